Source: an optimization exercise on an open RTL-to-GDS flow (aim: small area, a short achievable clock period and few clock cycles per item). Production flows keep margins and buffers that such runs may drop.
In this exercise RTL edits were held to simulation tests only and were not proved equivalent to the original.
Runs are listed by start time; runs that overlapped did not see each other's results, and the first one shown may already differ from the original design.
Not every run is shown, and edits may drop behaviour that the tests do not exercise.
Power figures rest on the tool's default switching activity, not on a simulated workload.

==> design/flow/run.sh <==
#!/bin/bash
# synth_recipe.tcl (not shown) runs the flow's synth.tcl, then flattens the netlist and writes it again
# the make line also repeats each setting of config.mk as NAME=value (left out here)
make -C /OpenROAD-flow-scripts/flow DESIGN_CONFIG=/design/flow/config.mk WORK_HOME=/design/flow/orfs CLKGATE_MAP_FILE= SYNTH_SCRIPT=/design/flow/synth_recipe.tcl finish
==> design/flow/config.mk <==
export PLATFORM = sky130hd
export DESIGN_NAME = alu
export DESIGN_NICKNAME = alu
export VERILOG_FILES = /design/flow/design.v
export SDC_FILE = /design/flow/constraint.sdc
export NUM_CORES = 4
export LEC_CHECK = 0
export CAP_MARGIN = 20
export CORE_MARGIN = 2
export CORE_UTILIZATION = 40
export SLEW_MARGIN = 20
==> design/flow/constraint.sdc <==
create_clock -name core_clock -period 10.0 [get_ports {clk}]
set_input_delay 2.0000 -clock core_clock [delete_from_list [all_inputs] [get_ports {clk}]]
set_output_delay 2.0000 -clock core_clock [all_outputs]
set_load 0.01 [all_outputs]
==> design/flow/design.v <==
module alu #(
  parameter int WIDTH = 32
) (
  input  logic             clk,
  input  logic             rst_b,
  input  logic [3:0]       opcode,
  input  logic [WIDTH-1:0] ibus,
  output logic [WIDTH-1:0] obus,
  output logic             fin
);
  localparam int CW = $clog2(WIDTH);
  localparam int AW = WIDTH + 2;
  typedef enum logic [3:0] {
    OP_NOP = 4'b0000,
    OP_ADD = 4'b0011,
    OP_SUB = 4'b0100,
    OP_SHR = 4'b0101,
    OP_SHL = 4'b0110,
    OP_AND = 4'b0111,
    OP_OR  = 4'b1000,
    OP_NEG = 4'b1001,
    OP_MUL = 4'b1010,
    OP_DIV = 4'b1011
  } op_e;
  typedef enum logic [2:0] {
    S_IDLE,
    S_LOAD_Y,
    S_EXEC,
    S_ITER,
    S_OUT1
  } state_e;
  state_e           r_state;
  state_e           w_state_nxt;
  op_e              r_op;
  logic [WIDTH-1:0] r_x;
  logic [WIDTH-1:0] r_y;
  logic [WIDTH-1:0] r_q;
  logic [AW-1:0]    r_acc;
  logic             r_qm1;
  logic [CW-1:0]    r_cnt;
  logic             w_op_valid;
  logic             w_is_iter;
  logic             w_last;
  logic [WIDTH-1:0] w_exec;
  logic             w_x_neg;
  logic             w_y_neg;
  logic [WIDTH-1:0] w_x_mag;
  logic [WIDTH-1:0] w_y_mag;
  logic [AW-1:0]    w_m;
  logic [AW-1:0]    w_d;
  logic [AW-1:0]    w_booth_sum;
  logic [AW-1:0]    w_div_sh;
  logic [AW-1:0]    w_acc_nxt;
  logic [WIDTH-1:0] w_q_nxt;
  logic [WIDTH-1:0] w_rem_mag;
  logic [WIDTH-1:0] w_quot;
  logic [WIDTH-1:0] w_rem;
  assign w_op_valid = (opcode == OP_ADD) || (opcode == OP_SUB) || (opcode == OP_SHR) ||
                      (opcode == OP_SHL) || (opcode == OP_AND) || (opcode == OP_OR)  ||
                      (opcode == OP_NEG) || (opcode == OP_MUL) || (opcode == OP_DIV);
  assign w_is_iter  = (r_op == OP_MUL) || (r_op == OP_DIV);
  assign w_last     = (r_cnt == CW'(WIDTH - 1));
  assign w_x_neg    = r_x[WIDTH-1];
  assign w_y_neg    = r_y[WIDTH-1];
  assign w_x_mag    = w_x_neg ? -r_x : r_x;
  assign w_y_mag    = w_y_neg ? -r_y : r_y;
  always_ff @(posedge clk) begin
    if (rst_b) r_state <= S_IDLE;
    else       r_state <= w_state_nxt;
  end
  always_comb begin
    w_state_nxt = r_state;
    case (r_state)
      S_IDLE:   if (w_op_valid) w_state_nxt = S_LOAD_Y;
      S_LOAD_Y: w_state_nxt = w_is_iter ? S_ITER : S_EXEC;
      S_EXEC:   w_state_nxt = S_IDLE;
      S_ITER:   if (w_last) w_state_nxt = S_OUT1;
      S_OUT1:   w_state_nxt = S_IDLE;
      default:  w_state_nxt = S_IDLE;
    endcase
  end
  always_comb begin
    w_exec = '0;
    case (r_op)
      OP_ADD:  w_exec = r_x + r_y;
      OP_SUB:  w_exec = r_x - r_y;
      OP_SHR:  w_exec = $signed(r_x) >>> r_y[CW-1:0];
      OP_SHL:  w_exec = r_x << r_y[CW-1:0];
      OP_AND:  w_exec = r_x & r_y;
      OP_OR:   w_exec = r_x | r_y;
      OP_NEG:  w_exec = -r_x;
      default: w_exec = '0;
    endcase
  end
  always_comb begin
    w_m         = {{2{r_y[WIDTH-1]}}, r_y};
    w_d         = {2'b00, w_y_mag};
    w_booth_sum = r_acc;
    w_div_sh    = {r_acc[AW-2:0], r_q[WIDTH-1]};
    w_acc_nxt   = r_acc;
    w_q_nxt     = r_q;
    if (r_op == OP_MUL) begin
      case ({r_q[0], r_qm1})
        2'b01:   w_booth_sum = r_acc + w_m;
        2'b10:   w_booth_sum = r_acc - w_m;
        default: w_booth_sum = r_acc;
      endcase
      w_acc_nxt = {w_booth_sum[AW-1], w_booth_sum[AW-1:1]};
      w_q_nxt   = {w_booth_sum[0], r_q[WIDTH-1:1]};
    end else begin
      w_acc_nxt = r_acc[AW-1] ? (w_div_sh + w_d) : (w_div_sh - w_d);
      w_q_nxt   = {r_q[WIDTH-2:0], ~w_acc_nxt[AW-1]};
    end
    w_rem_mag = w_acc_nxt[AW-1] ? (w_acc_nxt[WIDTH-1:0] + w_y_mag) : w_acc_nxt[WIDTH-1:0];
    w_quot    = (w_x_neg ^ w_y_neg) ? -w_q_nxt : w_q_nxt;
    w_rem     = w_x_neg ? -w_rem_mag : w_rem_mag;
    if (r_y == '0) begin
      w_quot = '1;
      w_rem  = r_x;
    end
  end
  always_ff @(posedge clk) begin
    if (rst_b) begin
      r_op  <= OP_NOP;
      r_x   <= '0;
      r_y   <= '0;
      r_q   <= '0;
      r_acc <= '0;
      r_qm1 <= 1'b0;
      r_cnt <= '0;
      obus  <= '0;
      fin   <= 1'b0;
    end else begin
      case (r_state)
        S_IDLE: begin
          obus <= '0;
          fin  <= 1'b0;
          if (w_op_valid) begin
            r_op <= op_e'(opcode);
            r_x  <= ibus;
          end
        end
        S_LOAD_Y: begin
          r_y   <= ibus;
          r_acc <= '0;
          r_qm1 <= 1'b0;
          r_cnt <= '0;
          r_q   <= (r_op == OP_MUL) ? r_x : w_x_mag;
        end
        S_EXEC: begin
          obus <= w_exec;
          fin  <= 1'b1;
        end
        S_ITER: begin
          r_acc <= w_acc_nxt;
          r_q   <= w_q_nxt;
          r_qm1 <= r_q[0];
          r_cnt <= r_cnt + CW'(1);
          if (w_last) begin
            fin <= 1'b1;
            if (r_op == OP_MUL) begin
              obus <= w_q_nxt;
            end else begin
              obus  <= w_quot;
              r_acc <= {2'b00, w_rem};
            end
          end
        end
        S_OUT1: obus <= r_acc[WIDTH-1:0];
        default: ;
      endcase
    end
  end
endmodule
==> summary.txt, run 1 <==
Most frequent cells in the layout: nand2_1, a21oi_1, nor2_1
Critical Path Sink: r_acc[28]
Final ANT Viol Nets: 0
Worst setup SP type: register
CP max stage delay: 0.52 ns
DP Cell Count: 4573
Area after DPL: 0.0279 mm2
Max FO, Critical Path: 10
Hold_buf cts: 0
Final Total Pwr: 6.13 mW
Commonest non-fill, non-tap cell in the layout: nand2_1
First-pass iteration count of the detailed router: 8
Avg WL per Cell: 28.1 um
Clock skew: 0.0174 ns
Slew @ Worst Pin: 1.25 ns
Achievable Freq: 107 MHz
CTS Root Cell: clkbuf_16
Syn_nets: 4017
Global placement routability congestion: 1.06
CP top delay family: simple AND/OR/NAND/NOR gates
Cells after Synth: 3826
Max_slew headroom: 15.5%
Status: timing/DRC/antenna clean
TNS Setup: 0 ns
Port Buffers: 70
Synthesized area: 0.0264 mm2
Initial antenna violation count: 2
Worst path bufs/invs: 3
Core area: 0.0655 mm2
CP endpoint kind: register
P&R area growth vs syn: 7.87%
Final Non-Filler Cells: 4605
Final WL: 130000 um
# IOs: 71
Final nets: 3919
Overall Global Routing Usage: 37.1%
Ys Warns: 1
Final min period: 9.35 ns
Final global-route overflow total: 0
Number of enable flip-flop cells after synthesis: 0
Max-slew violations: 0
Avg Cell Area, Syn: 6.90 um2
TritonCTS buffer count: 17
DR vias: 30479
CP Launch Point: r_y[1]
Peak VDD IR: 201 uV
Post-route cell area: 0.0285 mm2
Largest net degree at the start of global routing: 89
LEAKAGE: 11.2 nW
Post-synth top area share: 13.3%
DIE AREA: 0.0681 mm2
Final core occ: 43.5%
DR DRC count: 0
Worst min path class: reg -> reg
Top post-synthesis cells by area: dfxtp_1, a21oi_1, ha_1
HPWL Detailed: 97800 um
Initial Util: 40.3%
Htree depth: 4
Crit Path Class: reg -> reg
DRT iter0 DRCs: 4050
Layout cell share with drive strength beyond 1: 7.06%
# Max-Cap Violations: 0
Worst-path clk slew: 0.08 ns
First-pass GRT wire length: 187000 um
Tcrit/Tclk final: 93.5%
R2R Setup Slk: 0.65 ns
Synth cell types: 103
Met3 wire length: 14400 um
RSZ-0062 raised after global routing: false
Most frequent cell on the critical path: ha_1
FF-to-FF Start: r_y[1]
M1 WL: 54400 um
Met2 Wirelength: 52700 um
Synth Register Bits: 176
# setup viols final: 0
PD cells: 215 mW/mm2
Hold Crit Depth: 2
Clock buffer depth: 2
Sequential-to-total area share from yosys stat: 13.3%
Crit. path cell count: 35
Clk sinks: 176
Number of global-route vias before repair: 27262
R2R depth: 35
DR vias/cell: 6.62
Endpoints failing hold: 0
Worst skew pair latency: 0.52 ns
WP data arrival: 9.79 ns
FFs w/ async S/R, synth: 0%
Die extent in y: 261 um
Uppermost layer routed: met5
Row count: 94
Worst reg2reg endpoint: r_acc[28]
Slowest CP cell: or3_1
Die X: 261 um
Ys flop type: dfxtp_1
Worst EP required: 10.44 ns
Top cell type by total area after synthesis: dfxtp_1
CTS tree: built
==> cell usage after synthesis, types with 38 or more instances <==
| master | instances |
|---|---|
| xor2_1 | 88 |
| a21oi_1 | 389 |
| o211ai_1 | 71 |
| mux2i_1 | 138 |
| nor2_1 | 373 |
| dfxtp_1 | 176 |
| o21a_1 | 39 |
| or3_1 | 47 |
| a22oi_1 | 54 |
| a21o_1 | 74 |
| nand3_1 | 85 |
| nand2_1 | 468 |
| a211oi_1 | 48 |
| clkbuf_1 | 227 |
| o22ai_1 | 38 |
| nor3_1 | 103 |
| nand2b_1 | 45 |
| inv_1 | 93 |
| o21ai_0 | 244 |
| buf_1 | 49 |
| ha_1 | 149 |
| a31oi_1 | 70 |
| xnor2_1 | 201 |
==> power breakdown <==
part | switching, mW | internal, mW | total, mW | leakage [nW]
Sequential | 0.103 | 0.744 | 0.847 | 1.43
Combinational | 2.90 | 1.69 | 4.59 | 9.50
Clock | 0.353 | 0.342 | 0.695 | 0.252
Total | 3.35 | 2.78 | 6.13 | 11.2
==> how the worst min path moves through the flow <==
| stage | startpoint | endpoint | slack [ns] |
|---|---|---|---|
| detailed placement | r_qm1 | r_qm1 | 0.45 |
| global placement | r_cnt[4] | r_cnt[4] | 0.45 |
| CTS | r_qm1 | r_qm1 | 0.46 |
| floorplan | r_qm1 | r_qm1 | 0.43 |
| finish | r_qm1 | r_qm1 | 0.46 |
| global route | r_cnt[4] | r_cnt[4] | 0.48 |
==> through the flow <==
| stage | worst slack, ns | hold slack [ns] |
|---|---|---|
| after floorplan | 0.796 | 0.432 |
| after global routing | 0.0762 | 0.477 |
| after global placement | 0.810 | 0.446 |
| after detailed placement | 0.687 | 0.452 |
| after CTS | 0.643 | 0.461 |
| final | 0.645 | 0.459 |
==> tightest hold or removal path, stage by stage (launching register included) <==
cell     delay [ns]
dfxtp_1        0.31
nand2_1        0.05
a21oi_1        0.05
==> kinds of logic (layout without fill, tap and decap cells) <==
group	count (synthesis)	in the layout	share of synthesized area (%)
other	0	2	0
and+or+nand+nor	1352	1352	23.9
muxes	185	185	8.62
xor gates and xnor gates	289	289	9.59
DFF	176	176	13.3
AOI/OAI and AO/OA	1280	1280	31.4
adders and majority gates	153	153	7.37
buffers and inverters	391	304	5.78
==> what timing repair did <==
action,4_1_cts,5_1_grt
resized for setup,0,5
setup buffers,0,0
endpoints found under the setup margin,0,5
==> metal layers <==
| layer | GRT usage (%) | up-vias |
|---|---|---|
| met5 | 0 | - |
| met4 | 20.7 | 4 |
| met3 | 7.42 | 316 |
| met2 | 53.7 | 1836 |
| met1 | 51.2 | 14470 |
| li1 | - | 13853 |
==> registers in the layout, indices dropped and copies added (netlist names) <==
| signal | count |
|---|---|
| r_acc | 34 |
| obus | 32 |
| r_q | 32 |
| r_x | 32 |
| r_y | 32 |
| r_cnt | 5 |
| r_op | 4 |
| r_state | 3 |
| fin | 1 |
| r_qm1 | 1 |
==> cell type report <==
type,instances,area [um2]
diodes,2,5.00
clock buffers,19,433
clock inverters,11,109
fillers,6928,37000
inverters,97,364
multi-input cells,3259,21400
flip-flops and latches,176,3540
well taps,864,1080
repair buffers,177,1520
Testbench counts, summed over its fixed seeds: cycles 40,640, ops 3,200.
==> run 2: changes to the inputs <==
==> design/flow/design.v (replaced) <==
module alu #(
  parameter int WIDTH = 32
) (
  input  logic             clk,
  input  logic             rst_b,
  input  logic [3:0]       opcode,
  input  logic [WIDTH-1:0] ibus,
  output logic [WIDTH-1:0] obus,
  output logic             fin
);
  localparam logic [3:0] OP_ADD = 4'b0011;
  localparam logic [3:0] OP_SUB = 4'b0100;
  localparam logic [3:0] OP_SHR = 4'b0101;
  localparam logic [3:0] OP_SHL = 4'b0110;
  localparam logic [3:0] OP_AND = 4'b0111;
  localparam logic [3:0] OP_OR  = 4'b1000;
  localparam logic [3:0] OP_NEG = 4'b1001;
  localparam logic [3:0] OP_MUL = 4'b1010;
  localparam logic [3:0] OP_DIV = 4'b1011;
  localparam logic [2:0] S_IDLE  = 3'd0;
  localparam logic [2:0] S_LOADY = 3'd1;
  localparam logic [2:0] S_EXEC  = 3'd2;
  localparam logic [2:0] S_MSTEP = 3'd3;
  localparam logic [2:0] S_SU1   = 3'd4;
  localparam logic [2:0] S_SU2   = 3'd5;
  localparam logic [2:0] S_DSTEP = 3'd6;
  localparam logic [2:0] S_OUT   = 3'd7;
  function automatic logic [5:0] lzc32(input logic [31:0] v);
    logic [15:0] z1, c1;
    logic [7:0]  z2;
    logic [15:0] c2;
    logic [3:0]  z3;
    logic [11:0] c3;
    logic [1:0]  z4;
    logic [7:0]  c4;
    logic        z5;
    logic [4:0]  c5;
    for (int i = 0; i < 16; i++) begin
      z1[i] = ~(v[2*i+1] | v[2*i]);
      c1[i] = ~v[2*i+1];
    end
    for (int i = 0; i < 8; i++) begin
      z2[i] = z1[2*i+1] & z1[2*i];
      c2[2*i +: 2] = z1[2*i+1] ? {1'b1, c1[2*i]} : {1'b0, c1[2*i+1]};
    end
    for (int i = 0; i < 4; i++) begin
      z3[i] = z2[2*i+1] & z2[2*i];
      c3[3*i +: 3] = z2[2*i+1] ? {1'b1, c2[2*(2*i) +: 2]} : {1'b0, c2[2*(2*i+1) +: 2]};
    end
    for (int i = 0; i < 2; i++) begin
      z4[i] = z3[2*i+1] & z3[2*i];
      c4[4*i +: 4] = z3[2*i+1] ? {1'b1, c3[3*(2*i) +: 3]} : {1'b0, c3[3*(2*i+1) +: 3]};
    end
    z5 = z4[1] & z4[0];
    c5 = z4[1] ? {1'b1, c4[3:0]} : {1'b0, c4[7:4]};
    lzc32 = z5 ? 6'd32 : {1'b0, c5};
  endfunction
  logic [2:0]  r_state;
  logic [3:0]  r_op;
  logic [31:0] r_x;      
  logic [33:0] r_y;      
  logic [31:0] r_acc;    
  logic        r_qm1;
  logic [6:0]  r_cnt;
  logic        r_sx, r_sy, r_yz, r_w1;
  logic        w_op_valid;
  logic [31:0] w_alu;
  logic [31:0] w_sum;
  logic [35:0] w_mul;
  logic [31:0] w_mul_lo;
  logic [34:0] w_dt;
  logic        w_dq;
  logic [6:0]  w_k;
  logic [31:0] w_cn_in;
  logic        w_cn_neg;
  logic [31:0] w_cn;
  assign w_op_valid = (opcode == OP_ADD) || (opcode == OP_SUB) || (opcode == OP_SHR) ||
                      (opcode == OP_SHL) || (opcode == OP_AND) || (opcode == OP_OR)  ||
                      (opcode == OP_NEG) || (opcode == OP_MUL) || (opcode == OP_DIV);
  always_comb begin
    logic [31:0] a, b;
    logic        ci;
    a  = (r_op == OP_NEG) ? 32'd0 : r_x;
    b  = (r_op == OP_ADD) ? r_y[31:0] : (r_op == OP_SUB) ? ~r_y[31:0] : ~r_x;
    ci = (r_op != OP_ADD);
    w_sum = a + b + {31'd0, ci};
    case (r_op)
      OP_SHR:  w_alu = $signed(r_x) >>> r_y[4:0];
      OP_SHL:  w_alu = r_x << r_y[4:0];
      OP_AND:  w_alu = r_x & r_y[31:0];
      OP_OR:   w_alu = r_x | r_y[31:0];
      default: w_alu = w_sum;
    endcase
  end
  always_comb begin
    logic [2:0]  b0, b1;
    logic        one0, two0, neg0, one1, two1, neg1;
    logic [35:0] ys, m0, m1, p0, p1, a, s, c;
    b0 = {r_x[1:0], r_qm1};
    b1 = r_x[3:1];
    one0 = b0[1] ^ b0[0];
    two0 = (b0 == 3'b011) || (b0 == 3'b100);
    neg0 = b0[2] & ~(b0[1] & b0[0]);
    one1 = b1[1] ^ b1[0];
    two1 = (b1 == 3'b011) || (b1 == 3'b100);
    neg1 = b1[2] & ~(b1[1] & b1[0]);
    ys = {{2{r_y[33]}}, r_y};
    m0 = ({36{one0}} & ys) | ({36{two0}} & {ys[34:0], 1'b0});
    m1 = ({36{one1}} & ys) | ({36{two1}} & {ys[34:0], 1'b0});
    p0 = m0 ^ {36{neg0}};
    p1 = {m1[33:0] ^ {34{neg1}}, neg1, neg1};
    a  = {{4{r_acc[31]}}, r_acc};
    s  = a ^ p0 ^ p1;
    c  = {(a[34:0] & p0[34:0]) | (a[34:0] & p1[34:0]) | (p0[34:0] & p1[34:0]), neg1};
    w_mul = s + c + {35'd0, neg0};
    w_mul_lo = {w_mul[3:0], r_x[31:4]};
  end
  assign w_dt = {3'b000, r_acc} + (r_sy ? {r_y[33], r_y} : ~{r_y[33], r_y}) + {34'd0, ~r_sy};
  assign w_dq = ~w_dt[34];
  assign w_k = 7'(lzc32(r_y[31:0] ^ {32{r_sy}})) - 7'(lzc32(r_acc));
  assign w_cn_in  = r_w1 ? r_acc : r_x;
  assign w_cn_neg = (r_op == OP_DIV) & (r_w1 ? r_sx : (r_sx ^ r_sy));
  assign w_cn     = (w_cn_in ^ {32{w_cn_neg}}) + {31'd0, w_cn_neg};
  always_ff @(posedge clk) begin
    if (rst_b) begin
      r_state <= S_IDLE;
      obus    <= '0;
      fin     <= 1'b0;
    end else begin
      obus <= '0;
      fin  <= 1'b0;
      case (r_state)
        S_IDLE: begin
          if (w_op_valid) begin
            r_op    <= opcode;
            r_x     <= ibus;
            r_state <= S_LOADY;
          end
        end
        S_LOADY: begin
          r_y   <= {{2{ibus[31]}}, ibus};
          r_sy  <= ibus[31];
          r_yz  <= (ibus == 32'd0);
          r_sx  <= r_x[31];
          r_acc <= (r_op == OP_DIV) ? (r_x[31] ? -r_x : r_x) : 32'd0;
          r_qm1 <= 1'b0;
          r_cnt <= '0;
          r_w1  <= 1'b0;
          if (r_op == OP_MUL)      r_state <= S_MSTEP;
          else if (r_op == OP_DIV) r_state <= S_SU1;
          else                     r_state <= S_EXEC;
        end
        S_EXEC: begin
          obus    <= w_alu;
          fin     <= 1'b1;
          r_state <= S_IDLE;
        end
        S_MSTEP: begin
          r_acc <= w_mul[35:4];
          r_x   <= w_mul_lo;
          r_qm1 <= r_x[3];
          r_cnt <= r_cnt + 7'd1;
          if (r_cnt == 7'd7) begin
            obus    <= w_mul_lo;
            fin     <= 1'b1;
            r_w1    <= 1'b1;
            r_state <= S_OUT;
          end
        end
        S_SU1: begin
          r_cnt   <= w_k;
          r_x     <= '0;
          r_state <= S_SU2;
        end
        S_SU2: begin
          r_y <= r_y << r_cnt[5:0];
          if (r_cnt[6] || r_yz) r_state <= S_OUT;
          else                  r_state <= S_DSTEP;
        end
        S_DSTEP: begin
          if (w_dq) r_acc <= w_dt[31:0];
          r_x   <= {r_x[30:0], w_dq};
          r_y   <= {r_y[33], r_y[33:1]};
          r_cnt <= r_cnt - 7'd1;
          if (r_cnt == 7'd0) r_state <= S_OUT;
        end
        S_OUT: begin
          obus <= (r_yz && !r_w1) ? 32'hFFFF_FFFF : w_cn;
          fin  <= 1'b1;
          r_w1 <= 1'b1;
          if (r_w1) r_state <= S_IDLE;
        end
        default: r_state <= S_IDLE;
      endcase
    end
  end
endmodule
==> run 2 against run 1 <==
Against the previous run:
- critical path type unchanged
- final cell count shrank 18%
- global-route usage shrank 2.1 points
- sequential cell count shrank 26
- count of clock-buffer cells in the layout shrank 2
- area after synthesis shrank 7.7%
- critical path depth shrank 17
- largest cell class unchanged
- largest power group unchanged
- synthesized cell count shrank 19%
- combinational power shrank 4%
==> summary.txt, run 2 <==
Status: timing/DRC/antenna clean
Post-synth top area share: 14.1%
Port Buffers: 70
DR DRC count: 0
CP endpoint kind: register
FF-to-FF Start: r_op[1]
Slew @ Worst Pin: 1.18 ns
Clock power share: 11.4%
Tcrit/Tclk final: 63.0%
Final nets: 3192
Top post-synthesis cells by area: edfxtp_1, xnor2_1, mux4_2
Cells after Synth: 3109
Initial antenna violation count: 2
Ys flop type: edfxtp_1
TritonCTS buffer count: 17
Top cell type by total area after synthesis: edfxtp_1
Syn_nets: 3304
WP data arrival: 6.64 ns
Achievable Freq: 159 MHz
Top-count cell post-synth: a21oi_1
CTS Root Cell: clkbuf_16
Psw: 3.22 mW
PD cells: 230 mW/mm2
Die X: 251 um
Ys Warns: 1
Synthesized area: 0.0244 mm2
Worst skew pair latency: 0.51 ns
Htree depth: 4
DRT iter0 DRCs: 3801
Final min period: 6.30 ns
First-pass GRT wire length: 164000 um
Synth top cells by count: a21oi_1, nand2_1, clkbuf_1, o21ai_0, nor2_1
DR vias: 26268
CP Launch Point: r_op[1]
Core area: 0.0602 mm2
Max reg flops: 34
DIE AREA: 0.0629 mm2
TNS Setup: 0 ns
Clock buffer depth: 2
Crit Path Class: reg -> reg
Final WL: 113000 um
RSZ-0062 raised after global routing: false
Worst reg2reg endpoint: obus[31]
Postcts setup bufs: 0
Clock skew: 0.0208 ns
P&R area growth vs syn: 8.13%
Clk sinks: 150
Sequential power share: 15.7%
# setup viols final: 0
Initial Util: 40.4%
R2R Setup Slk: 3.70 ns
DR vias/cell: 6.92
Final global-route overflow total: 0
Synth Register Bits: 150
Avg Cell Area, Syn: 7.83 um2
# Max-Cap Violations: 0
Layout cell share with drive strength beyond 1: 8.64%
# IOs: 71
Number of global-route vias before repair: 24290
HPWL Detailed: 81200 um
First-pass iteration count of the detailed router: 6
Max_slew headroom: 21.4%
Worst EP required: 10.34 ns
Worst setup SP type: register
Sequential-to-total area share from yosys stat: 17.0%
Number of enable flip-flop cells after synthesis: 114
R2R depth: 18
Hold_buf cts: 0
Worst min path class: reg -> reg
Global placement routability congestion: 0.984
Most frequent cells in the layout: a21oi_1, nand2_1, o21ai_0
Final core occ: 43.7%
Endpoints failing hold: 0
Final ANT Viol Nets: 0
Peak VDD IR: 139 uV
Max-slew violations: 0
Avg WL per Cell: 29.8 um
Row count: 90
CTS tree: built
Overall Global Routing Usage: 35.1%
Die extent in y: 251 um
Reg with most FFs: r_y
CTS-repair resized insts: 0
Worst-path clk slew: 0.08 ns
LEAKAGE: 9.80 nW
Max FO, Critical Path: 33
Internal Power: 2.84 mW
Largest net degree at the start of global routing: 73
Synth cell types: 86
Commonest non-fill, non-tap cell in the layout: a21oi_1
FFs w/ async S/R, synth: 0%
Switching part of the total: 53.1%
Critical Path Sink: obus[31]
Combinational share of power: 72.9%
[run 2: cell types whose count changed after synthesis, sizes merged, moves of 61 or more]
cell and change:
nand2 -200, dfxtp -140, nor2 -139, edfxtp +114
a21oi -93, a22oi +61
[run 2: worst min path at each step]
stage,slack (ns),endpoint,depth (start not counted),startpoint
5_1_grt,0.64,r_y[8],2,r_y[9]
4_1_cts,0.60,r_y[8],2,r_y[9]
3_3_place_gp,0.58,r_y[8],2,r_y[9]
3_5_place_dp,0.58,r_y[8],2,r_y[9]
6_report,0.61,r_y[6],2,r_y[7]
2_1_floorplan,0.42,r_sx,0,r_x[31]
[run 2: layer usage]
layer	up-vias	routed length [um]	track usage [%]
met4	2	7050	20.7
met3	333	13600	8.64
met2	1765	47300	50.7
li1	11423	-	-
met1	12745	45300	47.4
met5	-	13	0
[run 2: layout make-up]
class / count / area, um2
antenna: 2 / 5.00
clock buffer: 17 / 425
clock inverter: 15 / 161
fill: 5954 / 33900
inverter: 80 / 300
multi-input combinational: 2584 / 18900
sequential: 150 / 4140
tap: 782 / 978
timing repair buffer: 164 / 1450
[run 2: kinds of logic after synthesis]
group           synth area share, %
compound gates                 29.9
simple gates                   16.1
buf+inv                        5.89
xor+xnor                       9.64
mux                            12.2
fa+ha+maj                      9.33
flops                          17.0
[run 2: through the flow]
stage,area [um2],setup slack [ns],power [mW],hold WS [ns],std cells
floorplan,24400,4.11,4.02,0.424,3109
global placement,25700,3.69,5.15,0.580,3758
detailed placement,25700,3.62,5.19,0.582,3758
CTS,26300,3.57,5.90,0.600,3790
global route,26300,3.46,6.41,0.636,3792
finish,26300,3.70,6.05,0.606,3794
[run 2: power groups by stage]
stage               Combinational, mW  Sequential (mW)  Clock [mW]
floorplan                        3.18            0.842           0
global placement                 4.20            0.952           0
detailed placement               4.24            0.953           0
CTS                              4.27            0.940       0.695
global route                     4.75            0.950       0.713
finish                           4.41            0.950       0.689
[run 2: critical path, stage by stage, from the launching register on]
cell	delay (ns)
edfxtp_1	0.69
nand2_1	0.14
or3_1	0.32
buf_4	0.28
inv_1	0.09
buf_4	0.40
a211oi_1	0.10
a21o_1	0.21
ha_1	0.39
nand4_1	0.20
a2111oi_0	0.55
nor3_1	0.21
o31ai_2	0.80
a41oi_1	0.32
o31ai_1	0.44
a221oi_1	0.23
nor2b_1	0.19
mux2i_1	0.11
o32ai_1	0.44
Testbench counts for the RTL of run 2, summed over its fixed seeds: cycles 18,153, ops 3,200.
==> run 3: changes to the inputs <==
==> design/flow/design.v (replaced) <==
module alu #(
  parameter int WIDTH = 32
) (
  input  logic             clk,
  input  logic             rst_b,
  input  logic [3:0]       opcode,
  input  logic [WIDTH-1:0] ibus,
  output logic [WIDTH-1:0] obus,
  output logic             fin
);
  localparam logic [3:0] OP_ADD = 4'b0011;
  localparam logic [3:0] OP_SUB = 4'b0100;
  localparam logic [3:0] OP_SHR = 4'b0101;
  localparam logic [3:0] OP_SHL = 4'b0110;
  localparam logic [3:0] OP_AND = 4'b0111;
  localparam logic [3:0] OP_OR  = 4'b1000;
  localparam logic [3:0] OP_NEG = 4'b1001;
  localparam logic [3:0] OP_MUL = 4'b1010;
  localparam logic [3:0] OP_DIV = 4'b1011;
  localparam logic [2:0] S_IDLE  = 3'd0;
  localparam logic [2:0] S_LOADY = 3'd1;
  localparam logic [2:0] S_EXEC  = 3'd2;
  localparam logic [2:0] S_MSTEP = 3'd3;
  localparam logic [2:0] S_ALIGN = 3'd4;
  localparam logic [2:0] S_DSTEP = 3'd5;
  localparam logic [2:0] S_OUTQ  = 3'd6;
  localparam logic [2:0] S_OUTR  = 3'd7;
  function automatic logic [5:0] lzc32(input logic [31:0] v);
    logic [15:0] z1, c1;
    logic [7:0]  z2;
    logic [15:0] c2;
    logic [3:0]  z3;
    logic [11:0] c3;
    logic [1:0]  z4;
    logic [7:0]  c4;
    logic        z5;
    logic [4:0]  c5;
    for (int i = 0; i < 16; i++) begin
      z1[i] = ~(v[2*i+1] | v[2*i]);
      c1[i] = ~v[2*i+1];
    end
    for (int i = 0; i < 8; i++) begin
      z2[i] = z1[2*i+1] & z1[2*i];
      c2[2*i +: 2] = z1[2*i+1] ? {1'b1, c1[2*i]} : {1'b0, c1[2*i+1]};
    end
    for (int i = 0; i < 4; i++) begin
      z3[i] = z2[2*i+1] & z2[2*i];
      c3[3*i +: 3] = z2[2*i+1] ? {1'b1, c2[2*(2*i) +: 2]} : {1'b0, c2[2*(2*i+1) +: 2]};
    end
    for (int i = 0; i < 2; i++) begin
      z4[i] = z3[2*i+1] & z3[2*i];
      c4[4*i +: 4] = z3[2*i+1] ? {1'b1, c3[3*(2*i) +: 3]} : {1'b0, c3[3*(2*i+1) +: 3]};
    end
    z5 = z4[1] & z4[0];
    c5 = z4[1] ? {1'b1, c4[3:0]} : {1'b0, c4[7:4]};
    lzc32 = z5 ? 6'd32 : {1'b0, c5};
  endfunction
  function automatic logic [32:0] rev33(input logic [32:0] v);
    for (int i = 0; i < 33; i++) rev33[i] = v[32-i];
  endfunction
  logic [2:0]  r_state;
  logic [3:0]  r_op;
  logic [31:0] r_x;      
  logic [33:0] r_y;      
  logic [31:0] r_acc;    
  logic        r_qm1;
  logic [5:0]  r_cnt;
  logic [5:0]  r_lzx, r_lzy;
  logic        r_sx, r_sy, r_yz;
  logic        r_fx, r_fa;   
  logic        w_op_valid;
  logic        w_is_mul, w_is_div;
  logic [35:0] w_a, w_b, w_sum;
  logic        w_binv, w_ci;
  logic [35:0] w_cs_s, w_cs_c;
  logic        w_neg0;
  logic [32:0] w_sh_in, w_sh_out, w_shl;
  logic        w_sh_left, w_sh_fill;
  logic [4:0]  w_sh_amt;
  logic [31:0] w_alu;
  logic [5:0]  w_k;
  logic        w_dq;
  logic [5:0]  w_lzy;
  assign w_op_valid = (opcode == OP_ADD) || (opcode == OP_SUB) || (opcode == OP_SHR) ||
                      (opcode == OP_SHL) || (opcode == OP_AND) || (opcode == OP_OR)  ||
                      (opcode == OP_NEG) || (opcode == OP_MUL) || (opcode == OP_DIV);
  assign w_is_mul = (r_op == OP_MUL);
  assign w_is_div = (r_op == OP_DIV);
  always_comb begin
    logic [2:0]  b0, b1;
    logic        one0, two0, one1, two1, neg1;
    logic [35:0] ys, m0, m1, p0, p1, a;
    b0 = {r_x[1:0], r_qm1};
    b1 = r_x[3:1];
    one0 = b0[1] ^ b0[0];
    two0 = (b0 == 3'b011) || (b0 == 3'b100);
    w_neg0 = b0[2] & ~(b0[1] & b0[0]);
    one1 = b1[1] ^ b1[0];
    two1 = (b1 == 3'b011) || (b1 == 3'b100);
    neg1 = b1[2] & ~(b1[1] & b1[0]);
    ys = {{2{r_y[33]}}, r_y};
    m0 = ({36{one0}} & ys) | ({36{two0}} & {ys[34:0], 1'b0});
    m1 = ({36{one1}} & ys) | ({36{two1}} & {ys[34:0], 1'b0});
    p0 = m0 ^ {36{w_neg0}};
    p1 = {m1[33:0] ^ {34{neg1}}, neg1, neg1};
    a  = {{4{r_acc[31]}}, r_acc};
    w_cs_s = a ^ p0 ^ p1;
    w_cs_c = {(a[34:0] & p0[34:0]) | (a[34:0] & p1[34:0]) | (p0[34:0] & p1[34:0]), neg1};
  end
  always_comb begin
    logic [35:0] bsrc;
    w_a    = 36'd0;
    bsrc   = {4'd0, r_x};
    w_binv = 1'b0;
    w_ci   = 1'b0;
    case (r_state)
      S_LOADY: begin                           
        bsrc   = {4'd0, r_x};
        w_binv = r_x[31];
      end
      S_EXEC: begin
        if (r_op == OP_NEG) begin
          bsrc   = {4'd0, r_x};
          w_binv = 1'b1;
        end else begin
          w_a    = {4'd0, r_x};
          bsrc   = {2'd0, r_y};
          w_binv = (r_op != OP_ADD);
        end
      end
      S_MSTEP: begin
        w_a  = w_cs_s;
        bsrc = w_cs_c;
      end
      S_DSTEP: begin                           
        w_a    = {4'd0, r_acc};
        bsrc   = {{2{r_y[33]}}, r_y};
        w_binv = ~r_sy;
      end
      S_OUTQ: begin                            
        bsrc   = {4'd0, r_x};
        w_binv = r_sx ^ r_sy;
      end
      default: begin                           
        bsrc   = {4'd0, r_acc};
        w_binv = r_sx;
      end
    endcase
    w_b   = bsrc ^ {36{w_binv}};
    w_ci  = (r_state == S_MSTEP) ? w_neg0 : w_binv;
    w_sum = w_a + w_b + {35'd0, w_ci};
  end
  always_comb begin
    logic [32:0] vl;
    w_sh_left = (r_state == S_ALIGN) || (r_op == OP_SHL);
    vl        = (r_state == S_ALIGN) ? r_y[32:0] : {1'b0, r_x};
    w_sh_in   = w_sh_left ? rev33(vl) : {r_x[31], r_x};
    w_sh_fill = ~w_sh_left & r_x[31];
    w_sh_amt  = (r_state == S_ALIGN) ? w_k[4:0] : r_y[4:0];
    w_sh_out  = 33'($signed({w_sh_fill, w_sh_in}) >>> w_sh_amt);
    w_shl     = rev33(w_sh_out);
  end
  always_comb begin
    case (r_op)
      OP_SHR:  w_alu = w_sh_out[31:0];
      OP_SHL:  w_alu = w_shl[31:0];
      OP_AND:  w_alu = r_x & r_y[31:0];
      OP_OR:   w_alu = r_x | r_y[31:0];
      default: w_alu = w_sum[31:0];
    endcase
  end
  always_comb begin
    logic [5:0] l;
    l     = lzc32(ibus ^ {32{ibus[31]}});
    w_lzy = l[5] ? 6'd31 : l;
  end
  assign w_k  = r_lzy - r_lzx;
  assign w_dq = ~w_sum[35];
  assign obus = ({32{r_fx}} & r_x) | ({32{r_fa}} & r_acc);
  always_ff @(posedge clk) begin
    if (rst_b) begin
      r_state <= S_IDLE;
      r_fx    <= 1'b0;
      r_fa    <= 1'b0;
      fin     <= 1'b0;
    end else begin
      r_fx <= 1'b0;
      r_fa <= 1'b0;
      fin  <= 1'b0;
      case (r_state)
        S_IDLE: begin
          if (w_op_valid) begin
            r_op    <= opcode;
            r_x     <= ibus;
            r_state <= S_LOADY;
          end
        end
        S_LOADY: begin
          r_y   <= {{2{ibus[31]}}, ibus};
          r_sy  <= ibus[31];
          r_yz  <= (ibus == 32'd0);
          r_lzy <= w_lzy;
          r_lzx <= lzc32(w_sum[31:0]);
          r_sx  <= r_x[31];
          r_acc <= w_is_div ? w_sum[31:0] : 32'd0;
          r_qm1 <= 1'b0;
          r_cnt <= '0;
          if (w_is_mul)      r_state <= S_MSTEP;
          else if (w_is_div) r_state <= S_ALIGN;
          else               r_state <= S_EXEC;
        end
        S_EXEC: begin
          r_acc   <= w_alu;
          r_fa    <= 1'b1;
          fin     <= 1'b1;
          r_state <= S_IDLE;
        end
        S_MSTEP: begin
          r_acc <= w_sum[35:4];
          r_x   <= {w_sum[3:0], r_x[31:4]};
          r_qm1 <= r_x[3];
          r_cnt <= r_cnt + 6'd1;
          if (r_cnt[2:0] == 3'd7) begin
            r_fx    <= 1'b1;
            fin     <= 1'b1;
            r_state <= S_OUTR;
          end
        end
        S_ALIGN: begin
          r_y   <= {r_sy, w_shl};
          r_cnt <= w_k;
          r_x   <= '0;
          if (w_k[5] || r_yz) r_state <= S_OUTQ;
          else                r_state <= S_DSTEP;
        end
        S_DSTEP: begin
          if (w_dq) r_acc <= w_sum[31:0];
          r_x   <= {r_x[30:0], w_dq};
          r_y   <= {r_y[33], r_y[33:1]};
          r_cnt <= r_cnt - 6'd1;
          if (r_cnt == 6'd0) r_state <= S_OUTQ;
        end
        S_OUTQ: begin
          r_x     <= r_yz ? 32'hFFFF_FFFF : w_sum[31:0];
          r_fx    <= 1'b1;
          fin     <= 1'b1;
          r_state <= S_OUTR;
        end
        default: begin                         
          if (w_is_div) r_acc <= w_sum[31:0];
          r_fa    <= 1'b1;
          fin     <= 1'b1;
          r_state <= S_IDLE;
        end
      endcase
    end
  end
endmodule
==> run 3 against run 2 <==
Against the previous run:
- area after synthesis is 23% lower
- still clean on timing, DRC and antenna
- fmax is 16% lower
- sequential share of layout area is 2.8 points higher
- clock skew is 0.0048 ns lower
- core utilization is 0.75 points higher
- critical path depth is 2 higher
- cell area is 22% lower
- via count is 17% lower
- sequential cell count is 21 lower
- worst setup slack worse by 1.2 ns
- global-route usage is 8.2 points higher
- die area is 23% lower
==> summary.txt, run 3 <==
Final min period: 7.52 ns
Hold_buf cts: 0
Synth cell types: 84
CTS Root Cell: clkbuf_16
Ys flop type: edfxtp_1
Largest net degree at the start of global routing: 67
Post-synth top area share: 19.8%
FFs w/ async S/R, synth: 0%
DR DRC count: 0
HPWL Detailed: 77400 um
Core area: 0.0463 mm2
# IOs: 71
Top post-synthesis cells by area: edfxtp_1, a21oi_1, xnor2_1
Crit Path Class: reg -> reg
Worst setup SP type: register
Postcts setup bufs: 0
Clock buffer depth: 2
Number of enable flip-flop cells after synthesis: 123
Final nets: 2498
Syn_nets: 2569
DR vias: 21924
Synthesized area: 0.0186 mm2
P&R area growth vs syn: 10.4%
Synth top cells by count: nand2_1, nor2_1, a21oi_1, o21ai_0, clkbuf_1
CP endpoint kind: register
R2R Setup Slk: 2.48 ns
CTS-repair resized insts: 0
Worst min path class: reg -> reg
Synth Register Bits: 129
Status: timing/DRC/antenna clean
Worst EP required: 10.22 ns
Ys Warns: 1
Largest regs: r_y (34), r_acc (32), r_x (32)
Largest family of logic cells by synthesized area: compound AO/OA/AOI/OAI gates
TritonCTS buffer count: 17
WP data arrival: 7.75 ns
CP Launch Point: r_state[2]
Adder-Cell Fraction of Synth Area: 7.48%
Clock skew: 0.0161 ns
R2R depth: 20
Avg WL per Cell: 35.4 um
Max reg flops: 34
First-pass GRT wire length: 148000 um
Tcrit/Tclk final: 75.2%
DR vias/cell: 7.31
FF-to-FF Start: r_state[2]
Initial antenna violation count: 10
Endpoints failing hold: 0
Top-count cell post-synth: nand2_1
RSZ-0062 raised after global routing: false
Max_slew headroom: 12.8%
Worst reg2reg endpoint: r_lzx[2]
Post-synthesis compound-gate area fraction: 34.6%
Row count: 79
Max-slew violations: 0
Achievable Freq: 133 MHz
Port Buffers: 70
Overall Global Routing Usage: 43.2%
Post-synthesis mux area share: 8.15%
Initial Util: 40.3%
Sequential-to-total area share from yosys stat: 20.5%
Htree depth: 4
Die X: 220 um
CTS tree: built
Final WL: 106000 um
Most frequent cells in the layout: nand2_1, nor2_1, a21oi_1
Final global-route overflow total: 0
Reg with most FFs: r_y
TNS Setup: 0 ns
Post-synthesis simple-gate area fraction: 15.7%
Number of global-route vias before repair: 19767
Avg Cell Area, Syn: 7.63 um2
Commonest non-fill, non-tap cell in the layout: nand2_1
Worst skew pair latency: 0.47 ns
Die extent in y: 220 um
Critical Path Sink: r_lzx[2]
First-pass iteration count of the detailed router: 10
Layout cell share with drive strength beyond 1: 9.31%
Cells after Synth: 2443
Final Non-Filler Cells: 2998
Final ANT Viol Nets: 0
Top cell type by total area after synthesis: edfxtp_1
DP Cell Count: 2960
Max FO, Critical Path: 63
# setup viols final: 0
Global placement routability congestion: 1.05
# Max-Cap Violations: 0
DRT iter0 DRCs: 3945
XOR/XNOR Fraction of Synth Area: 6.49%
Clk sinks: 129
Worst-path clk slew: 0.07 ns
Slew @ Worst Pin: 1.27 ns
DIE AREA: 0.0483 mm2
-- run 3: changes by cell type after synthesis, sizes merged, moves of 31 or more --
cell | previous run | this run
a21o | 116 | 32
xnor2 | 198 | 119
a21oi | 297 | 221
ha | 116 | 49
clkbuf | 248 | 194
xor2 | 70 | 19
mux4 | 75 | 26
a22o | 5 | 48
mux2i | 115 | 73
nor2b | 45 | 14
-- run 3: how the worst min path moves through the flow --
stage	from	depth (start not counted)	endpoint
final	r_sy	2	r_y[33]
after global placement	r_sy	2	r_y[33]
after floorplan	r_x[31]	0	r_sx
after CTS	r_sy	2	r_y[33]
after detailed placement	r_sy	2	r_y[33]
after global routing	r_sy	2	r_y[33]
-- run 3: logic make-up after synthesis --
group | count (synthesis)
compound gates | 961
simple gates | 667
buf+inv | 343
xor+xnor | 138
flops | 129
mux | 117
fa+ha+maj | 88
-- run 3: cell type report --
| class | count | area (um2) |
|---|---|---|
| diodes | 6 | 15.0 |
| clock buffers | 19 | 433 |
| fillers | 4740 | 25700 |
| clock inverters | 13 | 155 |
| inverters | 86 | 323 |
| repair buffers | 167 | 1430 |
| well taps | 607 | 759 |
| multi-input cells | 1971 | 13600 |
| flip-flops and latches | 129 | 3820 |
-- run 3: critical path, cell delays in order (launching register included) --
cell and delay [ns]:
dfxtp_2 0.31, buf_4 0.58, nor2b_2 0.29, and2_1 0.13, buf_4 0.47, inv_1 0.41, o21ai_2 0.43, a221oi_1 0.21
a21oi_1 0.21, xnor2_1 0.12, fa_1 0.47, nor2b_1 0.20, o2111ai_1 0.19, a211oi_1 0.77, o21ai_0 0.51, a2111oi_0 0.53
a211oi_1 0.20, a21oi_1 0.29, nand4_1 0.19, or4_4 0.49, o2111a_1 0.26
-- run 3: per-stage QoR --
step           setup slack (ns)  instance area, um2  hold WS, ns  utilization [%]
2_1_floorplan              1.24               18600        0.466                -
3_3_place_gp               2.84               20000        0.591             43.1
3_5_place_dp               2.80               20000        0.598             43.2
4_1_cts                    2.79               20600        0.612             44.4
5_1_grt                    2.33               20600        0.628             44.4
6_report                   2.48               20600        0.614             44.5
-- run 3: routing by layer --
metal | GRT usage [%] | share of wire (%) | up-vias
li1 | - | - | 9038
met1 | 58.9 | 39 | 10482
met2 | 58.3 | 39 | 1975
met3 | 15.3 | 15 | 421
met4 | 24.8 | 7.0 | 8
met5 | 0.313 | 0.074 | -
Testbench counts for the RTL of run 3, summed over its fixed seeds: cycles 17,664, ops 3,200.
Power of run 3 is not shown: the default activity estimate is doubtful for this run.
==> run 4: changes to the inputs <==
--- a/design/flow/config.mk
+++ b/design/flow/config.mk
@@ -5,7 +5,9 @@
 export SDC_FILE = /design/flow/constraint.sdc
 export NUM_CORES = 4
 export LEC_CHECK = 0
+export ABC_CLOCK_PERIOD_IN_PS = 4000
 export CAP_MARGIN = 20
 export CORE_MARGIN = 2
 export CORE_UTILIZATION = 40
+export SETUP_SLACK_MARGIN = 5
 export SLEW_MARGIN = 20
==> run 4 against run 3 <==
Against the previous run:
- wire length grew 13%
- hold slack gained 0.031 ns
- cell area grew 18%
- area after synthesis is the same
- via count grew 6.7%
- core utilization grew 8.1 points
- sequential share of layout area shrank 2.9 points
- global-route usage grew 5.0 points
- die area is the same
- non-clock buffer count grew 153
- largest cell class unchanged
==> summary.txt, run 4 <==
Status: timing/DRC/antenna clean
Max FO, Critical Path: 13
Number of global-route vias before repair: 20957
DR DRC count: 0
P&R area growth vs syn: 30.6%
Worst path bufs/invs: 5
Final WL: 120000 um
CP endpoint kind: register
Max_slew headroom: 14.4%
Most frequent cell on the critical path: buf_4
Initial antenna violation count: 8
Cells after Synth: 2443
Ys Warns: 1
Max reg flops: 34
Met2 Resource Use GR: 64.0%
Endpoints failing hold: 0
Top cell type by total area after synthesis: edfxtp_1
Met1 usage: 63.4%
Final min period: 6.14 ns
First-pass iteration count of the detailed router: 10
TNS Setup: 0 ns
Layout cell share with drive strength beyond 1: 25.9%
Core area: 0.0463 mm2
Crit-path cells: inv_2, ha_4, buf_4, mux2_4, a22oi_2, xnor2_1, fa_2, a222oi_1, inv_1, ha_4, a211o_1, o211ai_1, a31oi_4, buf_4, buf_4, mux2_2, a211oi_4, a21oi_2, nand4_1, or4_4, o2111a_1
RSZ-0062 raised after global routing: true
Post-synth top area share: 19.8%
Area occupied by registers: 0.00382 mm2
Clock buffer depth: 2
Slew @ Worst Pin: 1.28 ns
Worst EP required: 10.21 ns
Port Buffers: 70
Largest net degree at the start of global routing: 80
Htree depth: 4
# IOs: 71
Avg WL per Cell: 37.9 um
First-pass GRT wire length: 163000 um
DIE AREA: 0.0483 mm2
DR vias: 23402
Worst skew pair latency: 0.46 ns
Synth cell types: 84
Achievable Freq: 163 MHz
CP max stage delay: 0.74 ns
DRT iter0 DRCs: 4254
Max-slew violations: 0
Die extent in y: 220 um
Worst min path class: reg -> reg
Syn_nets: 2569
Clk sinks: 129
Sequential-to-total area share from yosys stat: 20.5%
Top post-synthesis cells by area: edfxtp_1, a21oi_1, xnor2_1
Largest regs: r_y (34), r_acc (32), r_x (32)
Area after DPL: 0.0205 mm2
CTS tree: built
Final ANT Viol Nets: 0
DR vias/cell: 7.42
Synthesized area: 0.0186 mm2
Met3 Track Usage GR: 19.5%
Post-route cell area: 0.0243 mm2
Pre-CTS setup slack: 2.96 ns
Final global-route overflow total: 0
Crit Path Class: reg -> reg
Most frequent cells in the layout: nand2_1, nor2_1, buf_4
Ys flop type: edfxtp_1
Multi-input gate area: 0.0157 mm2
Number of enable flip-flop cells after synthesis: 123
CP top delay family: compound AO/OA/AOI/OAI gates
Slowest CP cell: a222oi_1
Final WS setup: 3.86 ns
Overall Global Routing Usage: 48.3%
# setup viols final: 0
Row count: 79
Synth top cells by count: nand2_1, nor2_1, a21oi_1, o21ai_0, clkbuf_1
# Max-Cap Violations: 0
GRT busiest layer: met2
HPWL Detailed: 81100 um
Avg Cell Area, Syn: 7.63 um2
WP data arrival: 6.36 ns
Final nets: 2656
CTS Root Cell: clkbuf_16
Reg with most FFs: r_y
FFs w/ async S/R, synth: 0%
Global placement routability congestion: 1.05
R2R Setup Slk: 3.86 ns
Synth Register Bits: 129
Top-count cell post-synth: nand2_1
Clock skew: 0.0152 ns
Die X: 220 um
Worst setup SP type: register
Commonest non-fill, non-tap cell in the layout: nand2_1
Tcrit/Tclk final: 61.4%
TritonCTS buffer count: 17
Fill count: 4353
Worst-path clk slew: 0.07 ns
Initial Util: 40.3%
[run 4: path summary, 6_finish.rpt]
path               start  endpoint  cells past startpoint
setup / recovery  r_x[2]  r_lzx[2]                     21
hold / removal      r_sy   r_y[33]                      2
setup reg to reg  r_x[2]  r_lzx[2]                     21
hold reg to reg     r_sy   r_y[33]                      2
[run 4: per-stage QoR]
step	cells	utilization [%]	hold WS, ns
after floorplan	2443	-	0.466
after global placement	2960	44.2	0.595
after detailed placement	2960	44.3	0.616
after CTS	3112	50.5	0.630
after global routing	3151	52.6	0.648
final	3153	52.6	0.645
[run 4: worst reg2reg max path: stages, from the launching register on]
cell and delay [ns]:
edfxtp_1 0.56, inv_2 0.11, ha_4 0.21, buf_4 0.14
mux2_4 0.36, a22oi_2 0.17, xnor2_1 0.17, fa_2 0.48
a222oi_1 0.74, inv_1 0.21, ha_4 0.36, a211o_1 0.27
o211ai_1 0.24, a31oi_4 0.21, buf_4 0.18, buf_4 0.12
mux2_2 0.25, a211oi_4 0.05, a21oi_2 0.14, nand4_1 0.15
or4_4 0.51, o2111a_1 0.27
[run 4: final cells by class]
cell class | instances | area share, %
Sequential cell | 129 | 15.7
Multi-Input combinational cell | 1976 | 64.6
Antenna cell | 3 | 0.0308
Inverter | 86 | 1.45
Tap cell | 607 | 3.12
Clock inverter | 13 | 0.463
Timing Repair Buffer | 320 | 12.9
Clock buffer | 19 | 1.78
[run 4: metal layers]
metal	share of wire [%]	wire, um
met1	37	44600
met2	39	46200
met3	16	18700
met4	8.4	10000
met5	0.022	26
[run 4: logic make-up (layout without fill, tap and decap cells)]
| family | after synthesis | count (layout) | synth area share, % |
|---|---|---|---|
| compound gates | 961 | 961 | 34.6 |
| simple gates | 667 | 668 | 15.7 |
| buf+inv | 343 | 438 | 7.11 |
| xor+xnor | 138 | 138 | 6.49 |
| flops | 129 | 129 | 20.5 |
| mux | 117 | 121 | 8.15 |
| fa+ha+maj | 88 | 88 | 7.48 |
| other cells | 0 | 3 | 0 |
[run 4: what timing repair did]
| item | CTS | global route |
|---|---|---|
| hold buffers | 0 | 0 |
| setup endpoints to repair | 103 | 83 |
| setup buffers | 108 | 38 |
| pin swaps | 93 | 86 |
| gates cloned | 12 | 0 |
| resized for setup | 226 | 136 |
Power of run 4 is not shown: the default activity estimate is doubtful for this run.
==> run 5: changes to the inputs <==
==> design/flow/design.v (replaced) <==
module alu #(
  parameter int WIDTH = 32
) (
  input  logic             clk,
  input  logic             rst_b,
  input  logic [3:0]       opcode,
  input  logic [WIDTH-1:0] ibus,
  output logic [WIDTH-1:0] obus,
  output logic             fin
);
  localparam logic [3:0] OP_ADD = 4'b0011;
  localparam logic [3:0] OP_SUB = 4'b0100;
  localparam logic [3:0] OP_SHR = 4'b0101;
  localparam logic [3:0] OP_SHL = 4'b0110;
  localparam logic [3:0] OP_AND = 4'b0111;
  localparam logic [3:0] OP_OR  = 4'b1000;
  localparam logic [3:0] OP_NEG = 4'b1001;
  localparam logic [3:0] OP_MUL = 4'b1010;
  localparam logic [3:0] OP_DIV = 4'b1011;
  function automatic logic [5:0] lzc32(input logic [31:0] v);
    logic [15:0] z1, c1;
    logic [7:0]  z2;
    logic [15:0] c2;
    logic [3:0]  z3;
    logic [11:0] c3;
    logic [1:0]  z4;
    logic [7:0]  c4;
    logic        z5;
    logic [4:0]  c5;
    for (int i = 0; i < 16; i++) begin
      z1[i] = ~(v[2*i+1] | v[2*i]);
      c1[i] = ~v[2*i+1];
    end
    for (int i = 0; i < 8; i++) begin
      z2[i] = z1[2*i+1] & z1[2*i];
      c2[2*i +: 2] = z1[2*i+1] ? {1'b1, c1[2*i]} : {1'b0, c1[2*i+1]};
    end
    for (int i = 0; i < 4; i++) begin
      z3[i] = z2[2*i+1] & z2[2*i];
      c3[3*i +: 3] = z2[2*i+1] ? {1'b1, c2[2*(2*i) +: 2]} : {1'b0, c2[2*(2*i+1) +: 2]};
    end
    for (int i = 0; i < 2; i++) begin
      z4[i] = z3[2*i+1] & z3[2*i];
      c4[4*i +: 4] = z3[2*i+1] ? {1'b1, c3[3*(2*i) +: 3]} : {1'b0, c3[3*(2*i+1) +: 3]};
    end
    z5 = z4[1] & z4[0];
    c5 = z4[1] ? {1'b1, c4[3:0]} : {1'b0, c4[7:4]};
    lzc32 = z5 ? 6'd32 : {1'b0, c5};
  endfunction
  function automatic logic [32:0] rev33(input logic [32:0] v);
    for (int i = 0; i < 33; i++) rev33[i] = v[32-i];
  endfunction
  logic st_idle, st_loady, st_exec, st_mstep, st_align, st_dstep, st_outq, st_outr;
  logic op_add, op_sub, op_neg, op_shr, op_shl, op_and, op_or, op_mul, op_div;
  logic [31:0] r_x;      
  logic [33:0] r_y;      
  logic [31:0] r_acc;    
  logic        r_qm1;
  logic [5:0]  r_cnt;
  logic [5:0]  r_lzx, r_lzy;
  logic        r_sx, r_sy, r_yz;
  logic        r_fx, r_fa;   
  logic        w_op_valid;
  logic [35:0] w_a, w_b, w_sum;
  logic        w_binv, w_ci;
  logic [35:0] w_cs_s, w_cs_c;
  logic        w_neg0;
  logic [32:0] w_sh_in, w_sh_out, w_shl;
  logic        w_sh_left, w_sh_fill;
  logic [4:0]  w_sh_amt;
  logic [31:0] w_alu;
  logic [5:0]  w_k;
  logic        w_dq;
  logic [5:0]  w_lzy, w_lzx;
  logic        w_mlast, w_dlast;
  assign w_op_valid = (opcode == OP_ADD) || (opcode == OP_SUB) || (opcode == OP_SHR) ||
                      (opcode == OP_SHL) || (opcode == OP_AND) || (opcode == OP_OR)  ||
                      (opcode == OP_NEG) || (opcode == OP_MUL) || (opcode == OP_DIV);
  always_comb begin
    logic [2:0]  b0, b1;
    logic        one0, two0, one1, two1, neg1;
    logic [35:0] ys, m0, m1, p0, p1, a;
    b0 = {r_x[1:0], r_qm1};
    b1 = r_x[3:1];
    one0 = b0[1] ^ b0[0];
    two0 = (b0 == 3'b011) || (b0 == 3'b100);
    w_neg0 = b0[2] & ~(b0[1] & b0[0]);
    one1 = b1[1] ^ b1[0];
    two1 = (b1 == 3'b011) || (b1 == 3'b100);
    neg1 = b1[2] & ~(b1[1] & b1[0]);
    ys = {{2{r_y[33]}}, r_y};
    m0 = ({36{one0}} & ys) | ({36{two0}} & {ys[34:0], 1'b0});
    m1 = ({36{one1}} & ys) | ({36{two1}} & {ys[34:0], 1'b0});
    p0 = m0 ^ {36{w_neg0}};
    p1 = {m1[33:0] ^ {34{neg1}}, neg1, neg1};
    a  = {{4{r_acc[31]}}, r_acc};
    w_cs_s = a ^ p0 ^ p1;
    w_cs_c = {(a[34:0] & p0[34:0]) | (a[34:0] & p1[34:0]) | (p0[34:0] & p1[34:0]), neg1};
  end
  always_comb begin
    logic        a_x, a_s, a_acc, b_x, b_y, b_c, b_acc;
    logic [35:0] bsrc;
    a_x   = st_exec & (op_add | op_sub);
    a_s   = st_mstep;
    a_acc = st_dstep;
    b_x   = st_loady | (st_exec & op_neg) | st_outq;    
    b_y   = (st_exec & ~op_neg) | st_dstep;              
    b_c   = st_mstep;
    b_acc = st_outr;                                     
    w_a   = ({36{a_x}} & {4'd0, r_x}) | ({36{a_s}} & w_cs_s) | ({36{a_acc}} & {4'd0, r_acc});
    bsrc  = ({36{b_x}} & {4'd0, r_x}) | ({36{b_y}} & {{2{r_y[33]}}, r_y}) |
            ({36{b_c}} & w_cs_c) | ({36{b_acc}} & {4'd0, r_acc});
    w_binv = (st_loady & r_x[31]) | (st_exec & (op_sub | op_neg)) | (st_dstep & ~r_sy) |
             (st_outq & (r_sx ^ r_sy)) | (st_outr & r_sx);
    w_b   = bsrc ^ {36{w_binv}};
    w_ci  = st_mstep ? w_neg0 : w_binv;
    w_sum = w_a + w_b + {35'd0, w_ci};
  end
  always_comb begin
    logic [32:0] vl;
    w_sh_left = st_align | op_shl;
    vl        = st_align ? r_y[32:0] : {1'b0, r_x};
    w_sh_in   = w_sh_left ? rev33(vl) : {r_x[31], r_x};
    w_sh_fill = ~w_sh_left & r_x[31];
    w_sh_amt  = st_align ? w_k[4:0] : r_y[4:0];
    w_sh_out  = 33'($signed({w_sh_fill, w_sh_in}) >>> w_sh_amt);
    w_shl     = rev33(w_sh_out);
  end
  assign w_alu = ({32{op_shr}} & w_sh_out[31:0]) | ({32{op_shl}} & w_shl[31:0]) |
                 ({32{op_and}} & (r_x & r_y[31:0])) | ({32{op_or}} & (r_x | r_y[31:0])) |
                 ({32{op_add | op_sub | op_neg}} & w_sum[31:0]);
  always_comb begin
    logic [5:0] l;
    l     = lzc32(ibus ^ {32{ibus[31]}});
    w_lzy = l[5] ? 6'd31 : l;
    w_lzx = lzc32(r_x ^ {32{r_x[31]}}) - {5'd0, r_x[31]};
  end
  assign w_k     = r_lzy - r_lzx;
  assign w_dq    = ~w_sum[35];
  assign w_mlast = (r_cnt[2:0] == 3'd7);
  assign w_dlast = (r_cnt == 6'd0);
  assign obus = ({32{r_fx}} & r_x) | ({32{r_fa}} & r_acc);
  always_ff @(posedge clk) begin
    if (rst_b) begin
      st_idle  <= 1'b1;
      st_loady <= 1'b0;
      st_exec  <= 1'b0;
      st_mstep <= 1'b0;
      st_align <= 1'b0;
      st_dstep <= 1'b0;
      st_outq  <= 1'b0;
      st_outr  <= 1'b0;
      r_fx     <= 1'b0;
      r_fa     <= 1'b0;
      fin      <= 1'b0;
    end else begin
      st_idle  <= (st_idle & ~w_op_valid) | st_exec | st_outr;
      st_loady <= st_idle & w_op_valid;
      st_exec  <= st_loady & ~op_mul & ~op_div;
      st_mstep <= (st_loady & op_mul) | (st_mstep & ~w_mlast);
      st_align <= st_loady & op_div;
      st_dstep <= (st_align & ~w_k[5] & ~r_yz) | (st_dstep & ~w_dlast);
      st_outq  <= (st_align & (w_k[5] | r_yz)) | (st_dstep & w_dlast);
      st_outr  <= (st_mstep & w_mlast) | st_outq;
      r_fx     <= (st_mstep & w_mlast) | st_outq;
      r_fa     <= st_exec | st_outr;
      fin      <= (st_mstep & w_mlast) | st_outq | st_exec | st_outr;
    end
  end
  always_ff @(posedge clk) begin
    if (st_idle) begin
      op_add <= (opcode == OP_ADD);
      op_sub <= (opcode == OP_SUB);
      op_neg <= (opcode == OP_NEG);
      op_shr <= (opcode == OP_SHR);
      op_shl <= (opcode == OP_SHL);
      op_and <= (opcode == OP_AND);
      op_or  <= (opcode == OP_OR);
      op_mul <= (opcode == OP_MUL);
      op_div <= (opcode == OP_DIV);
      r_x    <= ibus;
    end
    if (st_loady) begin
      r_y   <= {{2{ibus[31]}}, ibus};
      r_sy  <= ibus[31];
      r_yz  <= (ibus == 32'd0);
      r_lzy <= w_lzy;
      r_lzx <= w_lzx;
      r_sx  <= r_x[31];
      r_acc <= op_div ? w_sum[31:0] : 32'd0;
      r_qm1 <= 1'b0;
      r_cnt <= '0;
    end
    if (st_exec) r_acc <= w_alu;
    if (st_mstep) begin
      r_acc <= w_sum[35:4];
      r_x   <= {w_sum[3:0], r_x[31:4]};
      r_qm1 <= r_x[3];
      r_cnt <= r_cnt + 6'd1;
    end
    if (st_align) begin
      r_y   <= {r_sy, w_shl};
      r_cnt <= w_k;
      r_x   <= '0;
    end
    if (st_dstep) begin
      if (w_dq) r_acc <= w_sum[31:0];
      r_x   <= {r_x[30:0], w_dq};
      r_y   <= {r_y[33], r_y[33:1]};
      r_cnt <= r_cnt - 6'd1;
    end
    if (st_outq) r_x <= r_yz ? 32'hFFFF_FFFF : w_sum[31:0];
    if (st_outr && op_div) r_acc <= w_sum[31:0];
  end
endmodule
==> design/flow/config.mk (replaced) <==
export PLATFORM = sky130hd
export DESIGN_NAME = alu
export DESIGN_NICKNAME = alu
export VERILOG_FILES = /design/flow/design.v
export SDC_FILE = /design/flow/constraint.sdc
export NUM_CORES = 4
export LEC_CHECK = 0
export CAP_MARGIN = 20
export CORE_MARGIN = 2
export CORE_UTILIZATION = 40
export SLEW_MARGIN = 20
==> run 5 against run 4 <==
Against the previous run:
- still clean
- die area is 2.4% higher
- first-iteration DRC count shrank 11%
- fmax down 13%
- sequential share of layout area rose by 2.4 points
- final cell count down 3.2%
- area after synthesis grew 2.5%
- hold slack got worse by 0.17 ns
- worst setup slack got worse by 0.90 ns
- synthesized cell count grew 3.4%
- non-clock buffer count shrank 185
- clock skew is 0.0032 ns lower
==> summary.txt, run 5 <==
Synthesized area: 0.0191 mm2
Crit-path cells: inv_1, ha_1, buf_4, a22oi_1, xnor2_1, fa_1, o21ai_0, a221oi_1, xor2_1, ha_1, a211oi_1, o21bai_1, a311oi_1, nor2_1, nor3_1, or4b_4, nand3_1, buf_4, nor2_1, o22ai_1
# setup viols final: 0
Crit Path Class: reg -> reg
CP endpoint kind: register
Row count: 80
HPWL Detailed: 68400 um
DR vias/cell: 7.18
Final global-route overflow total: 0
RSZ-0062 raised after global routing: false
Top-count cell post-synth: nand2_1
Sequential-to-total area share from yosys stat: 19.5%
DRT iter0 DRCs: 3790
Max reg flops: 34
Worst EP required: 10.30 ns
Htree depth: 4
CTS-repair resized insts: 0
Final Total Pwr: 3.43 mW
Clock skew: 0.0120 ns
DR DRC count: 0
Initial Util: 40.3%
DR vias: 21917
Ys flop type: edfxtp_1
Max-slew violations: 0
Port Buffers: 70
Layout cell share with drive strength beyond 1: 7.39%
Slowest CP cell: edfxtp_1
# Max-Cap Violations: 0
Post-synth top area share: 15.1%
CTS Root Cell: clkbuf_16
FFs w/ async S/R, synth: 0%
Core area: 0.0474 mm2
Final min period: 7.04 ns
Final WL: 93900 um
Postcts setup bufs: 0
Worst min path class: reg -> reg
Achievable Freq: 142 MHz
Largest net degree at the start of global routing: 69
Ys Warns: 1
Endpoints failing hold: 0
Fill count: 4821
Top cell type by total area after synthesis: edfxtp_1
Max_slew headroom: 28.0%
Clock buffer depth: 2
Peak VDD IR: 208 uV
WP data arrival: 7.34 ns
Most frequent cells in the layout: nand2_1, o21ai_0, nor2_1
CTS tree: built
Worst path bufs/invs: 3
TritonCTS buffer count: 17
PD cells: 167 mW/mm2
CP max stage delay: 0.71 ns
Hold_buf cts: 0
LEAKAGE: 7.55 nW
Avg WL per Cell: 30.8 um
Status: timing/DRC/antenna clean
# IOs: 71
CP top delay family: simple AND/OR/NAND/NOR gates
Global placement routability congestion: 1.06
Worst-path clk slew: 0.07 ns
TNS Setup: 0 ns
Overall Global Routing Usage: 36.6%
Slew @ Worst Pin: 1.07 ns
Tcrit/Tclk final: 70.4%
Cells after Synth: 2527
Die X: 223 um
Avg Cell Area, Syn: 7.56 um2
Worst setup SP type: register
Synth cell types: 87
Final core occ: 43.4%
Syn_nets: 2654
Final nets: 2549
Commonest non-fill, non-tap cell in the layout: nand2_1
First-pass GRT wire length: 136000 um
Reg with most FFs: r_y
Initial antenna violation count: 4
Clk sinks: 138
P&R area growth vs syn: 7.89%
Top post-synthesis cells by area: edfxtp_1, o21ai_0, nand2_1
Max FO, Critical Path: 34
Synth top cells by count: nand2_1, o21ai_0, nor2_1, clkbuf_1, a21oi_1
Number of global-route vias before repair: 20152
Synth Register Bits: 138
Worst skew pair latency: 0.46 ns
First-pass iteration count of the detailed router: 6
Final ANT Viol Nets: 0
Die extent in y: 223 um
Number of enable flip-flop cells after synthesis: 96
DIE AREA: 0.0495 mm2
Largest regs: r_y (34), r_acc (32), r_x (32)
==> run 5: cell types whose count changed after synthesis, moves of 23 or more <==
cell	delta
a21oi_1	-43
nor2_1	-31
o211ai_1	+32
nand3_1	+49
nand2b_1	+35
a221oi_1	+35
xor2_1	+42
a221o_1	+41
a222oi_1	-23
edfxtp_1	-27
dfxtp_1	+36
xnor2_1	-32
==> run 5: cells by family (layout without fill, tap and decap cells) <==
logic type	Yosys count	count (layout)	synth area share, %
AO/OA/AOI/OAI	964	964	34.8
buffers and inverters	345	253	7.49
AND/OR/NAND/NOR	742	742	17.9
adder cells (fa/ha/maj)	89	89	7.32
XOR/XNOR	149	149	6.87
other	0	2	0
multiplexers	100	100	6.07
flip-flops	138	138	19.5
==> run 5: path summary, 6_finish.rpt <==
kind | from | endpoint | slack, ns | cells after the start
max | r_x[1] | r_acc[27] | 2.96 | 20
min | op_mul | st_exec | 0.48 | 1
max reg2reg | r_x[1] | r_acc[27] | 2.96 | 20
min reg2reg | op_mul | st_exec | 0.48 | 1
==> run 5: metal layers <==
layer	vias up	routed length, um	track usage [%]
li1	9325	-	-
met1	10397	35800	47.4
met2	1732	38600	53.6
met3	459	12100	10.2
met4	4	7370	22.9
met5	-	25	0
==> run 5: area by class of cell <==
class                           instances  area (um2)  area share (%)
Inverter                               86         323            1.57
Antenna cell                            2        5.00          0.0243
Tap cell                              615         769            3.73
Clock buffer                           19         475            2.31
Sequential cell                       138        3730            18.1
Multi-Input combinational cell       2044       14000            67.9
Clock inverter                         13         123           0.595
Timing Repair Buffer                  135        1190            5.77
==> run 5: worst reg2reg max path: stages, from the launching register on <==
cell      delay, ns
edfxtp_1       0.71
inv_1          0.28
ha_1           0.35
buf_4          0.39
a22oi_1        0.24
xnor2_1        0.20
fa_1           0.40
o21ai_0        0.15
a221oi_1       0.08
xor2_1         0.19
ha_1           0.40
a211oi_1       0.34
o21bai_1       0.21
a311oi_1       0.56
nor2_1         0.11
nor3_1         0.41
or4b_4         0.24
nand3_1        0.43
buf_4          0.40
nor2_1         0.57
o22ai_1        0.22
==> run 5: stage by stage <==
| step | cell area [um2] | cells | hold slack [ns] | setup WS [ns] |
|---|---|---|---|---|
| after global placement | 20000 | 3017 | 0.452 | 3.27 |
| final | 20600 | 3052 | 0.478 | 2.96 |
| after CTS | 20600 | 3049 | 0.475 | 2.95 |
| after floorplan | 19100 | 2527 | 0.418 | 4.72 |
| after detailed placement | 20000 | 3017 | 0.450 | 2.96 |
| after global routing | 20600 | 3050 | 0.486 | 2.61 |
==> run 5: power by group <==
group	internal, mW	total, mW	switching, mW	leakage, nW
registers	0.717	0.961	0.244	1.29
clock network	0.376	0.663	0.287	0.302
logic	0.639	1.81	1.17	5.96
Testbench counts for the RTL of run 5, summed over its fixed seeds: cycles 17,807, ops 3,200.
==> run 6: changes to the inputs <==
--- a/design/flow/config.mk
+++ b/design/flow/config.mk
@@ -7,5 +7,6 @@
 export LEC_CHECK = 0
 export CAP_MARGIN = 20
 export CORE_MARGIN = 2
-export CORE_UTILIZATION = 40
+export CORE_UTILIZATION = 30
+export SETUP_SLACK_MARGIN = 5
 export SLEW_MARGIN = 20
==> run 6 against run 5 <==
Against the previous run:
- largest cell class unchanged
- still clean on timing, DRC and antenna
- sequential power down 1%
- sequential cell count unchanged
- critical path type unchanged
- combinational power up 16%
- die area up 33%
- power up 7.4%
- register-to-register slack better by 1.7 ns
==> summary.txt, run 6 <==
Slowest CP cell: o221ai_1
Achievable Freq: 187 MHz
Clock buffer depth: 2
Ys Warns: 1
Slew @ Worst Pin: 1.21 ns
Avg WL per Cell: 29.1 um
Worst skew pair latency: 0.46 ns
Overall Global Routing Usage: 28.3%
Global placement routability congestion: 1.01
Cells after Synth: 2527
Fill count: 6516
CP top delay family: compound AO/OA/AOI/OAI gates
DR vias/cell: 6.72
Synth Register Bits: 138
WP data arrival: 5.67 ns
CP endpoint kind: register
Max-slew violations: 0
Final WL: 97900 um
Max_slew headroom: 19.5%
# Max-Cap Violations: 0
Synth top cells by count: nand2_1, o21ai_0, nor2_1, clkbuf_1, a21oi_1
Synth cell types: 87
First-pass iteration count of the detailed router: 10
Status: timing/DRC/antenna clean
Largest net degree at the start of global routing: 81
Syn_nets: 2654
Number of global-route vias before repair: 20236
Top-count cell post-synth: nand2_1
Layout cell share with drive strength beyond 1: 14.6%
FFs w/ async S/R, synth: 0%
Worst setup SP type: register
Hold WS: 0.441 ns
Number of enable flip-flop cells after synthesis: 96
Post-route cell area: 0.0226 mm2
Post-synth top area share: 15.1%
Worst min path class: reg -> reg
Final ANT Viol Nets: 0
Crit-path cells: buf_6, inv_2, buf_4, mux2i_1, o22ai_1, o221ai_1, a21oi_2, a221o_1, a221oi_1, or4_1, o211ai_1
Row count: 92
PD cells: 163 mW/mm2
Final global-route overflow total: 0
First-pass GRT wire length: 140000 um
Clock skew: 0.0138 ns
Die extent in y: 256 um
Max reg flops: 34
Largest regs: r_y (34), r_acc (32), r_x (32)
Avg Cell Area, Syn: 7.56 um2
Initial antenna violation count: 2
Port Buffers: 70
Die X: 256 um
Htree depth: 4
Worst EP required: 10.33 ns
Clk sinks: 138
CP max stage delay: 0.89 ns
HPWL Detailed: 67100 um
CTS Root Cell: clkbuf_16
LEAKAGE: 8.16 nW
Tcrit/Tclk final: 53.5%
P&R area growth vs syn: 18.5%
Top post-synthesis cells by area: edfxtp_1, o21ai_0, nand2_1
Crit Path Class: reg -> reg
DRT iter0 DRCs: 4073
Peak VDD IR: 133 uV
Core area: 0.0630 mm2
Area after DPL: 0.0203 mm2
Sequential-to-total area share from yosys stat: 19.5%
Max FO, Critical Path: 80
Final nets: 2629
# setup viols final: 0
Reg with most FFs: r_y
DIE AREA: 0.0657 mm2
Commonest non-fill, non-tap cell in the layout: nand2_1
# IOs: 71
Ys flop type: edfxtp_1
Final min period: 5.35 ns
Synthesized area: 0.0191 mm2
Initial Util: 30.3%
Worst-path clk slew: 0.07 ns
Most frequent cells in the layout: nand2_1, nor2_1, o21ai_0
TritonCTS buffer count: 17
Endpoints failing hold: 0
CTS tree: built
RSZ-0062 raised after global routing: true
DR DRC count: 0
TNS Setup: 0 ns
Worst path bufs/invs: 3
Top cell type by total area after synthesis: edfxtp_1
DR vias: 22602
run 6: path summary, 6_finish.rpt:
| path | start | endpoint | slack (ns) | cells past startpoint |
|---|---|---|---|---|
| min reg2reg | op_mul | st_exec | 0.44 | 1 |
| max | st_align | r_acc[20] | 4.65 | 11 |
| max reg2reg | st_align | r_acc[20] | 4.65 | 11 |
| min | op_mul | st_exec | 0.44 | 1 |
run 6: final cells by class:
cell class | instances | area (um2) | share of cell area, %
clock buffer | 17 | 425 | 1.88
multi-input combinational | 2050 | 14900 | 65.8
timing repair buffer | 209 | 2040 | 9.00
inverter | 86 | 325 | 1.44
tap | 846 | 1060 | 4.68
clock inverter | 15 | 154 | 0.680
sequential | 138 | 3730 | 16.5
antenna | 2 | 5.00 | 0.0221
run 6: logic make-up (layout without fill, tap and decap cells):
logic type,after synthesis,count (layout),share of synthesized area (%)
AO/OA/AOI/OAI,964,964,34.8
XOR/XNOR,149,149,6.87
adder cells (fa/ha/maj),89,89,7.32
buffers and inverters,345,327,7.49
flip-flops,138,138,19.5
multiplexers,100,106,6.07
other,0,2,0
AND/OR/NAND/NOR,742,742,17.9
run 6: worst reg2reg max path, cell delays in order (launching register included):
cell and delay [ns]:
dfxtp_4 0.76, buf_6 0.57, inv_2 0.37, buf_4 0.35, mux2i_1 0.38, o22ai_1 0.18, o221ai_1 0.89, a21oi_2 0.39
a221o_1 0.58, a221oi_1 0.50, or4_1 0.18, o211ai_1 0.07
run 6: metal layers:
metal | routed length, um | global-route usage [%] | share of wire [%] | vias up
met5 | 115 | 0 | 0.12 | -
met2 | 38800 | 40.5 | 40 | 1966
met3 | 14100 | 8.37 | 14 | 513
met1 | 36000 | 36.4 | 37 | 10642
met4 | 8920 | 19.4 | 9.1 | 2
li1 | - | - | - | 9479
run 6: timing repair:
action / 4_1_cts / 5_1_grt
pin swaps: 24 / 28
setup buffers: 49 / 23
hold buffers: 0 / 0
gates cloned: 7 / 4
endpoints found under the setup margin: 59 / 50
resized for setup: 102 / 78
run 6: where the power goes:
part / internal [mW] / switching [mW] / total, mW
registers: 0.717 / 0.230 / 0.947
clock network: 0.352 / 0.293 / 0.645
logic: 0.809 / 1.29 / 2.10
run 6: through the flow:
stage / util [%] / cells / power (mW) / worst slack, ns
finish: 35.9 / 3363 / 3.69 / 4.65
global route: 35.9 / 3361 / 3.81 / 4.69
CTS: 34.9 / 3334 / 3.48 / 5.01
detailed placement: 32.2 / 3246 / 2.66 / 3.64
global placement: 32.2 / 3246 / 2.66 / 3.75
floorplan: - / 2527 / 2.03 / 5.00
==> run 7: changes to the inputs <==
--- a/design/flow/design.v
+++ b/design/flow/design.v
@@ -50,7 +50,7 @@
   function automatic logic [32:0] rev33(input logic [32:0] v);
     for (int i = 0; i < 33; i++) rev33[i] = v[32-i];
   endfunction
-  logic st_idle, st_loady, st_exec, st_mstep, st_align, st_dstep, st_outq, st_outr;
+  logic st_idle, st_loady, st_mstep, st_align, st_dstep, st_outq, st_outr;
   logic op_add, op_sub, op_neg, op_shr, op_shl, op_and, op_or, op_mul, op_div;
   logic [31:0] r_x;      
   logic [33:0] r_y;      
@@ -98,19 +98,20 @@
     w_cs_c = {(a[34:0] & p0[34:0]) | (a[34:0] & p1[34:0]) | (p0[34:0] & p1[34:0]), neg1};
   end
   always_comb begin
-    logic        a_x, a_s, a_acc, b_x, b_y, b_c, b_acc;
+    logic        b_i, a_x, a_s, a_acc, b_x, b_y, b_c, b_acc;
     logic [35:0] bsrc;
-    a_x   = st_exec & (op_add | op_sub);
+    a_x   = st_loady & (op_add | op_sub);
     a_s   = st_mstep;
     a_acc = st_dstep;
-    b_x   = st_loady | (st_exec & op_neg) | st_outq;    
-    b_y   = (st_exec & ~op_neg) | st_dstep;              
+    b_x   = (st_loady & ~op_add & ~op_sub) | st_outq;   
+    b_i   = st_loady & (op_add | op_sub);                
+    b_y   = st_dstep;                                    
     b_c   = st_mstep;
     b_acc = st_outr;                                     
     w_a   = ({36{a_x}} & {4'd0, r_x}) | ({36{a_s}} & w_cs_s) | ({36{a_acc}} & {4'd0, r_acc});
-    bsrc  = ({36{b_x}} & {4'd0, r_x}) | ({36{b_y}} & {{2{r_y[33]}}, r_y}) |
+    bsrc  = ({36{b_x}} & {4'd0, r_x}) | ({36{b_i}} & {4'd0, ibus}) | ({36{b_y}} & {{2{r_y[33]}}, r_y}) |
             ({36{b_c}} & w_cs_c) | ({36{b_acc}} & {4'd0, r_acc});
-    w_binv = (st_loady & r_x[31]) | (st_exec & (op_sub | op_neg)) | (st_dstep & ~r_sy) |
+    w_binv = (st_loady & (op_div ? r_x[31] : (op_sub | op_neg))) | (st_dstep & ~r_sy) |
              (st_outq & (r_sx ^ r_sy)) | (st_outr & r_sx);
     w_b   = bsrc ^ {36{w_binv}};
     w_ci  = st_mstep ? w_neg0 : w_binv;
@@ -122,12 +123,12 @@
     vl        = st_align ? r_y[32:0] : {1'b0, r_x};
     w_sh_in   = w_sh_left ? rev33(vl) : {r_x[31], r_x};
     w_sh_fill = ~w_sh_left & r_x[31];
-    w_sh_amt  = st_align ? w_k[4:0] : r_y[4:0];
+    w_sh_amt  = st_align ? w_k[4:0] : ibus[4:0];
     w_sh_out  = 33'($signed({w_sh_fill, w_sh_in}) >>> w_sh_amt);
     w_shl     = rev33(w_sh_out);
   end
   assign w_alu = ({32{op_shr}} & w_sh_out[31:0]) | ({32{op_shl}} & w_shl[31:0]) |
-                 ({32{op_and}} & (r_x & r_y[31:0])) | ({32{op_or}} & (r_x | r_y[31:0])) |
+                 ({32{op_and}} & (r_x & ibus)) | ({32{op_or}} & (r_x | ibus)) |
                  ({32{op_add | op_sub | op_neg}} & w_sum[31:0]);
   always_comb begin
     logic [5:0] l;
@@ -144,7 +145,6 @@
     if (rst_b) begin
       st_idle  <= 1'b1;
       st_loady <= 1'b0;
-      st_exec  <= 1'b0;
       st_mstep <= 1'b0;
       st_align <= 1'b0;
       st_dstep <= 1'b0;
@@ -154,17 +154,16 @@
       r_fa     <= 1'b0;
       fin      <= 1'b0;
     end else begin
-      st_idle  <= (st_idle & ~w_op_valid) | st_exec | st_outr;
+      st_idle  <= (st_idle & ~w_op_valid) | (st_loady & ~op_mul & ~op_div) | st_outr;
       st_loady <= st_idle & w_op_valid;
-      st_exec  <= st_loady & ~op_mul & ~op_div;
       st_mstep <= (st_loady & op_mul) | (st_mstep & ~w_mlast);
       st_align <= st_loady & op_div;
       st_dstep <= (st_align & ~w_k[5] & ~r_yz) | (st_dstep & ~w_dlast);
       st_outq  <= (st_align & (w_k[5] | r_yz)) | (st_dstep & w_dlast);
       st_outr  <= (st_mstep & w_mlast) | st_outq;
       r_fx     <= (st_mstep & w_mlast) | st_outq;
-      r_fa     <= st_exec | st_outr;
-      fin      <= (st_mstep & w_mlast) | st_outq | st_exec | st_outr;
+      r_fa     <= (st_loady & ~op_mul & ~op_div) | st_outr;
+      fin      <= (st_mstep & w_mlast) | st_outq | (st_loady & ~op_mul & ~op_div) | st_outr;
     end
   end
   always_ff @(posedge clk) begin
@@ -187,11 +186,10 @@
       r_lzy <= w_lzy;
       r_lzx <= w_lzx;
       r_sx  <= r_x[31];
-      r_acc <= op_div ? w_sum[31:0] : 32'd0;
+      r_acc <= op_div ? w_sum[31:0] : op_mul ? 32'd0 : w_alu;
       r_qm1 <= 1'b0;
       r_cnt <= '0;
     end
-    if (st_exec) r_acc <= w_alu;
     if (st_mstep) begin
       r_acc <= w_sum[35:4];
       r_x   <= {w_sum[3:0], r_x[31:4]};
--- a/design/flow/config.mk
+++ b/design/flow/config.mk
@@ -7,6 +7,6 @@
 export LEC_CHECK = 0
 export CAP_MARGIN = 20
 export CORE_MARGIN = 2
-export CORE_UTILIZATION = 30
+export CORE_UTILIZATION = 40
 export SETUP_SLACK_MARGIN = 5
 export SLEW_MARGIN = 20
==> run 7 against run 6 <==
Against the previous run:
- still clean
- clock skew increased by 0.0041 ns
- sequential power up 2.7%
- die area down 27%
- critical path depth unchanged
- clock power rose by 6.8%
- power is 11% higher
- count of clock-buffer cells in the layout rose by 4
- worst setup slack lost 0.070 ns
- first-iteration DRC count up 9.4%
- fmax decreased by 1.3%
- largest cell class unchanged
- largest power group unchanged
==> summary.txt, run 7 <==
Slew @ Worst Pin: 1.22 ns
Synth cell types: 96
Slowest CP cell: a2111oi_0
Internal Power: 2.03 mW
Sequential-to-total area share from yosys stat: 20.1%
Die X: 219 um
Worst skew pair latency: 0.50 ns
LEAKAGE: 8.25 nW
DR vias: 21962
Clock power share: 16.8%
Post-synth top area share: 15.6%
Synthesized area: 0.0185 mm2
Worst setup SP type: primary input
Achievable Freq: 185 MHz
Final global-route overflow total: 0
DRT iter0 DRCs: 4455
First-pass GRT wire length: 146000 um
Worst-path clk slew: 0.07 ns
Clock skew: 0.0179 ns
Final min period: 5.42 ns
TNS Setup: 0 ns
Worst min path class: reg -> reg
Sequential power share: 23.8%
Worst reg2reg endpoint: r_acc[14]
CP max stage delay: 0.76 ns
DR DRC count: 0
Combinational share of power: 59.4%
Hold Crit Endpoint: op_mul
Syn_nets: 2503
PD cells: 183 mW/mm2
Die extent in y: 219 um
Htree depth: 4
RSZ-0062 raised after global routing: true
Port Buffers: 70
Avg Cell Area, Syn: 7.77 um2
Final core occ: 49.1%
Clock buffer depth: 2
CTS tree: built
CTS Root Cell: clkbuf_16
Ys Warns: 1
R2R depth: 23
Final Total Pwr: 4.09 mW
Max-slew violations: 0
First-pass iteration count of the detailed router: 10
Initial Util: 40.6%
DR vias/cell: 7.31
Crit Path Class: in -> reg
Ys flop type: edfxtp_1
Endpoints failing hold: 0
# IOs: 71
Hold_buf cts: 0
Row count: 78
Final WS setup: 4.58 ns
# Max-Cap Violations: 0
P&R area growth vs syn: 21.1%
Tcrit/Tclk final: 54.2%
Top cell type by total area after synthesis: edfxtp_1
CP endpoint kind: register
R2R Setup Slk: 4.61 ns
Cells after Synth: 2376
Commonest non-fill, non-tap cell in the layout: nand2_1
Overall Global Routing Usage: 42.5%
HPWL Detailed: 70000 um
Largest net degree at the start of global routing: 65
Final ANT Viol Nets: 0
Psw: 2.06 mW
Max reg flops: 34
Top post-synthesis cells by area: edfxtp_1, xnor2_1, nand2_1
Most frequent cells in the layout: nand2_1, a21oi_1, nor2_1
Synth Register Bits: 137
FFs w/ async S/R, synth: 0%
Core area: 0.0455 mm2
Max FO, Critical Path: 33
Largest regs: r_y (34), r_acc (32), r_x (32)
Avg WL per Cell: 34.4 um
Number of global-route vias before repair: 20059
DIE AREA: 0.0479 mm2
Worst EP required: 10.35 ns
TritonCTS buffer count: 17
Most frequent cell on the critical path: o21ai_1
Clk sinks: 137
# setup viols final: 0
Reg with most FFs: r_y
Max_slew headroom: 18.4%
Pre-CTS setup slack: 3.21 ns
Hold Crit Depth: 0
Top-count cell post-synth: nand2_1
WP data arrival: 5.77 ns
Final WL: 104000 um
Final nets: 2518
FF-to-FF Start: r_x[1]
Layout cell share with drive strength beyond 1: 18.7%
Peak VDD IR: 137 uV
Switching part of the total: 50.4%
Crit-path cells: dlygate4sd2_1, buf_12, mux2i_2, buf_4, o22ai_1, o211ai_1, o21ai_1, o21ai_0, a21oi_1, a2111oi_0, o21ai_1
Status: timing/DRC/antenna clean
Hold_sp: st_idle
Synth top cells by count: nand2_1, a21oi_1, clkbuf_1, nor2_1, o21ai_0
Initial antenna violation count: 1
Global placement routability congestion: 1.03
Number of enable flip-flop cells after synthesis: 96
## run 7: cell types whose count changed in the layout (fill, tap and decap cells not counted), sizes merged, moves of 14 or more
cell and change:
a221oi -21, nand3 -45, nor2 -40, a221o -22, mux2i +24, clkdlybuf4s50 -14
o221ai +31, nand2b -17, xor2 -22, buf +21, xnor2 +25, o21ai -35
## run 7: timing repair
item                                    4_1_cts  5_1_grt
endpoints found under the setup margin       81       60
pin swaps                                    49       63
endpoints found under the hold margin         0        0
setup buffers                                52       32
gates resized for setup                     150      125
cloned                                       11        1
## run 7: layer usage
layer	up-vias	wire (um)	GRT usage (%)
li1	8973	-	-
met1	10508	38100	54.7
met2	1988	39700	57.1
met3	489	16900	18.9
met4	4	8780	27.5
met5	-	56	0
## run 7: area by class of cell
cell class	count	area, um2
clock inverter	11	109
inverter	86	329
antenna	1	2.50
fill	4477	23100
multi-input combinational	1921	14800
clock buffer	21	493
timing repair buffer	228	2150
sequential	137	3720
tap	600	751
## run 7: cells by family after synthesis
group	Yosys count	synth area share [%]
AOI/OAI and AO/OA	935	35.5
and+or+nand+nor	621	15.1
buffers and inverters	325	7.26
xor gates and xnor gates	152	7.25
DFF	137	20.1
muxes	117	7.25
adders and majority gates	89	7.58
## run 7: critical path, delay by kind of cell
kind	cells	cell delay, ns
AOI/OAI and AO/OA	7	2.85
buffers and inverters	3	0.77
muxes	1	0.13
## run 7: how the worst max path moves through the flow
stage | startpoint | to | slack [ns]
6_report | ibus[1] | r_acc[29] | 4.58
5_1_grt | r_x[0] | r_acc[22] | 4.50
4_1_cts | ibus[21] | r_acc[25] | 4.72
3_5_place_dp | r_x[1] | r_acc[0] | 3.21
3_3_place_gp | r_x[0] | r_acc[0] | 3.21
2_1_floorplan | ibus[10] | r_acc[23] | 4.72
## run 7: metrics by stage
step	cells	hold slack, ns	area (um2)
6_report	3005	0.691	22300
5_1_grt	3004	0.720	22300
2_1_floorplan	2376	0.455	18600
4_1_cts	2971	0.629	21400
3_3_place_gp	2875	0.621	19500
3_5_place_dp	2876	0.620	19600
## run 7: power by group through the flow
stage	clock [mW]	sequential, mW	combinational (mW)
2_1_floorplan	0	0.818	1.35
6_report	0.689	0.973	2.43
5_1_grt	0.705	0.963	2.54
4_1_cts	0.685	0.941	2.15
3_3_place_gp	0	0.953	1.94
3_5_place_dp	0	0.952	1.95
Testbench counts for the RTL of run 7, summed over its fixed seeds: cycles 15,577, ops 3,200.
==> run 8: changes to the inputs <==
--- a/design/flow/design.v
+++ b/design/flow/design.v
@@ -57,7 +57,6 @@
   logic [31:0] r_acc;    
   logic        r_qm1;
   logic [5:0]  r_cnt;
-  logic [5:0]  r_lzx, r_lzy;
   logic        r_sx, r_sy, r_yz;
   logic        r_fx, r_fa;   
   logic        w_op_valid;
@@ -132,11 +131,11 @@
                  ({32{op_add | op_sub | op_neg}} & w_sum[31:0]);
   always_comb begin
     logic [5:0] l;
-    l     = lzc32(ibus ^ {32{ibus[31]}});
+    l     = lzc32(r_y[31:0] ^ {32{r_sy}});
     w_lzy = l[5] ? 6'd31 : l;
-    w_lzx = lzc32(r_x ^ {32{r_x[31]}}) - {5'd0, r_x[31]};
-  end
-  assign w_k     = r_lzy - r_lzx;
+    w_lzx = lzc32(r_acc[31:0]);
+  end
+  assign w_k     = w_lzy - w_lzx;
   assign w_dq    = ~w_sum[35];
   assign w_mlast = (r_cnt[2:0] == 3'd7);
   assign w_dlast = (r_cnt == 6'd0);
@@ -183,8 +182,6 @@
       r_y   <= {{2{ibus[31]}}, ibus};
       r_sy  <= ibus[31];
       r_yz  <= (ibus == 32'd0);
-      r_lzy <= w_lzy;
-      r_lzx <= w_lzx;
       r_sx  <= r_x[31];
       r_acc <= op_div ? w_sum[31:0] : op_mul ? 32'd0 : w_alu;
       r_qm1 <= 1'b0;
==> run 8 against run 7 <==
Against the previous run:
- sequential cell count shrank 11
- combinational power grew 24%
- count of clock-buffer cells in the layout shrank 4
- critical path depth grew 2
- power grew 14%
- sequential power grew 2.7%
- sequential share of layout area shrank 2.3 points
- largest cell class unchanged
==> summary.txt, run 8 <==
Final nets: 2483
Crit Path Class: in -> reg
Clk sinks: 126
Ys flop type: edfxtp_1
P&R area growth vs syn: 32.8%
Ys Warns: 1
HPWL Detailed: 70900 um
CP max stage delay: 0.73 ns
Layout cell share with drive strength beyond 1: 29.0%
DR vias/cell: 7.52
Htree depth: 4
Max FO, Critical Path: 6
Post-route cell area: 0.0236 mm2
Top post-synthesis cells by area: edfxtp_1, mux2i_1, dfxtp_1
Max_slew headroom: 15.6%
Largest net degree at the start of global routing: 65
Top-count cell post-synth: nand2_1
Tcrit/Tclk final: 54.3%
Worst skew pair latency: 0.50 ns
Initial antenna violation count: 1
DP Cell Count: 2747
Hold WS: 0.609 ns
# setup viols final: 0
Final Non-Filler Cells: 2966
Number of global-route vias before repair: 20515
Sequential-to-total area share from yosys stat: 19.0%
DR DRC count: 0
Final global-route overflow total: 0
PD cells: 199 mW/mm2
Most frequent cells in the layout: nand2_1, buf_4, nor2_1
Number of enable flip-flop cells after synthesis: 85
Avg WL per Cell: 37.4 um
Status: timing/DRC/antenna clean
Synth cell types: 87
Reg with most FFs: r_y
Port Buffers: 70
Final core occ: 53.6%
DR vias: 22303
Worst setup SP type: primary input
Peak VDD IR: 157 uV
Core area: 0.0440 mm2
Slew @ Worst Pin: 1.26 ns
Max reg flops: 34
Overall Global Routing Usage: 45.9%
Initial Util: 40.3%
Cells after Synth: 2249
Die X: 215 um
FFs w/ async S/R, synth: 0%
Commonest non-fill, non-tap cell in the layout: nand2_1
First-pass iteration count of the detailed router: 7
Synthesized area: 0.0178 mm2
CP top delay family: compound AO/OA/AOI/OAI gates
DRT iter0 DRCs: 4104
Endpoints failing hold: 0
Slowest CP cell: clkdlybuf4s50_1
TritonCTS buffer count: 17
Syn_nets: 2373
Worst EP required: 10.39 ns
CP endpoint kind: register
CTS Root Cell: clkbuf_16
RSZ-0062 raised after global routing: true
Post-synth top area share: 14.4%
Top cell type by total area after synthesis: edfxtp_1
Area after DPL: 0.0188 mm2
Final WL: 111000 um
Avg Cell Area, Syn: 7.90 um2
Max-slew violations: 0
Final ANT Viol Nets: 0
Synth Register Bits: 126
Final min period: 5.43 ns
Row count: 77
Clock skew: 0.0148 ns
WP data arrival: 5.82 ns
Achievable Freq: 184 MHz
Worst path bufs/invs: 3
Worst-path clk slew: 0.07 ns
TNS Setup: 0 ns
# IOs: 71
LEAKAGE: 8.92 nW
Global placement routability congestion: 1.01
CTS tree: built
Crit-path cells: clkdlybuf4s50_1, a221oi_1, xor2_1, ha_1, nand2_1, o31ai_2, nand2_1, nand4_1, a2111oi_4, buf_6, buf_6, o31a_4, a311o_1
Synth top cells by count: nand2_1, nor2_1, a21oi_1, clkbuf_1, o21ai_0
Die extent in y: 215 um
Clock buffer depth: 2
DIE AREA: 0.0461 mm2
# Max-Cap Violations: 0
First-pass GRT wire length: 152000 um
Largest regs: r_y (34), r_acc (32), r_x (32)
Worst min path class: reg -> reg
[run 8: worst reg2reg max path, stage by stage (launching register included)]
cell and delay, ns:
edfxtp_1 0.48, buf_6 0.17, ha_4 0.22, mux2_4 0.41, a22oi_1 0.22, xor2_1 0.11, fa_1 0.40, a22oi_1 0.18
nand2_1 0.09, a221oi_1 0.25, xor2_1 0.13, ha_2 0.46, a21oi_4 0.11, o21a_1 0.22, o31ai_2 0.38, nand2_1 0.16
nand4_1 0.17, a2111oi_4 0.10, buf_6 0.20, buf_6 0.13, o31a_4 0.42, a311o_1 0.29
[run 8: worst paths after layout]
check	start	to	slack, ns	cells past startpoint
worst min-delay path	st_align	r_cnt[0]	0.61	2
worst max-delay path	ibus[29]	r_acc[21]	4.57	13
worst min register to register	st_align	r_cnt[0]	0.61	2
worst max register to register	r_x[0]	r_acc[21]	4.59	21
[run 8: cells by family (layout without fill, tap and decap cells)]
| kind of cell | count (synthesis) | in the layout | share of synthesized area [%] |
|---|---|---|---|
| other cells | 0 | 2 | 0 |
| xor+xnor | 148 | 148 | 7.30 |
| mux | 179 | 184 | 11.1 |
| compound gates | 817 | 825 | 32.7 |
| buf+inv | 284 | 391 | 6.47 |
| flops | 126 | 126 | 19.0 |
| fa+ha+maj | 86 | 86 | 7.66 |
| simple gates | 609 | 612 | 15.8 |
[run 8: cell type report]
| cell class | count | area [um2] |
|---|---|---|
| fillers | 4135 | 20400 |
| well taps | 592 | 741 |
| multi-input cells | 1855 | 15800 |
| diodes | 2 | 5.00 |
| clock buffers | 17 | 425 |
| repair buffers | 292 | 2850 |
| inverters | 67 | 251 |
| flip-flops and latches | 126 | 3390 |
| clock inverters | 15 | 164 |
[run 8: routing by layer]
layer | vias to the layer above | share of wire [%] | global-route usage (%)
met4 | 2 | 8.5 | 31.0
li1 | 8826 | - | -
met2 | 2116 | 40 | 65.1
met1 | 10797 | 36 | 57.9
met3 | 562 | 15 | 16.8
met5 | - | 0.012 | 0
[run 8: repair_timing]
action / CTS / global route
gates cloned: 15 / 5
gates resized for setup: 302 / 255
pin swaps: 97 / 122
setup endpoints to repair: 92 / 79
hold buffers: 0 / 0
setup buffers: 105 / 60
[run 8: power by group]
part | internal (mW) | switching, mW | total, mW
clock network | 0.369 | 0.308 | 0.678
logic | 1.21 | 1.80 | 3.01
registers | 0.679 | 0.320 | 0.999
total | 2.26 | 2.43 | 4.68
[run 8: per-stage QoR]
step	power [mW]	setup WS [ns]
2_1_floorplan	2.27	5.01
3_3_place_gp	3.09	2.85
3_5_place_dp	3.11	2.84
4_1_cts	4.19	4.83
5_1_grt	4.79	4.46
6_report	4.68	4.57
Testbench counts for the RTL of run 8, summed over its fixed seeds: cycles 15,434, ops 3,200.
==> run 9: changes to the inputs <==
--- a/design/flow/config.mk
+++ b/design/flow/config.mk
@@ -5,6 +5,7 @@
 export SDC_FILE = /design/flow/constraint.sdc
 export NUM_CORES = 4
 export LEC_CHECK = 0
+export ABC_AREA = 1
 export CAP_MARGIN = 20
 export CORE_MARGIN = 2
 export CORE_UTILIZATION = 40
==> run 9 against run 8 <==
Against the previous run:
- still clean on timing, DRC and antenna
- hold slack improved by 0.025 ns
- die area increased by 0.28%
- sequential power decreased by 12%
- sequential cell count unchanged
- register-to-register slack improved by 0.25 ns
- sequential share of layout area increased by 0.91 points
==> summary.txt, run 9 <==
Status: timing/DRC/antenna clean
P&R area growth vs syn: 24.2%
Cells after Synth: 2856
Row count: 77
Post-synthesis mux area share: 0.0562%
Initial Util: 40.4%
FFs w/ async S/R, synth: 0%
Largest net degree at the start of global routing: 67
Final nets: 3037
LEAKAGE: 9.61 nW
Slowest CP cell: o221ai_1
Internal Power: 1.92 mW
R2R Setup Slk: 4.84 ns
Worst-path clk slew: 0.07 ns
Largest regs: r_y (34), r_acc (32), r_x (32)
Psw: 2.27 mW
DIE AREA: 0.0462 mm2
Combinational share of power: 63.0%
Hold_sp: r_cnt[5]
Crit Path Class: reg -> reg
Hold Crit Endpoint: st_outq
Ys flop type: edfxtp_1
Reg with most FFs: r_y
Port Buffers: 70
Worst EP required: 10.38 ns
Sequential power share: 21.1%
Clock power share: 15.9%
Final core occ: 50.1%
Initial antenna violation count: 3
Core area: 0.0441 mm2
# setup viols final: 0
Layout cell share with drive strength beyond 1: 15.2%
TNS Setup: 0 ns
Htree depth: 4
Die extent in y: 215 um
Worst path bufs/invs: 6
Final global-route overflow total: 0
Max FO, Critical Path: 17
Max_slew headroom: 27.2%
Avg Cell Area, Syn: 6.24 um2
Sequential-to-total area share from yosys stat: 18.9%
PD cells: 189 mW/mm2
Final ANT Viol Nets: 0
Die X: 215 um
Most frequent cells in the layout: nand2_1, nand3_1, inv_1
Commonest non-fill, non-tap cell in the layout: nand2_1
CTS Root Cell: clkbuf_16
Clock buffer depth: 2
Achievable Freq: 194 MHz
Synth top cells by count: nand2_1, nand3_1, inv_1, o21ai_0, a21oi_1
DR DRC count: 0
Most frequent cell on the critical path: nand2_1
Number of global-route vias before repair: 21532
TritonCTS buffer count: 17
Worst reg2reg endpoint: r_acc[26]
Worst setup SP type: register
# IOs: 71
WP data arrival: 5.54 ns
CP endpoint kind: register
Post-synthesis compound-gate area fraction: 23.4%
Final WL: 115000 um
Synth cell types: 58
Hold Crit Depth: 3
DR vias/cell: 6.84
Slew @ Worst Pin: 1.08 ns
DRT iter0 DRCs: 4693
Global placement routability congestion: 1.04
HPWL Detailed: 80500 um
R2R depth: 25
Switching part of the total: 54.1%
Final min period: 5.16 ns
RSZ-0062 raised after global routing: true
Worst skew pair latency: 0.50 ns
Synth Register Bits: 126
Avg WL per Cell: 32.7 um
First-pass GRT wire length: 156000 um
Fill count: 4655
Largest family of logic cells by synthesized area: simple AND/OR/NAND/NOR gates
Ys Warns: 1
Synthesized area: 0.0178 mm2
Worst min path class: reg -> reg
# Max-Cap Violations: 0
CTS tree: built
CP top delay family: compound AO/OA/AOI/OAI gates
Syn_nets: 2980
Clock skew: 0.0130 ns
CP max stage delay: 0.59 ns
Tcrit/Tclk final: 51.6%
First-pass iteration count of the detailed router: 10
Peak VDD IR: 151 uV
Post-synthesis simple-gate area fraction: 32.3%
XOR/XNOR Fraction of Synth Area: 6.43%
Max reg flops: 34
Top-count cell post-synth: nand2_1
Clk sinks: 126
DR vias: 24086
Endpoints failing hold: 0
Top post-synthesis cells by area: nand2_1, edfxtp_1, nand3_1
Overall Global Routing Usage: 46.5%
Top cell type by total area after synthesis: nand2_1
Post-synth top area share: 15.2%
Max-slew violations: 0
Adder-Cell Fraction of Synth Area: 7.64%
Number of enable flip-flop cells after synthesis: 85
FF-to-FF Start: r_x[0]
## run 9: power by group through the flow
| stage | registers (mW) | logic (mW) | clock network (mW) |
|---|---|---|---|
| 2_1_floorplan | 0.774 | 1.39 | 0 |
| 3_3_place_gp | 0.867 | 2.09 | 0 |
| 3_5_place_dp | 0.867 | 2.09 | 0 |
| 4_1_cts | 0.852 | 2.22 | 0.661 |
| 5_1_grt | 0.879 | 2.77 | 0.678 |
| 6_report | 0.882 | 2.64 | 0.668 |
## run 9: repair_timing
action	CTS	global route
setup buffers	25	55
hold endpoints to repair	0	0
setup endpoints to repair	94	95
resized for setup	140	274
pin swaps	18	49
hold buffers	0	0
gates cloned	5	13
## run 9: layout make-up
cell class	instances	area (um2)	area share, %
timing repair buffer	201	2120	9.58
inverter	330	1390	6.28
clock inverter	11	115	0.520
multi-input combinational	2232	13800	62.6
sequential	126	3380	15.3
tap	592	741	3.35
clock buffer	21	462	2.09
antenna	1	2.50	0.0113
timing repair inverter	5	72.6	0.328
## run 9: layer usage
metal  global-route usage, %  share of wire, %  up-vias
met3                    13.5                14      630
met5                       0             0.066        -
met4                    36.0               9.9        2
met1                    57.8                36    11333
li1                        -                 -     9992
met2                    67.5                40     2129
## run 9: kinds of logic after synthesis
family | Yosys count
AO/OA/AOI/OAI | 691
buffers and inverters | 500
flip-flops | 126
multiplexers | 1
adder cells (fa/ha/maj) | 86
AND/OR/NAND/NOR | 1322
XOR/XNOR | 130
## run 9: worst register-to-register path, delay by kind of cell, from the launching register on
kind / cells / cell delay, ns
AOI/OAI and AO/OA: 6 / 1.42
adders and majority gates: 3 / 1.15
and+or+nand+nor: 9 / 0.91
buffers and inverters: 6 / 0.83
DFF: 1 / 0.49
xor gates and xnor gates: 1 / 0.23
## run 9: how the worst max path moves through the flow
| stage | start | end | slack (ns) | cells after the start |
|---|---|---|---|---|
| 2_1_floorplan | ibus[0] | r_x[30] | 5.34 | 21 |
| 3_3_place_gp | r_x[1] | r_acc[18] | 3.03 | 28 |
| 3_5_place_dp | r_x[1] | r_acc[30] | 3.53 | 28 |
| 4_1_cts | ibus[2] | r_acc[7] | 4.95 | 18 |
| 5_1_grt | r_x[0] | r_acc[25] | 4.73 | 25 |
| 6_report | r_x[0] | r_acc[26] | 4.84 | 25 |
## run 9: metrics by stage
step,setup slack (ns),hold slack [ns],area (um2),power (mW),std cells
2_1_floorplan,5.34,0.513,17800,2.17,2856
3_3_place_gp,3.03,0.614,18800,2.96,3388
3_5_place_dp,3.53,0.622,18800,2.96,3388
4_1_cts,4.95,0.633,20200,3.74,3450
5_1_grt,4.73,0.675,22100,4.33,3518
6_report,4.84,0.634,22100,4.19,3519
==> run 10: changes to the inputs <==
--- a/design/flow/config.mk
+++ b/design/flow/config.mk
@@ -11,3 +11,4 @@
 export CORE_UTILIZATION = 40
 export SETUP_SLACK_MARGIN = 5
 export SLEW_MARGIN = 20
+export TNS_END_PERCENT = 0
==> run 10 against run 9 <==
Against the previous run:
- still clean on timing, DRC and antenna
- power shrank 4.0%
- die area is the same
- count of clock-buffer cells in the layout is the same
- non-clock buffer count shrank 33
- combinational power shrank 6%
- final cell count shrank 0.99%
- via count shrank 1.9%
- critical path depth shrank 20
- largest cell class unchanged
- highest routed layer unchanged
==> summary.txt, run 10 <==
Top post-synthesis cells by area: nand2_1, edfxtp_1, nand3_1
P&R area growth vs syn: 19.5%
Final nets: 3001
Worst min path class: reg -> reg
# setup viols final: 0
Pre-CTS setup slack: 3.53 ns
Final min period: 5.20 ns
Achievable Freq: 192 MHz
Worst path bufs/invs: 4
Initial Util: 40.4%
Final WL: 111000 um
Number of global-route vias before repair: 21482
Port Buffers: 70
Synthesized area: 0.0178 mm2
Core area: 0.0441 mm2
Crit-path cells: buf_4, inv_1, buf_4, o22ai_1, clkdlybuf4s50_1
Die X: 215 um
Peak VDD IR: 148 uV
Clock skew: 0.0148 ns
Clk sinks: 126
CP endpoint kind: output port
Row count: 77
DIE AREA: 0.0462 mm2
Worst setup SP type: register
HPWL Detailed: 80500 um
Die extent in y: 215 um
Synth top cells by count: nand2_1, nand3_1, inv_1, o21ai_0, a21oi_1
Max_slew headroom: 32.1%
Post-synth top area share: 15.2%
Number of enable flip-flop cells after synthesis: 85
Final global-route overflow total: 0
# IOs: 71
Syn_nets: 2980
Clock buffer depth: 2
Max FO, Critical Path: 42
Top cell type by total area after synthesis: nand2_1
Slew @ Worst Pin: 1.02 ns
Top-count cell post-synth: nand2_1
Synth cell types: 58
Worst EP required: 8.00 ns
R2R depth: 21
Sequential-to-total area share from yosys stat: 18.9%
Final core occ: 48.2%
CTS tree: built
Ys Warns: 1
DR vias: 23640
PD cells: 189 mW/mm2
Slowest CP cell: o22ai_1
Overall Global Routing Usage: 46.0%
Layout cell share with drive strength beyond 1: 12.3%
CP top delay family: buffers and inverters
RSZ-0062 raised after global routing: true
Endpoints failing hold: 0
Multi-input gate area: 0.0135 mm2
Most frequent cells in the layout: nand2_1, nand3_1, inv_1
Largest net degree at the start of global routing: 67
Final ANT Viol Nets: 0
Area occupied by registers: 0.00338 mm2
Cells after Synth: 2856
Ys flop type: edfxtp_1
DR vias/cell: 6.79
FFs w/ async S/R, synth: 0%
Final WS setup: 4.80 ns
Fill count: 4728
First-pass GRT wire length: 154000 um
Final Total Pwr: 4.02 mW
Avg WL per Cell: 31.9 um
Crit Path Class: reg -> out
Largest regs: r_y (34), r_acc (32), r_x (32)
Crit. path cell count: 5
LEAKAGE: 9.27 nW
Global placement routability congestion: 1.04
Htree depth: 4
First-pass iteration count of the detailed router: 12
Max-slew violations: 0
Avg Cell Area, Syn: 6.24 um2
Worst-path clk slew: 0.07 ns
DR DRC count: 0
Tcrit/Tclk final: 52.0%
Synth Register Bits: 126
Most frequent cell on the critical path: buf_4
Status: timing/DRC/antenna clean
CTS Root Cell: clkbuf_16
# Max-Cap Violations: 0
WP data arrival: 3.20 ns
CP max stage delay: 0.79 ns
Hold_buf cts: 0
Hold Crit Depth: 3
Reg with most FFs: r_y
Commonest non-fill, non-tap cell in the layout: nand2_1
TritonCTS buffer count: 17
DRT iter0 DRCs: 4168
Max reg flops: 34
Initial antenna violation count: 3
Worst skew pair latency: 0.50 ns
TNS Setup: 0 ns
## run 10: cell count changes in the layout (fill, tap and decap cells not counted), sizes merged
cell,before,now
inv,322,321
clkinv,12,13
bufbuf,1,0
dlymetal6s2s,8,4
dlygate4sd2,10,11
clkdlybuf4s15,2,1
diode,1,2
clkdlybuf4s50,49,54
buf,120,93
clkbuf,32,26
clkinvlp,10,7
## run 10: worst paths after layout
path            start  endpoint  slack (ns)
max reg2reg   st_outq   r_x[30]        4.90
max              r_fx  obus[14]        4.80
min reg2reg  r_cnt[5]   st_outq        0.63
min          r_cnt[5]   st_outq        0.63
## run 10: cell type report
type | count | area share (%)
diodes | 2 | 0.0235
repair buffers | 168 | 7.99
clock buffers | 21 | 2.17
clock inverters | 11 | 0.541
inverters | 330 | 6.36
flip-flops and latches | 126 | 15.9
multi-input cells | 2232 | 63.4
well taps | 592 | 3.48
repair inverters | 2 | 0.106
## run 10: routing by layer
metal	vias to the layer above	track usage, %	part of all wire [%]
met1	11031	56.6	36
met2	2124	67.5	41
li1	9928	-	-
met3	553	13.6	13
met5	-	0	0.15
met4	4	35.3	9.6
## run 10: tightest hold or removal path, cell delays in order (launching register included)
cell	delay, ns
edfxtp_1	0.38
nor3_1	0.07
nand4_1	0.07
a21oi_1	0.06
## run 10: logic make-up after synthesis
logic type / count (synthesis) / share of synthesized area (%)
and+or+nand+nor: 1322 / 32.3
AOI/OAI and AO/OA: 691 / 23.4
buffers and inverters: 500 / 11.3
xor gates and xnor gates: 130 / 6.43
DFF: 126 / 18.9
adders and majority gates: 86 / 7.64
muxes: 1 / 0.0562
## run 10: metrics by stage
stage	cells	cell area [um2]	hold slack, ns
finish	3484	21300	0.633
global route	3482	21300	0.675
CTS	3443	20000	0.631
detailed placement	3388	18800	0.622
global placement	3388	18800	0.614
floorplan	2856	17800	0.513
## run 10: power by group
group / internal [mW] / total (mW) / switching (mW)
combinational: 0.783 / 2.47 / 1.69
sequential: 0.681 / 0.879 / 0.198
clock: 0.378 / 0.669 / 0.291
total: 1.84 / 4.02 / 2.18
## run 10: timing repair
action                                  CTS  global route
cloned                                    2             6
gates resized for setup                 119           205
pin swaps                                13            33
endpoints found under the setup margin   94            97
setup buffers                            21            33
==> run 11: changes to the inputs <==
--- a/design/flow/design.v
+++ b/design/flow/design.v
@@ -114,7 +114,7 @@
              (st_outq & (r_sx ^ r_sy)) | (st_outr & r_sx);
     w_b   = bsrc ^ {36{w_binv}};
     w_ci  = st_mstep ? w_neg0 : w_binv;
-    w_sum = w_a + w_b + {35'd0, w_ci};
+    w_sum = 36'(({w_a, w_ci} + {w_b, w_ci}) >> 1);
   end
   always_comb begin
     logic [32:0] vl;
==> run 11 against run 10 <==
Against the previous run:
- power increased by 2.1%
- final cell count increased by 2.4%
- first-iteration DRC count increased by 6.8%
- highest routed layer unchanged
- clock skew about the same
- register-to-register slack got worse by 0.08 ns
- via count increased by 4.9%
- combinational power increased by 5%
- clock power decreased by 0.7%
- count of clock-buffer cells in the layout decreased by 4
- critical path depth increased by 18
- global-route usage increased by 2.5 points
==> summary.txt, run 11 <==
Worst setup SP type: register
TritonCTS buffer count: 17
Largest family of logic cells by synthesized area: simple AND/OR/NAND/NOR gates
Global placement routability congestion: 1.11
Ys Warns: 1
Synth cell types: 60
Max reg flops: 34
Achievable Freq: 193 MHz
Post-synthesis mux area share: 0.0556%
Final Non-Filler Cells: 3567
DR vias/cell: 6.95
DR DRC count: 0
Max-slew violations: 0
Number of enable flip-flop cells after synthesis: 85
TNS Setup: 0 ns
DRT iter0 DRCs: 4452
Top-count cell post-synth: nand2_1
Commonest non-fill, non-tap cell in the layout: nand2_1
Crit Path Class: reg -> reg
Htree depth: 4
CTS tree: built
Avg WL per Cell: 33.8 um
Final min period: 5.18 ns
DP Cell Count: 3451
Max_slew headroom: 21.6%
Synthesized area: 0.0180 mm2
R2R Setup Slk: 4.82 ns
Worst min path class: reg -> reg
P&R area growth vs syn: 21.2%
Uppermost layer routed: met5
Slew @ Worst Pin: 1.16 ns
# IOs: 71
RSZ-0062 raised after global routing: true
Avg Cell Area, Syn: 6.18 um2
Reg with most FFs: r_y
Largest net degree at the start of global routing: 61
CTS Root Cell: clkbuf_16
# setup viols final: 0
Final WL: 120000 um
Tcrit/Tclk final: 51.8%
Hold Crit Depth: 0
Post-synthesis simple-gate area fraction: 32.7%
Status: timing/DRC/antenna clean
DIE AREA: 0.0468 mm2
Clk sinks: 126
Worst EP required: 10.23 ns
Clock skew: 0.0147 ns
Post-synthesis compound-gate area fraction: 23.3%
Top cell type by total area after synthesis: nand2_1
Final nets: 3081
LEAKAGE: 9.69 nW
Synth top cells by count: nand2_1, nand3_1, inv_1, o21ai_0, a21oi_1
Ys flop type: edfxtp_1
FF-to-FF Start: r_x[1]
DR vias: 24798
Cells after Synth: 2917
Hold Crit Endpoint: r_sx
Met2 Wirelength: 47700 um
Peak VDD IR: 110 uV
WP data arrival: 5.41 ns
Largest regs: r_y (34), r_acc (32), r_x (32)
Hold_sp: r_x[31]
XOR/XNOR Fraction of Synth Area: 6.26%
PD cells: 188 mW/mm2
CP endpoint kind: register
Initial antenna violation count: 7
Worst reg2reg endpoint: r_x[29]
Overall Global Routing Usage: 48.5%
Number of global-route vias before repair: 21915
First-pass iteration count of the detailed router: 8
Worst-path clk slew: 0.07 ns
Layout cell share with drive strength beyond 1: 14.0%
Adder-Cell Fraction of Synth Area: 7.51%
Initial Util: 40.7%
Met3 wire length: 18700 um
Top post-synthesis cells by area: nand2_1, edfxtp_1, nand3_1
Synth Register Bits: 126
R2R depth: 23
Max FO, Critical Path: 6
Endpoints failing hold: 0
Die extent in y: 216 um
FFs w/ async S/R, synth: 0%
Final Total Pwr: 4.11 mW
M1 WL: 42700 um
Final ANT Viol Nets: 0
Pre-CTS setup slack: 3.44 ns
Row count: 77
# Max-Cap Violations: 0
Worst skew pair latency: 0.49 ns
Die X: 216 um
Post-synth top area share: 15.5%
Final WS setup: 4.82 ns
Most frequent cells in the layout: nand2_1, nand3_1, inv_1
Clock buffer depth: 2
Sequential-to-total area share from yosys stat: 18.7%
HPWL Detailed: 87000 um
Port Buffers: 70
Final global-route overflow total: 0
Core area: 0.0443 mm2
First-pass GRT wire length: 162000 um
Syn_nets: 3041
Final core occ: 49.3%
## run 11: cell count changes after synthesis, moves of 6 or more
cell      before  now
a21oi_1      170  176
a22oi_1       14    4
buf_1         20   13
buf_2         41   35
clkbuf_1      93  108
inv_1        315  328
nand2_1      719  745
nand3_1      381  394
nand3b_1      10   19
nand4_1       47   36
nor2_1       102  110
o21ai_0      187  198
o221ai_1      58   65
## run 11: report_power, final
group | internal (mW) | switching [mW] | total (mW)
Sequential | 0.679 | 0.175 | 0.854
Clock | 0.332 | 0.332 | 0.664
Combinational | 0.802 | 1.79 | 2.59
Total | 1.81 | 2.29 | 4.11
## run 11: kinds of logic (layout without fill, tap and decap cells)
kind of cell,Yosys count,count (layout)
simple gates,1359,1363
compound gates,701,701
buf+inv,516,565
xor+xnor,128,128
flops,126,126
fa+ha+maj,86,86
mux,1,1
other cells,0,5
## run 11: worst max path at each step
| stage | depth (start not counted) | end | start | slack (ns) |
|---|---|---|---|---|
| 5_1_grt | 24 | r_x[30] | r_x[1] | 4.83 |
| 3_5_place_dp | 25 | r_acc[22] | r_acc[31] | 3.44 |
| 3_3_place_gp | 25 | r_acc[14] | r_acc[31] | 3.41 |
| 2_1_floorplan | 20 | r_acc[27] | ibus[17] | 5.56 |
| 4_1_cts | 21 | r_acc[22] | ibus[18] | 4.86 |
| 6_report | 23 | r_x[29] | r_x[1] | 4.82 |
## run 11: routing by layer
metal / track usage (%) / up-vias
met5: 0.104 / -
met4: 34.3 / 4
met3: 17.3 / 615
met2: 69.2 / 2400
met1: 60.4 / 11644
li1: - / 10135
## run 11: cell type report
| cell class | count | area [um2] |
|---|---|---|
| clock inverter | 15 | 149 |
| tap | 592 | 741 |
| antenna | 5 | 12.5 |
| fill | 4603 | 22500 |
| clock buffer | 17 | 425 |
| timing repair inverter | 3 | 33.8 |
| inverter | 347 | 1440 |
| timing repair buffer | 183 | 1810 |
| sequential | 126 | 3380 |
| multi-input combinational | 2279 | 13800 |
## run 11: through the flow
step	cell area, um2	hold WS [ns]
detailed placement	19100	0.502
finish	21800	0.518
floorplan	18000	0.469
CTS	20200	0.517
global placement	19100	0.506
global route	21800	0.529
## run 11: timing repair
item / CTS / global route
hold buffers: 0 / 0
setup endpoints to repair: 98 / 94
endpoints found under the hold margin: 0 / 0
cloned: 2 / 9
gates resized for setup: 90 / 266
pin swaps: 8 / 42
setup buffers: 18 / 50
## run 11: worst max-delay path, cell delays in order, from the launching register on
cell      delay (ns)
edfxtp_1        0.49
buf_4           0.20
ha_1            0.20
inv_1           0.08
nand2_1         0.09
o21ai_4         0.17
buf_4           0.20
o22ai_2         0.07
xor2_2          0.22
fa_1            0.53
o221ai_1        0.49
ha_2            0.43
a21oi_2         0.20
nor2_1          0.10
nor2_2          0.15
o21ai_2         0.10
nand2_1         0.07
nand2_1         0.14
nand3_1         0.18
nand2_1         0.14
or2_1           0.23
and2_2          0.22
o22ai_1         0.13
inv_1           0.05
Testbench counts for the RTL of run 11, summed over its fixed seeds: cycles 15,434, ops 3,200.

[port drivers added, routing unchanged]
The flow's constraints put no driver on any port. The routed layouts listed below were extracted and timed again, unchanged, in two steps. Step 1: set_driving_cell puts a clkbuf_16 on clk and a buf_2 on each other input, an assumption about the parent block. Step 2 adds t to the input delays and takes it off the output delays; t is the mean of the earliest and latest rising clock arrival at the registers after step 1. Input paths then give back, and output paths get back, about the clock's delay inside the block. a / b / c = ideal / step 1 / step 2; a / b = the first two.
run	t, ns	slack for setup (ns)	clock arrival spread, ns	slew at the worst register clock pin (ns)
run 1	0.579	0.645 / 0.645 / 0.645	0.017 / 0.018	0.08 / 0.08
run 2	0.557	3.699 / 3.699 / 3.699	0.021 / 0.021	0.08 / 0.08
run 3	0.518	2.475 / 2.475 / 2.475	0.016 / 0.016	0.07 / 0.07
run 4	0.506	3.859 / 3.859 / 3.859	0.016 / 0.015	0.07 / 0.07
run 5	0.506	2.964 / 2.964 / 2.964	0.012 / 0.013	0.07 / 0.07
run 6	0.509	4.653 / 4.653 / 4.653	0.013 / 0.014	0.07 / 0.07
run 7	0.554	4.583 / 4.606 / 4.073	0.018 / 0.018	0.08 / 0.08
run 8	0.554	4.573 / 4.591 / 4.046	0.015 / 0.015	0.07 / 0.07
run 9	0.550	4.837 / 4.837 / 4.388	0.013 / 0.013	0.07 / 0.07
run 10	0.550	4.800 / 4.741 / 4.358	0.015 / 0.015	0.07 / 0.07
run 11	0.542	4.823 / 4.823 / 4.409	0.015 / 0.015	0.08 / 0.08
After both steps every run listed still meets setup and hold. The setup slack of run 8, which loses most, moves by +0.018 ns with the drivers and by -0.527 ns with both steps.
